Context: an optimization exercise on an open-source flow, tuned for a short achievable clock period and few clock cycles per item. The choices shown serve that exercise and are no tape-out recipe. The RTL was checked by simulation tests, not by an equivalence proof against the original design. The runs stand in the order in which they began. Some may have run side by side, so a run need not build on the results above it, and the first need not be the original design. Some runs may be left out. An edit can pass the tests and still lose a function that they never use.

===== flow/constraint.sdc =====
create_clock -name core_clock -period 6.0 [get_ports {clk}]
set_input_delay 1.2000 -clock core_clock [delete_from_list [all_inputs] [get_ports {clk}]]
set_output_delay 1.2000 -clock core_clock [all_outputs]
set_load 0.01 [all_outputs]

===== flow/run.sh =====
#!/bin/bash
# synth_recipe.tcl (not shown) runs the flow's synth.tcl, then flattens the netlist and writes it again
# the make line also repeats each setting of config.mk as NAME=value (left out here)
make -C /OpenROAD-flow-scripts/flow DESIGN_CONFIG=/design/flow/config.mk WORK_HOME=/design/flow/orfs CLKGATE_MAP_FILE= SYNTH_SCRIPT=/design/flow/synth_recipe.tcl finish

===== flow/config.mk =====
export PLATFORM = sky130hd
export DESIGN_NAME = multicast_tree_member_table_unit
export DESIGN_NICKNAME = multicast_tree_member_table_unit
export VERILOG_FILES = /design/flow/design.v
export SDC_FILE = /design/flow/constraint.sdc
export NUM_CORES = 4
export LEC_CHECK = 0
export CAP_MARGIN = 20
export CORE_MARGIN = 2
export CORE_UTILIZATION = 40
export SLEW_MARGIN = 20

===== flow/design.v =====
package mtmt_pkg;
    typedef logic [31:0] addr_t;
    typedef logic [9:0]  cost_t;
    typedef struct packed {
        cost_t cost;
        addr_t addr;
    } entry_t;
    typedef struct packed {
        logic shift;
        logic wr_en;
    } ring_ctl_t;
    localparam logic [2:0] ACT_LOAD   = 3'd0;
    localparam logic [2:0] ACT_TJOIN  = 3'd1;
    localparam logic [2:0] ACT_RJOIN  = 3'd2;
    localparam logic [2:0] ACT_CJOIN  = 3'd3;
    localparam logic [2:0] ACT_SEG    = 3'd4;
    localparam logic [2:0] ACT_TPRUNE = 3'd5;
    localparam logic [2:0] ACT_CPRUNE = 3'd6;
    localparam logic [2:0] ACT_DATA   = 3'd7;
    localparam logic [2:0] KIND_DONE         = 3'd0;
    localparam logic [2:0] KIND_JOIN_ROOT    = 3'd1;
    localparam logic [2:0] KIND_SEGMENT      = 3'd2;
    localparam logic [2:0] KIND_SEND_VECTOR  = 3'd3;
    localparam logic [2:0] KIND_JOIN_PARENT  = 3'd4;
    localparam logic [2:0] KIND_PRUNE_ROOT   = 3'd5;
    localparam logic [2:0] KIND_PRUNE_PARENT = 3'd6;
    localparam logic [2:0] KIND_FORWARD      = 3'd7;
    localparam logic [1:0] ST_OK      = 2'd0;
    localparam logic [1:0] ST_PRESENT = 2'd1;
    localparam logic [1:0] ST_FULL    = 2'd2;
    localparam logic [1:0] ST_IGNORED = 2'd3;
    localparam logic CFG_OWN_ADDR  = 1'b0;
    localparam logic CFG_ROOT_ADDR = 1'b1;
    localparam cost_t UNKNOWN_COST = 10'd999;
    localparam cost_t COST_MAX     = 10'd1023;
endpackage
module mtmt_cell #(
    parameter int W = 32
) (
    input  logic         clk,
    input  logic         shift,
    input  logic [W-1:0] din,
    output logic [W-1:0] q
);
    logic [W-1:0] q_reg;
    always_ff @(posedge clk)
    begin
        if (shift)
        begin
            q_reg <= din;
        end
    end
    assign q = q_reg;
endmodule
module mtmt_ring
#(
    parameter int W = 32,
    parameter int N = 16
) (
    input  logic         clk,
    input  mtmt_pkg::ring_ctl_t ctl,
    input  logic [W-1:0] wr_data,
    output logic [W-1:0] head
);
    logic [W-1:0] q [N];
    logic [W-1:0] feed;
    assign feed = ctl.wr_en ? wr_data : q[0];
    assign head = q[0];
    for (genvar i = 0; i < N; i++)
    begin : g_cell
        mtmt_cell #(.W(W)) u_cell (
            .clk   (clk),
            .shift (ctl.shift),
            .din   ((i == N - 1) ? feed : q[(i + 1) % N]),
            .q     (q[i])
        );
    end
endmodule
module multicast_tree_member_table_unit
#(
    parameter int MAX_MEMBERS = 16
) (
    input  logic         clk,
    input  logic         rst_n,
    input  logic         s_tvalid,
    output logic         s_tready,
    input  logic [47:0]  s_tdata,    
    input  logic [2:0]   s_tuser,    
    output logic         m_tvalid,
    input  logic         m_tready,
    output logic [111:0] m_tdata,    
    output logic [2:0]   m_tuser,    
    output logic         m_tlast,
    input  logic         cfg_valid,
    output logic         cfg_ready,
    input  logic         cfg_index,
    input  logic [31:0]  cfg_data
);
    localparam int IW = $clog2(MAX_MEMBERS);
    localparam int CW = $clog2(MAX_MEMBERS + 1);
    localparam int RW = $clog2(2 * MAX_MEMBERS + 2);
    localparam int EW = 42;   
    localparam logic [3:0] S_IDLE   = 4'd0;
    localparam logic [3:0] S_SCAN   = 4'd1;
    localparam logic [3:0] S_DECIDE = 4'd2;
    localparam logic [3:0] S_UPDATE = 4'd3;
    localparam logic [3:0] S_ONE    = 4'd4;
    localparam logic [3:0] S_TWO    = 4'd5;
    localparam logic [3:0] S_RT     = 4'd6;
    localparam logic [3:0] S_RC1    = 4'd7;
    localparam logic [3:0] S_RC2    = 4'd8;
    localparam logic [IW-1:0] POS_LAST = IW'(MAX_MEMBERS - 1);
    localparam logic [CW-1:0] CNT_FULL = CW'(MAX_MEMBERS);
    logic [3:0]    state_reg, state_next;
    logic [IW-1:0] pos_reg, pos_next;
    logic [2:0]    act_reg, act_next;
    mtmt_pkg::addr_t         addr_reg;
    mtmt_pkg::addr_t         addr_next;
    mtmt_pkg::cost_t         val_reg;
    mtmt_pkg::cost_t         val_next;
    mtmt_pkg::addr_t         own_reg;
    mtmt_pkg::addr_t         own_next;
    mtmt_pkg::addr_t         root_reg;
    mtmt_pkg::addr_t         root_next;
    logic [CW-1:0] lcnt_reg, lcnt_next, tcnt_reg, tcnt_next, ccnt_reg, ccnt_next;
    mtmt_pkg::cost_t         path_reg;
    mtmt_pkg::cost_t         path_next;
    mtmt_pkg::addr_t         parent_reg;
    mtmt_pkg::addr_t         parent_next;
    logic          seen_reg, seen_next;
    logic [31:0]   seq_reg, seq_next;
    logic          lk_hit_reg, lk_hit_next, tm_hit_reg, tm_hit_next;
    logic          ch_hit_reg, ch_hit_next;
    mtmt_pkg::cost_t         lk_cost_reg;
    mtmt_pkg::cost_t         lk_cost_next;
    logic [IW-1:0] tm_idx_reg, tm_idx_next, ch_idx_reg, ch_idx_next;
    mtmt_pkg::addr_t         tm_last_reg;
    mtmt_pkg::addr_t         tm_last_next;
    mtmt_pkg::entry_t        ch_last_reg;
    mtmt_pkg::entry_t        ch_last_next;
    logic [1:0]    st_reg, st_next;
    logic [2:0]    one_kind_reg, one_kind_next, two_kind_reg, two_kind_next;
    mtmt_pkg::addr_t         one_dest_reg;
    mtmt_pkg::addr_t         one_dest_next;
    mtmt_pkg::addr_t         two_dest_reg;
    mtmt_pkg::addr_t         two_dest_next;
    mtmt_pkg::addr_t         one_seg_reg;
    mtmt_pkg::addr_t         one_seg_next;
    logic          go_one_reg, go_one_next, go_two_reg, go_two_next;
    logic          go_rc1_reg, go_rc1_next, go_rc2_reg, go_rc2_next;
    logic [RW-1:0] remain_reg, remain_next;
    logic          l_we_reg, l_we_next, t_we_reg, t_we_next, c_we_reg, c_we_next;
    logic [IW-1:0] l_wpos_reg, l_wpos_next, t_wpos_reg, t_wpos_next;
    logic [IW-1:0] c_wpos_reg, c_wpos_next;
    mtmt_pkg::entry_t        l_wdata_reg;
    mtmt_pkg::entry_t        l_wdata_next;
    mtmt_pkg::entry_t        c_wdata_reg;
    mtmt_pkg::entry_t        c_wdata_next;
    mtmt_pkg::addr_t         t_wdata_reg;
    mtmt_pkg::addr_t         t_wdata_next;
    logic          out_valid_reg, out_valid_next, out_last_reg, out_last_next;
    logic [2:0]    out_kind_reg, out_kind_next;
    mtmt_pkg::addr_t         out_dest_reg;
    mtmt_pkg::addr_t         out_dest_next;
    mtmt_pkg::addr_t         out_seg_reg;
    mtmt_pkg::addr_t         out_seg_next;
    mtmt_pkg::cost_t         out_cost_reg;
    mtmt_pkg::cost_t         out_cost_next;
    logic [1:0]    out_st_reg, out_st_next;
    logic [31:0]   out_seq_reg, out_seq_next;
    mtmt_pkg::ring_ctl_t     l_ctl;
    mtmt_pkg::ring_ctl_t     t_ctl;
    mtmt_pkg::ring_ctl_t     c_ctl;
    logic [EW-1:0] l_head_raw, c_head_raw;
    logic [31:0]   t_head;
    mtmt_pkg::entry_t        l_head;
    mtmt_pkg::entry_t        c_head;
    logic          shift, free;
    logic [CW-1:0] pos_ext;
    assign l_head = mtmt_pkg::entry_t'(l_head_raw);
    assign c_head = mtmt_pkg::entry_t'(c_head_raw);
    assign free    = !out_valid_reg || m_tready;
    assign pos_ext = CW'(pos_reg);
    assign shift = (state_reg == S_SCAN) || (state_reg == S_UPDATE) ||
                   (((state_reg == S_RT) || (state_reg == S_RC1) || (state_reg == S_RC2))
                    && free);
    assign l_ctl = {shift, (state_reg == S_UPDATE) && l_we_reg && (pos_reg == l_wpos_reg)};
    assign t_ctl = {shift, (state_reg == S_UPDATE) && t_we_reg && (pos_reg == t_wpos_reg)};
    assign c_ctl = {shift, (state_reg == S_UPDATE) && c_we_reg && (pos_reg == c_wpos_reg)};
    mtmt_ring #(.W(EW), .N(MAX_MEMBERS)) u_link_ring (
        .clk(clk), .ctl(l_ctl), .wr_data(l_wdata_reg), .head(l_head_raw)
    );
    mtmt_ring #(.W(32), .N(MAX_MEMBERS)) u_term_ring (
        .clk(clk), .ctl(t_ctl), .wr_data(t_wdata_reg), .head(t_head)
    );
    mtmt_ring #(.W(EW), .N(MAX_MEMBERS)) u_child_ring (
        .clk(clk), .ctl(c_ctl), .wr_data(c_wdata_reg), .head(c_head_raw)
    );
    assign s_tready  = (state_reg == S_IDLE);
    assign cfg_ready = 1'b1;
    assign m_tvalid  = out_valid_reg;
    assign m_tlast   = out_last_reg;
    assign m_tuser   = out_kind_reg;
    assign m_tdata   = {4'd0, out_seq_reg, out_st_reg, out_cost_reg, out_seg_reg, out_dest_reg};
    always_comb
    begin
        logic          is_root, emit;
        mtmt_pkg::addr_t         cur_par;
        logic [10:0]   sum;
        mtmt_pkg::cost_t         score;
        mtmt_pkg::cost_t         cur_cost;
        logic [CW-1:0] nt, nc;
        logic [2:0]    e_kind;
        mtmt_pkg::addr_t         e_dest;
        mtmt_pkg::addr_t         e_seg;
        mtmt_pkg::cost_t         e_cost;
        state_next = state_reg;  pos_next = pos_reg;
        act_next = act_reg;  addr_next = addr_reg;  val_next = val_reg;
        own_next = own_reg;  root_next = root_reg;
        lcnt_next = lcnt_reg;  tcnt_next = tcnt_reg;  ccnt_next = ccnt_reg;
        path_next = path_reg;  parent_next = parent_reg;  seen_next = seen_reg;
        seq_next = seq_reg;
        lk_hit_next = lk_hit_reg;  tm_hit_next = tm_hit_reg;  ch_hit_next = ch_hit_reg;
        lk_cost_next = lk_cost_reg;  tm_idx_next = tm_idx_reg;  ch_idx_next = ch_idx_reg;
        tm_last_next = tm_last_reg;  ch_last_next = ch_last_reg;
        st_next = st_reg;  one_kind_next = one_kind_reg;  two_kind_next = two_kind_reg;
        one_dest_next = one_dest_reg;  two_dest_next = two_dest_reg;
        one_seg_next = one_seg_reg;
        go_one_next = go_one_reg;  go_two_next = go_two_reg;
        go_rc1_next = go_rc1_reg;  go_rc2_next = go_rc2_reg;
        remain_next = remain_reg;
        l_we_next = l_we_reg;  t_we_next = t_we_reg;  c_we_next = c_we_reg;
        l_wpos_next = l_wpos_reg;  t_wpos_next = t_wpos_reg;  c_wpos_next = c_wpos_reg;
        l_wdata_next = l_wdata_reg;  t_wdata_next = t_wdata_reg;
        c_wdata_next = c_wdata_reg;
        out_valid_next = out_valid_reg && !m_tready;
        out_last_next = out_last_reg;  out_kind_next = out_kind_reg;
        out_dest_next = out_dest_reg;  out_seg_next = out_seg_reg;
        out_cost_next = out_cost_reg;  out_st_next = out_st_reg;
        out_seq_next = out_seq_reg;
        is_root  = (own_reg == root_reg);
        cur_par  = (parent_reg == '0) ? root_reg : parent_reg;
        cur_cost = is_root ? '0 : path_reg;
        sum      = {1'b0, val_reg} + {1'b0, (lk_hit_reg ? lk_cost_reg : mtmt_pkg::UNKNOWN_COST)};
        score    = sum[10] ? mtmt_pkg::COST_MAX : sum[9:0];
        nt       = tcnt_reg;
        nc       = ccnt_reg;
        emit     = 1'b0;
        e_kind   = mtmt_pkg::KIND_DONE;
        e_dest   = '0;
        e_seg    = '0;
        e_cost   = '0;
        if (cfg_valid)
        begin
            if (cfg_index == mtmt_pkg::CFG_OWN_ADDR)
            begin
                own_next = cfg_data;
            end
            else
            begin
                root_next = cfg_data;
            end
        end
        unique case (state_reg)
            S_IDLE:
            begin
                if (s_tvalid)
                begin
                    act_next    = s_tuser;
                    addr_next   = s_tdata[31:0];
                    val_next    = s_tdata[41:32];
                    lk_hit_next = 1'b0;
                    tm_hit_next = 1'b0;
                    ch_hit_next = 1'b0;
                    pos_next    = '0;
                    state_next  = S_SCAN;
                end
            end
            S_SCAN:
            begin
                if ((pos_ext < lcnt_reg) && (l_head.addr == addr_reg) && !lk_hit_reg)
                begin
                    lk_hit_next  = 1'b1;
                    lk_cost_next = l_head.cost;
                end
                if ((pos_ext < tcnt_reg) && (t_head == addr_reg))
                begin
                    tm_hit_next = 1'b1;
                    tm_idx_next = pos_reg;
                end
                if (pos_ext + CW'(1) == tcnt_reg)
                begin
                    tm_last_next = t_head;
                end
                if ((pos_ext < ccnt_reg) && (c_head.addr == addr_reg))
                begin
                    ch_hit_next = 1'b1;
                    ch_idx_next = pos_reg;
                end
                if (pos_ext + CW'(1) == ccnt_reg)
                begin
                    ch_last_next = c_head;
                end
                pos_next = pos_reg + IW'(1);
                if (pos_reg == POS_LAST)
                begin
                    pos_next   = '0;
                    state_next = S_DECIDE;
                end
            end
            S_DECIDE:
            begin
                st_next = mtmt_pkg::ST_OK;
                go_one_next = 1'b1;
                go_two_next = 1'b0;
                go_rc1_next = 1'b0;
                go_rc2_next = 1'b0;
                one_kind_next = mtmt_pkg::KIND_DONE;
                one_dest_next = '0;
                one_seg_next = '0;
                remain_next = RW'(1);
                l_we_next = 1'b0;
                t_we_next = 1'b0;
                c_we_next = 1'b0;
                unique case (act_reg)
                    mtmt_pkg::ACT_LOAD:
                    begin
                        if (lcnt_reg == CNT_FULL)
                        begin
                            st_next = mtmt_pkg::ST_FULL;
                        end
                        else
                        begin
                            l_we_next    = 1'b1;
                            l_wpos_next  = IW'(lcnt_reg);
                            l_wdata_next = {val_reg, addr_reg};
                            lcnt_next    = lcnt_reg + CW'(1);
                            if ((addr_reg == root_reg) && !seen_reg)
                            begin
                                path_next = val_reg;
                                seen_next = 1'b1;
                            end
                        end
                    end
                    mtmt_pkg::ACT_TJOIN:
                    begin
                        if (tm_hit_reg)
                        begin
                            st_next = mtmt_pkg::ST_PRESENT;
                        end
                        else if (tcnt_reg == CNT_FULL)
                        begin
                            st_next = mtmt_pkg::ST_FULL;
                        end
                        else
                        begin
                            t_we_next    = 1'b1;
                            t_wpos_next  = IW'(tcnt_reg);
                            t_wdata_next = addr_reg;
                            tcnt_next    = tcnt_reg + CW'(1);
                        end
                        one_kind_next = mtmt_pkg::KIND_JOIN_ROOT;
                        one_dest_next = root_reg;
                    end
                    mtmt_pkg::ACT_RJOIN:
                    begin
                        if (!is_root)
                        begin
                            st_next = mtmt_pkg::ST_IGNORED;
                        end
                        else
                        begin
                            if (ch_hit_reg)
                            begin
                                st_next = mtmt_pkg::ST_PRESENT;
                            end
                            else if (ccnt_reg == CNT_FULL)
                            begin
                                st_next = mtmt_pkg::ST_FULL;
                            end
                            else
                            begin
                                c_we_next    = 1'b1;
                                c_wpos_next  = IW'(ccnt_reg);
                                c_wdata_next = {(lk_hit_reg ? lk_cost_reg : mtmt_pkg::cost_t'(1)), addr_reg};
                                nc           = ccnt_reg + CW'(1);
                                ccnt_next    = nc;
                            end
                            one_kind_next = mtmt_pkg::KIND_SEGMENT;
                            one_seg_next  = own_reg;
                            go_rc1_next   = (nc != '0);
                            go_rc2_next   = (nc != '0);
                            remain_next   = RW'({nc, 1'b0}) + RW'(1);
                        end
                    end
                    mtmt_pkg::ACT_CJOIN:
                    begin
                        if (ch_hit_reg)
                        begin
                            st_next = mtmt_pkg::ST_PRESENT;
                        end
                        else if (ccnt_reg == CNT_FULL)
                        begin
                            st_next = mtmt_pkg::ST_FULL;
                        end
                        else
                        begin
                            c_we_next    = 1'b1;
                            c_wpos_next  = IW'(ccnt_reg);
                            c_wdata_next = {mtmt_pkg::cost_t'(1), addr_reg};
                            ccnt_next    = ccnt_reg + CW'(1);
                        end
                    end
                    mtmt_pkg::ACT_SEG:
                    begin
                        if ((addr_reg == own_reg) || (score > cur_cost) ||
                            ((score == cur_cost) && (cur_par != addr_reg)))
                        begin
                            st_next = mtmt_pkg::ST_IGNORED;
                        end
                        else
                        begin
                            parent_next = addr_reg;
                            path_next   = score;
                            if (cur_par != addr_reg)
                            begin
                                one_kind_next = mtmt_pkg::KIND_JOIN_PARENT;
                                one_dest_next = addr_reg;
                                two_kind_next = (cur_par == root_reg) ? mtmt_pkg::KIND_PRUNE_ROOT
                                                                      : mtmt_pkg::KIND_PRUNE_PARENT;
                                two_dest_next = cur_par;
                                go_two_next   = 1'b1;
                                remain_next   = RW'(2);
                            end
                        end
                    end
                    mtmt_pkg::ACT_TPRUNE, mtmt_pkg::ACT_CPRUNE:
                    begin
                        if (act_reg == mtmt_pkg::ACT_TPRUNE)
                        begin
                            if (tm_hit_reg)
                            begin
                                t_we_next    = 1'b1;
                                t_wpos_next  = tm_idx_reg;
                                t_wdata_next = tm_last_reg;
                                nt           = tcnt_reg - CW'(1);
                                tcnt_next    = nt;
                            end
                            st_next = tm_hit_reg ? mtmt_pkg::ST_OK : mtmt_pkg::ST_IGNORED;
                        end
                        else
                        begin
                            if (ch_hit_reg)
                            begin
                                c_we_next    = 1'b1;
                                c_wpos_next  = ch_idx_reg;
                                c_wdata_next = ch_last_reg;
                                nc           = ccnt_reg - CW'(1);
                                ccnt_next    = nc;
                            end
                            st_next = ch_hit_reg ? mtmt_pkg::ST_OK : mtmt_pkg::ST_IGNORED;
                        end
                        if ((nt == '0) && (nc == '0) && !is_root)
                        begin
                            one_kind_next = (cur_par == root_reg) ? mtmt_pkg::KIND_PRUNE_ROOT
                                                                  : mtmt_pkg::KIND_PRUNE_PARENT;
                            one_dest_next = cur_par;
                        end
                    end
                    mtmt_pkg::ACT_DATA:
                    begin
                        seq_next    = seq_reg + 32'd1;
                        remain_next = RW'(tcnt_reg) + RW'(ccnt_reg) - RW'(ch_hit_reg);
                        if ((tcnt_reg != '0) || (ccnt_reg != '0 && !(ccnt_reg == CW'(1)
                                                                     && ch_hit_reg)))
                        begin
                            go_one_next = 1'b0;
                            go_rc1_next = 1'b1;
                        end
                        else
                        begin
                            remain_next = RW'(1);
                        end
                    end
                    default:
                    begin
                    end
                endcase
                state_next = S_UPDATE;
            end
            S_UPDATE:
            begin
                pos_next = pos_reg + IW'(1);
                if (pos_reg == POS_LAST)
                begin
                    pos_next   = '0;
                    state_next = go_one_reg ? S_ONE : S_RT;
                end
            end
            S_ONE:
            begin
                if (free)
                begin
                    emit   = 1'b1;
                    e_kind = one_kind_reg;
                    e_dest = one_dest_reg;
                    e_seg  = one_seg_reg;
                    state_next = go_two_reg ? S_TWO : (go_rc1_reg ? S_RC1 : S_IDLE);
                end
            end
            S_TWO:
            begin
                if (free)
                begin
                    emit   = 1'b1;
                    e_kind = two_kind_reg;
                    e_dest = two_dest_reg;
                    state_next = S_IDLE;
                end
            end
            S_RT, S_RC1, S_RC2:
            begin
                if (free)
                begin
                    if (state_reg == S_RT)
                    begin
                        emit   = (pos_ext < tcnt_reg);
                        e_kind = mtmt_pkg::KIND_FORWARD;
                        e_dest = t_head;
                    end
                    else if (state_reg == S_RC2)
                    begin
                        emit   = (pos_ext < ccnt_reg);
                        e_kind = mtmt_pkg::KIND_SEND_VECTOR;
                        e_dest = c_head.addr;
                    end
                    else if (act_reg == mtmt_pkg::ACT_DATA)
                    begin
                        emit   = (pos_ext < ccnt_reg) && (c_head.addr != addr_reg);
                        e_kind = mtmt_pkg::KIND_FORWARD;
                        e_dest = c_head.addr;
                    end
                    else
                    begin
                        emit   = (pos_ext < ccnt_reg);
                        e_kind = mtmt_pkg::KIND_SEGMENT;
                        e_seg  = c_head.addr;
                        e_cost = c_head.cost;
                    end
                    pos_next = pos_reg + IW'(1);
                    if (pos_reg == POS_LAST)
                    begin
                        pos_next = '0;
                        if (state_reg == S_RT)
                        begin
                            state_next = S_RC1;
                        end
                        else if ((state_reg == S_RC1) && go_rc2_reg)
                        begin
                            state_next = S_RC2;
                        end
                        else
                        begin
                            state_next = S_IDLE;
                        end
                    end
                end
            end
            default:
            begin
                state_next = S_IDLE;
            end
        endcase
        if (emit)
        begin
            out_valid_next = 1'b1;
            out_last_next  = (remain_reg == RW'(1));
            remain_next    = remain_reg - RW'(1);
            out_kind_next  = e_kind;
            out_dest_next  = e_dest;
            out_seg_next   = e_seg;
            out_cost_next  = e_cost;
            out_st_next    = st_reg;
            out_seq_next   = (act_reg == mtmt_pkg::ACT_DATA) ? seq_reg : 32'd0;
        end
    end
    always_ff @(posedge clk or negedge rst_n)
    begin
        if (!rst_n)
        begin
            state_reg     <= S_IDLE;
            pos_reg       <= '0;
            own_reg       <= '0;
            root_reg      <= '0;
            lcnt_reg      <= '0;
            tcnt_reg      <= '0;
            ccnt_reg      <= '0;
            path_reg      <= mtmt_pkg::UNKNOWN_COST;
            parent_reg    <= '0;
            seen_reg      <= 1'b0;
            seq_reg       <= '0;
            out_valid_reg <= 1'b0;
            remain_reg    <= '0;
            go_one_reg    <= 1'b0;
            go_two_reg    <= 1'b0;
            go_rc1_reg    <= 1'b0;
            go_rc2_reg    <= 1'b0;
            l_we_reg      <= 1'b0;
            t_we_reg      <= 1'b0;
            c_we_reg      <= 1'b0;
        end
        else
        begin
            state_reg     <= state_next;
            pos_reg       <= pos_next;
            own_reg       <= own_next;
            root_reg      <= root_next;
            lcnt_reg      <= lcnt_next;
            tcnt_reg      <= tcnt_next;
            ccnt_reg      <= ccnt_next;
            path_reg      <= path_next;
            parent_reg    <= parent_next;
            seen_reg      <= seen_next;
            seq_reg       <= seq_next;
            out_valid_reg <= out_valid_next;
            remain_reg    <= remain_next;
            go_one_reg    <= go_one_next;
            go_two_reg    <= go_two_next;
            go_rc1_reg    <= go_rc1_next;
            go_rc2_reg    <= go_rc2_next;
            l_we_reg      <= l_we_next;
            t_we_reg      <= t_we_next;
            c_we_reg      <= c_we_next;
        end
    end
    always_ff @(posedge clk)
    begin
        act_reg      <= act_next;
        addr_reg     <= addr_next;
        val_reg      <= val_next;
        lk_hit_reg   <= lk_hit_next;
        tm_hit_reg   <= tm_hit_next;
        ch_hit_reg   <= ch_hit_next;
        lk_cost_reg  <= lk_cost_next;
        tm_idx_reg   <= tm_idx_next;
        ch_idx_reg   <= ch_idx_next;
        tm_last_reg  <= tm_last_next;
        ch_last_reg  <= ch_last_next;
        st_reg       <= st_next;
        one_kind_reg <= one_kind_next;
        two_kind_reg <= two_kind_next;
        one_dest_reg <= one_dest_next;
        two_dest_reg <= two_dest_next;
        one_seg_reg  <= one_seg_next;
        l_wpos_reg   <= l_wpos_next;
        t_wpos_reg   <= t_wpos_next;
        c_wpos_reg   <= c_wpos_next;
        l_wdata_reg  <= l_wdata_next;
        t_wdata_reg  <= t_wdata_next;
        c_wdata_reg  <= c_wdata_next;
        out_last_reg <= out_last_next;
        out_kind_reg <= out_kind_next;
        out_dest_reg <= out_dest_next;
        out_seg_reg  <= out_seg_next;
        out_cost_reg <= out_cost_next;
        out_st_reg   <= out_st_next;
        out_seq_reg  <= out_seq_next;
    end
endmodule

==> results.json, run 1 <==
{
  "cts_tree": "done",
  "cts_sinks": 2515,
  "finalNetCount": 5061,
  "netlist.area_leader.share_pct": 79.8,
  "post_cts_buffers": 0,
  "cp-end-kind": "flop",
  "grt_use_met3_pct": 3.63,
  "cp.required_ps": 6550,
  "yosysUniqueCellTypes": 79,
  "dp_slack_ps": 458,
  "synth_edf_count": 2339,
  "vias": 41100,
  "htreeDepth": 5,
  "fin_skew_ps": 75.3,
  "cp.arrival_ps": 6050,
  "use_met2_pct": 25.5,
  "drv_slew": 0,
  "crit_chain": "nor2b_1 -> inv_1 -> ha_1 -> fa_1 -> a21oi_1 -> o211ai_1 -> o41ai_1 -> nor2b_1 -> o21a_1 -> or3_1 -> ha_1 -> a21o_1 -> a21o_1 -> a211o_1 -> a21oi_1 -> o32ai_2 -> or3b_2 -> nor3_2 -> buf_4",
  "finalNonFillerCells": 7980,
  "drive_above_1_share_pct": 14.6,
  "cts_buffers": 274,
  "met1_usage_pct": 26.2,
  "drc": 0,
  "die_w_um": 473,
  "synth_warnings": 7,
  "fin_setup_tns_ps": 0,
  "area_delta_synth_final_pct": 16.9,
  "coreArea_um2": 219000,
  "synthArstFlopShare_pct": 7.00,
  "status": "timing/DRC/antenna clean",
  "initial_core_util_pct": 40.1,
  "grt_pass1_wl_mm": 282,
  "dieArea_um2": 224000,
  "yosysSeqAreaShare_pct": 84.8,
  "busiest_layer": "met1",
  "path_delay_family": "compound AO/OA/AOI/OAI gates",
  "grt_pass1_vias": 39700,
  "worstSetupStartpointType": "flop",
  "first_iter_violations": 4620,
  "first_pass_iters": 6,
  "synthCells": 4492,
  "synth.avg_cell_area_um2": 19.6,
  "cpMaxStageDelayCell": "or3b_2",
  "ys_ff_latch": 2515,
  "slew_headroom_pct": 21.0,
  "syn_area_um2": 88000,
  "finalWeightedCongestion": 0.888,
  "setup_ws_ps": 501,
  "vias_per_cell": 5.15,
  "cp_num_buf_inv": 2,
  "worst_pin_slew_ps": 1170,
  "ant_nets": 0,
  "holdBufCountCts": 0,
  "clk_pin_slew_ps": 60,
  "hold_class": "in -> async",
  "maxCapViolations": 0,
  "cp_max_fo": 10,
  "crit_type": "reg -> reg",
  "grt_usage_pct": 17.5,
  "routed_wl_mm": 199,
  "ioPinCount": 208,
  "wl_per_cell_um": 24.9,
  "cts-root-buf": "clkbuf_16",
  "holdWs_ps": 164,
  "std_cell_rows": 172,
  "min_period_ps": 5500,
  "min_period_over_period_pct": 91.6,
  "rsz0062_at_grt": "false",
  "grt-ovfl-total": 0,
  "clkLatencyLatePin_ps": 930,
  "antenna_found_initial": 23,
  "cts_buffer_depth": 4,
  "synthFlopType": "edfxtp_1",
  "grt_max_degree": 144,
  "numPortBuffers": 196,
  "die_h_um": 473,
  "clock.fmax_mhz": 182,
  "setup_viol": 0,
  "cpPeakStageDelay_ps": 500,
  "post-place-cells": 7512,
  "synth.area.top_cells": "edfxtp_1 (80%), dfrtp_1 (4.8%), mux2_2 (2.5%), xnor2_1 (2.1%), nand2_1 (1.2%)",
  "dp_hpwl_mm": 132,
  "nFillCells": 18200,
  "yosys.area.top_type": "edfxtp_1",
  "hold_violations": 0
}
## synth_stat cells (53+ instances only)
cell and instances:
nor2_1 76, mux2_2 192, clkbuf_1 138, nand2_1 291, a22oi_1 72, o21ai_0 83, xnor2_1 207, edfxtp_1 2339
ha_1 53, dfrtp_1 168, inv_1 93, xor2_1 91, and2_1 78
## through the flow
step	util (%)	cell area, µm²
3_5_place_dp	43.0	94300
2_1_floorplan	-	88100
5_1_grt	46.9	103000
3_3_place_gp	43.0	94300
4_1_cts	46.9	103000
6_report	46.9	103000
## worst reg2reg max path: cells and delay by family (launching register included)
family	cells	cell delay [ps]
buf+inv	2	370
fa+ha+maj	3	950
compound gates	9	2040
simple gates	5	1440
flops	1	360
## cells in the final DEF, fill, tap and decap left out, drive strengths merged, types with 10 or more instances in the layout
cell              n
edfxtp         2339
clkbuf          331
nand2           291
xnor2           207
mux2            203
clkdlybuf4s50   195
dfrtp           168
buf             128
inv             105
o21ai            98
xor2             91
clkinv           88
nor2             79
and2             78
a22oi            72
ha               53
nand4            52
nor3             50
a22o             48
nor4             43
a21oi            41
a221o            34
nand3            32
and3             28
bufinv           25
a21o             24
nand2b           18
o22ai            16
a31oi            12
o31ai            11
o221ai           10
mux2i            10
## final cells by class
cell class | count | area, µm² | share of cell area [%]
Sequential cell | 2515 | 74700 | 72.5
Multi-Input combinational cell | 1707 | 12500 | 12.1
Clock buffer | 331 | 7220 | 7.01
Tap cell | 2871 | 3590 | 3.49
Timing Repair Buffer | 323 | 3250 | 3.16
Clock inverter | 129 | 1320 | 1.29
Inverter | 96 | 380 | 0.370
Antenna cell | 8 | 20.0 | 0.0195
## layer usage
| metal | up-vias | wire length (µm) |
|---|---|---|
| li1 | 18100 | - |
| met1 | 21100 | 92400 |
| met2 | 1427 | 87300 |
| met3 | 348 | 13200 |
| met4 | 6 | 5750 |
| met5 | - | 43 |
## worst paths after layout
kind / start / to / slack, ps / cells after the start
hold / removal: rst_n / seq_reg[20] / 160 / 1
max in group asynchronous: rst_n / own_reg[21] / 4530 / 2
setup reg to reg: lk_cost_reg[0] / two_dest_reg[8] / 500 / 19
setup / recovery: lk_cost_reg[0] / two_dest_reg[8] / 500 / 19
min in group core_clock: u_link_ring.g_cell[12].u_cell.q_reg[8] / u_link_ring.g_cell[11].u_cell.q_reg[8] / 380 / 0
hold reg to reg: u_link_ring.g_cell[12].u_cell.q_reg[8] / u_link_ring.g_cell[11].u_cell.q_reg[8] / 380 / 0
## cell families after synthesis
group | count (synthesis) | synth area share, %
AO/OA/AOI/OAI | 433 | 3.53
XOR/XNOR | 298 | 2.97
adder cells (fa/ha/maj) | 55 | 0.799
buffers and inverters | 273 | 1.23
flip-flops | 2515 | 84.8
multiplexers | 213 | 2.71
other | 2 | 0.00853
AND/OR/NAND/NOR | 703 | 3.93
## timing repair
item / in CTS / in global routing
hold endpoints to repair: 0 / 0
resized for setup: 0 / 1
endpoints found under the setup margin: 0 / 3
Testbench counts, summed over its fixed seeds: cycles 125,337, items 2,624.
Power of run 1 is not shown: the default activity estimate is doubtful for this run.
==> run 2, diff against run 1 <==
==> flow/design.v (replaced) <==
package mtmt_pkg;
    typedef logic [31:0] addr_t;
    typedef logic [9:0]  cost_t;
    typedef struct packed {
        cost_t cost;
        addr_t addr;
    } entry_t;
    typedef struct packed {
        logic shift;
        logic wr_en;
    } ring_ctl_t;
    localparam logic [2:0] ACT_LOAD   = 3'd0;
    localparam logic [2:0] ACT_TJOIN  = 3'd1;
    localparam logic [2:0] ACT_RJOIN  = 3'd2;
    localparam logic [2:0] ACT_CJOIN  = 3'd3;
    localparam logic [2:0] ACT_SEG    = 3'd4;
    localparam logic [2:0] ACT_TPRUNE = 3'd5;
    localparam logic [2:0] ACT_CPRUNE = 3'd6;
    localparam logic [2:0] ACT_DATA   = 3'd7;
    localparam logic [2:0] KIND_DONE         = 3'd0;
    localparam logic [2:0] KIND_JOIN_ROOT    = 3'd1;
    localparam logic [2:0] KIND_SEGMENT      = 3'd2;
    localparam logic [2:0] KIND_SEND_VECTOR  = 3'd3;
    localparam logic [2:0] KIND_JOIN_PARENT  = 3'd4;
    localparam logic [2:0] KIND_PRUNE_ROOT   = 3'd5;
    localparam logic [2:0] KIND_PRUNE_PARENT = 3'd6;
    localparam logic [2:0] KIND_FORWARD      = 3'd7;
    localparam logic [1:0] ST_OK      = 2'd0;
    localparam logic [1:0] ST_PRESENT = 2'd1;
    localparam logic [1:0] ST_FULL    = 2'd2;
    localparam logic [1:0] ST_IGNORED = 2'd3;
    localparam logic CFG_OWN_ADDR  = 1'b0;
    localparam logic CFG_ROOT_ADDR = 1'b1;
    localparam cost_t UNKNOWN_COST = 10'd999;
    localparam cost_t COST_MAX     = 10'd1023;
endpackage
module mtmt_cell #(
    parameter int W = 32
) (
    input  logic         clk,
    input  logic         shift,
    input  logic [W-1:0] din,
    output logic [W-1:0] q
);
    logic [W-1:0] q_reg;
    always_ff @(posedge clk)
    begin
        if (shift)
        begin
            q_reg <= din;
        end
    end
    assign q = q_reg;
endmodule
module mtmt_ring
#(
    parameter int W = 32,
    parameter int N = 16
) (
    input  logic         clk,
    input  mtmt_pkg::ring_ctl_t ctl,
    input  logic [W-1:0] wr_data,
    output logic [W-1:0] head
);
    logic [W-1:0] q [N];
    logic [W-1:0] feed;
    assign feed = ctl.wr_en ? wr_data : q[0];
    assign head = q[0];
    for (genvar i = 0; i < N; i++)
    begin : g_cell
        mtmt_cell #(.W(W)) u_cell (
            .clk   (clk),
            .shift (ctl.shift),
            .din   ((i == N - 1) ? feed : q[(i + 1) % N]),
            .q     (q[i])
        );
    end
endmodule
module multicast_tree_member_table_unit
#(
    parameter int MAX_MEMBERS = 16
) (
    input  logic         clk,
    input  logic         rst_n,
    input  logic         s_tvalid,
    output logic         s_tready,
    input  logic [47:0]  s_tdata,    
    input  logic [2:0]   s_tuser,    
    output logic         m_tvalid,
    input  logic         m_tready,
    output logic [111:0] m_tdata,    
    output logic [2:0]   m_tuser,    
    output logic         m_tlast,
    input  logic         cfg_valid,
    output logic         cfg_ready,
    input  logic         cfg_index,
    input  logic [31:0]  cfg_data
);
    localparam int N = MAX_MEMBERS;
    localparam logic [2:0] ACT_LOAD   = 3'd0;
    localparam logic [2:0] ACT_TJOIN  = 3'd1;
    localparam logic [2:0] ACT_RJOIN  = 3'd2;
    localparam logic [2:0] ACT_CJOIN  = 3'd3;
    localparam logic [2:0] ACT_SEG    = 3'd4;
    localparam logic [2:0] ACT_TPRUNE = 3'd5;
    localparam logic [2:0] ACT_CPRUNE = 3'd6;
    localparam logic [2:0] ACT_DATA   = 3'd7;
    localparam logic [2:0] KIND_DONE         = 3'd0;
    localparam logic [2:0] KIND_JOIN_ROOT    = 3'd1;
    localparam logic [2:0] KIND_SEGMENT      = 3'd2;
    localparam logic [2:0] KIND_SEND_VECTOR  = 3'd3;
    localparam logic [2:0] KIND_JOIN_PARENT  = 3'd4;
    localparam logic [2:0] KIND_PRUNE_ROOT   = 3'd5;
    localparam logic [2:0] KIND_PRUNE_PARENT = 3'd6;
    localparam logic [2:0] KIND_FORWARD      = 3'd7;
    localparam logic [1:0] ST_OK      = 2'd0;
    localparam logic [1:0] ST_PRESENT = 2'd1;
    localparam logic [1:0] ST_FULL    = 2'd2;
    localparam logic [1:0] ST_IGNORED = 2'd3;
    localparam logic [9:0] UNKNOWN_COST = 10'd999;
    localparam logic [9:0] COST_MAX     = 10'd1023;
    logic [32*N-1:0] t_addr;                  
    logic [32*N-1:0] c_addr;                  
    logic [10*N-1:0] c_cost;                  
    logic [32*N-1:0] l_addr;                  
    logic [10*N-1:0] l_cost;                  
    logic [N-1:0]    tv, cv, lv;              
    logic [N-1:0]    t_app, c_app, l_app;     
    logic [N-1:0]    t_last, c_last;          
    logic [31:0] own_r, root_r, cur_par_r;
    logic        is_root_r, cp_is_root_r, par_zero_r;
    logic [9:0]  path_r;
    logic        seen_r;
    logic [31:0] seq_r;
    logic        cfg_v_r, cfg_i_r;
    logic [31:0] cfg_d_r;
    assign t_app  = ~tv & {tv[N-2:0], 1'b1};
    assign c_app  = ~cv & {cv[N-2:0], 1'b1};
    assign l_app  = ~lv & {lv[N-2:0], 1'b1};
    assign t_last = tv & ~{1'b0, tv[N-1:1]};
    assign c_last = cv & ~{1'b0, cv[N-1:1]};
    logic        is_v;
    logic [2:0]  is_act;
    logic [31:0] is_a;
    logic [9:0]  is_val;
    logic        m1_v;
    logic [2:0]  m1_act;
    logic [31:0] m1_a;
    logic [9:0]  m1_val;
    logic        m2_v;
    logic [2:0]  m2_act;
    logic [31:0] m2_a;
    logic [9:0]  m2_val;
    logic [N-1:0] m2_eqt, m2_eqc, m2_eql;
    logic        m2_eq_own, m2_eq_root, m2_eq_cp, m2_eq_zero;
    logic        m3_v;
    logic [2:0]  m3_act;
    logic [31:0] m3_a;
    logic [9:0]  m3_val;
    logic [N-1:0] m3_eqt, m3_eqc;
    logic        m3_lk_hit;
    logic [9:0]  m3_lk_cost;
    logic        m3_eq_own, m3_eq_root, m3_eq_cp, m3_eq_zero;
    logic        c_v;
    logic [2:0]  c_act;
    logic [31:0] c_a;
    logic [9:0]  c_val;
    logic [N-1:0] c_eqt, c_eqc;
    logic        c_lk_hit;
    logic [9:0]  c_lk_cost;
    logic [9:0]  c_score;
    logic        c_eq_own, c_eq_root, c_eq_cp, c_eq_zero;
    logic        e_v;
    logic        e_ph_h, e_ph_h2, e_ph_t, e_ph_c, e_ph_c2;
    logic [N-1:0] e_idx, e_cend, e_skip, e_cfirst;
    logic        e_cfe, e_hasc, e_rj, e_data, e_two, e_last;
    logic [2:0]  e_k1, e_k2;
    logic [31:0] e_d1, e_d2, e_s1;
    logic [1:0]  e_st;
    logic        o_v, o_last;
    logic [2:0]  o_kind;
    logic [31:0] o_dest, o_seg, o_seq;
    logic [9:0]  o_cost;
    logic [1:0]  o_st;
    logic        k_v, k_last;
    logic [2:0]  k_kind;
    logic [31:0] k_dest, k_seg, k_seq;
    logic [9:0]  k_cost;
    logic [1:0]  k_st;
    logic e_free, pipe_adv, c_fire, e_adv;
    assign e_adv    = e_v && !k_v;
    assign e_free   = !e_v || (e_last && !k_v);
    assign pipe_adv = !c_v || e_free;
    assign c_fire   = c_v && e_free;
    assign s_tready  = !is_v;
    assign cfg_ready = 1'b1;
    assign m_tvalid  = o_v;
    assign m_tlast   = o_last;
    assign m_tuser   = o_kind;
    assign m_tdata   = {4'd0, o_seq, o_st, o_cost, o_seg, o_dest};
    logic [N-1:0] tm, cm;
    logic         thit, chit, tfull, cfull, lfull;
    logic         is_load, is_tj, is_rj, is_cj, is_seg, is_tp, is_cp, is_data;
    logic         seg_gt, seg_eq, seg_ok;
    logic         t_inc, t_dec, c_inc, c_dec, l_inc;
    logic [1:0]   st_c;
    logic [9:0]   rj_cost;
    logic         prune_out;
    logic [2:0]   cp_kind;
    logic [N-1:0] tw_oh, cw_oh, lw_oh;
    logic         tw_app, cw_app, l_app_ok, seg_commit;
    logic [31:0]  t_move;
    logic [41:0]  c_move;
    always_comb
    begin
        t_move = '0;
        c_move = '0;
        for (int i = 0; i < N; i++)
        begin
            t_move = t_move | (t_addr[32*i +: 32] & {32{t_last[i]}});
            c_move = c_move | ({c_cost[10*i +: 10], c_addr[32*i +: 32]} & {42{c_last[i]}});
        end
    end
    assign is_load = (c_act == ACT_LOAD);
    assign is_tj   = (c_act == ACT_TJOIN);
    assign is_rj   = (c_act == ACT_RJOIN);
    assign is_cj   = (c_act == ACT_CJOIN);
    assign is_seg  = (c_act == ACT_SEG);
    assign is_tp   = (c_act == ACT_TPRUNE);
    assign is_cp   = (c_act == ACT_CPRUNE);
    assign is_data = (c_act == ACT_DATA);
    assign tm    = c_eqt & tv;
    assign cm    = c_eqc & cv;
    assign thit  = |tm;
    assign chit  = |cm;
    assign tfull = tv[N-1];
    assign cfull = cv[N-1];
    assign lfull = lv[N-1];
    assign seg_gt = is_root_r ? (c_score != 10'd0) : (c_score > path_r);
    assign seg_eq = is_root_r ? (c_score == 10'd0) : (c_score == path_r);
    assign seg_ok = !c_eq_own && !seg_gt && !(seg_eq && !c_eq_cp);
    assign t_inc = is_tj && !thit && !tfull;
    assign t_dec = is_tp && thit;
    assign c_inc = (is_cj || (is_rj && is_root_r)) && !chit && !cfull;
    assign c_dec = is_cp && chit;
    assign l_inc = is_load && !lfull;
    assign rj_cost = is_rj ? (c_lk_hit ? c_lk_cost : 10'd1) : 10'd1;
    assign cp_kind = cp_is_root_r ? KIND_PRUNE_ROOT : KIND_PRUNE_PARENT;
    always_comb
    begin
        logic nt0, nc0;
        st_c = ST_OK;
        unique case (c_act)
            ACT_LOAD:  st_c = lfull ? ST_FULL : ST_OK;
            ACT_TJOIN: st_c = thit ? ST_PRESENT : (tfull ? ST_FULL : ST_OK);
            ACT_RJOIN: st_c = !is_root_r ? ST_IGNORED : (chit ? ST_PRESENT : (cfull ? ST_FULL : ST_OK));
            ACT_CJOIN: st_c = chit ? ST_PRESENT : (cfull ? ST_FULL : ST_OK);
            ACT_SEG:   st_c = seg_ok ? ST_OK : ST_IGNORED;
            ACT_TPRUNE: st_c = thit ? ST_OK : ST_IGNORED;
            ACT_CPRUNE: st_c = chit ? ST_OK : ST_IGNORED;
            default:   st_c = ST_OK;
        endcase
        nt0 = is_tp ? (thit ? !tv[1] : !tv[0]) : !tv[0];
        nc0 = is_cp ? (chit ? !cv[1] : !cv[0]) : !cv[0];
        prune_out = nt0 && nc0 && !is_root_r;
    end
    assign tw_oh      = {N{c_fire}} & (is_tj ? t_app : (is_tp ? tm : '0));
    assign cw_oh      = {N{c_fire}} & ((is_cj || is_rj) ? c_app : (is_cp ? cm : '0));
    assign lw_oh      = {N{c_fire && is_load}} & l_app;
    assign tw_app     = is_tj;
    assign cw_app     = is_cj || is_rj;
    assign l_app_ok   = c_fire && l_inc;
    assign seg_commit = c_fire && is_seg && seg_ok;
    logic [N-1:0] m1_eqt, m1_eqc, m1_eql;
    logic [N-1:0] m1_eqt_p, m1_eqc_p, m1_eql_p;
    logic         m1_eq_own, m1_eq_root, m1_eq_cp, m1_eq_zero, m1_eq_ca, m1_eq_cp_p;
    logic [N-1:0] m2_eqt_p, m2_eqc_p;
    logic         m2_eq_ca, m2_eq_cp_p;
    logic [N-1:0] m2_first;
    logic         m2_lk_hit, m2_lk_hit_p;
    logic [9:0]   m2_lk_cost, m2_lk_cost_p;
    logic [N-1:0] m3_eqt_p, m3_eqc_p;
    logic         m3_eq_ca, m3_eq_cp_p, m3_lk_hit_p, m3_lpatch;
    logic [9:0]   m3_lk_cost_p, m3_score, m3_alt, m3_score_p;
    always_comb
    begin
        for (int i = 0; i < N; i++)
        begin
            m1_eqt[i] = (t_addr[32*i +: 32] == m1_a);
            m1_eqc[i] = (c_addr[32*i +: 32] == m1_a);
            m1_eql[i] = (l_addr[32*i +: 32] == m1_a);
        end
    end
    assign m1_eq_own  = (m1_a == own_r);
    assign m1_eq_root = (m1_a == root_r);
    assign m1_eq_cp   = (m1_a == cur_par_r);
    assign m1_eq_zero = (m1_a == 32'd0);
    assign m1_eq_ca   = (m1_a == c_a);
    assign m2_eq_ca   = (m2_a == c_a);
    assign m3_eq_ca   = (m3_a == c_a);
    always_comb
    begin
        for (int i = 0; i < N; i++)
        begin
            m1_eqt_p[i] = tw_oh[i] ? (tw_app ? m1_eq_ca : |(m1_eqt & t_last)) : m1_eqt[i];
            m1_eqc_p[i] = cw_oh[i] ? (cw_app ? m1_eq_ca : |(m1_eqc & c_last)) : m1_eqc[i];
            m1_eql_p[i] = lw_oh[i] ? m1_eq_ca : m1_eql[i];
            m2_eqt_p[i] = tw_oh[i] ? (tw_app ? m2_eq_ca : |(m2_eqt & t_last)) : m2_eqt[i];
            m2_eqc_p[i] = cw_oh[i] ? (cw_app ? m2_eq_ca : |(m2_eqc & c_last)) : m2_eqc[i];
            m3_eqt_p[i] = tw_oh[i] ? (tw_app ? m3_eq_ca : |(m3_eqt & t_last)) : m3_eqt[i];
            m3_eqc_p[i] = cw_oh[i] ? (cw_app ? m3_eq_ca : |(m3_eqc & c_last)) : m3_eqc[i];
        end
    end
    assign m1_eq_cp_p = seg_commit ? (c_eq_zero ? m1_eq_root : m1_eq_ca) : m1_eq_cp;
    assign m2_eq_cp_p = seg_commit ? (c_eq_zero ? m2_eq_root : m2_eq_ca) : m2_eq_cp;
    assign m3_eq_cp_p = seg_commit ? (c_eq_zero ? m3_eq_root : m3_eq_ca) : m3_eq_cp;
    always_comb
    begin
        logic [N-1:0] lm;
        logic         seen_hit;
        lm = m2_eql & lv;
        seen_hit = 1'b0;
        m2_lk_cost = '0;
        for (int i = 0; i < N; i++)
        begin
            m2_first[i] = lm[i] && !seen_hit;
            seen_hit    = seen_hit || lm[i];
            m2_lk_cost  = m2_lk_cost | (l_cost[10*i +: 10] & {10{m2_first[i]}});
        end
        m2_lk_hit = |lm;
    end
    assign m2_lk_hit_p  = m2_lk_hit || (l_app_ok && m2_eq_ca);
    assign m2_lk_cost_p = m2_lk_hit ? m2_lk_cost : c_val;
    always_comb
    begin
        logic [10:0] sum, alt;
        sum = {1'b0, m3_val} + {1'b0, (m3_lk_hit ? m3_lk_cost : UNKNOWN_COST)};
        alt = {1'b0, m3_val} + {1'b0, c_val};
        m3_score = sum[10] ? COST_MAX : sum[9:0];
        m3_alt   = alt[10] ? COST_MAX : alt[9:0];
    end
    assign m3_lpatch    = l_app_ok && m3_eq_ca && !m3_lk_hit;
    assign m3_lk_hit_p  = m3_lk_hit || m3_lpatch;
    assign m3_lk_cost_p = m3_lk_hit ? m3_lk_cost : c_val;
    assign m3_score_p   = m3_lpatch ? m3_alt : m3_score;
    always_ff @(posedge clk or negedge rst_n)
    begin
        if (!rst_n)
        begin
            is_v <= 1'b0;
            m1_v <= 1'b0;
            m2_v <= 1'b0;
            m3_v <= 1'b0;
            c_v  <= 1'b0;
        end
        else
        begin
            if (pipe_adv)
            begin
                m1_v <= is_v || s_tvalid;
                m2_v <= m1_v;
                m3_v <= m2_v;
                c_v  <= m3_v;
                is_v <= 1'b0;
            end
            else if (!is_v)
            begin
                is_v <= s_tvalid;
            end
        end
    end
    always_ff @(posedge clk)
    begin
        if (!is_v)
        begin
            is_act <= s_tuser;
            is_a   <= s_tdata[31:0];
            is_val <= s_tdata[41:32];
        end
        if (pipe_adv)
        begin
            m1_act <= is_v ? is_act : s_tuser;
            m1_a   <= is_v ? is_a : s_tdata[31:0];
            m1_val <= is_v ? is_val : s_tdata[41:32];
            m2_act     <= m1_act;
            m2_a       <= m1_a;
            m2_val     <= m1_val;
            m2_eqt     <= m1_eqt_p;
            m2_eqc     <= m1_eqc_p;
            m2_eql     <= m1_eql_p;
            m2_eq_own  <= m1_eq_own;
            m2_eq_root <= m1_eq_root;
            m2_eq_cp   <= m1_eq_cp_p;
            m2_eq_zero <= m1_eq_zero;
            m3_act     <= m2_act;
            m3_a       <= m2_a;
            m3_val     <= m2_val;
            m3_eqt     <= m2_eqt_p;
            m3_eqc     <= m2_eqc_p;
            m3_lk_hit  <= m2_lk_hit_p;
            m3_lk_cost <= m2_lk_cost_p;
            m3_eq_own  <= m2_eq_own;
            m3_eq_root <= m2_eq_root;
            m3_eq_cp   <= m2_eq_cp_p;
            m3_eq_zero <= m2_eq_zero;
            c_act     <= m3_act;
            c_a       <= m3_a;
            c_val     <= m3_val;
            c_eqt     <= m3_eqt_p;
            c_eqc     <= m3_eqc_p;
            c_lk_hit  <= m3_lk_hit_p;
            c_lk_cost <= m3_lk_cost_p;
            c_score   <= m3_score_p;
            c_eq_own  <= m3_eq_own;
            c_eq_root <= m3_eq_root;
            c_eq_cp   <= m3_eq_cp_p;
            c_eq_zero <= m3_eq_zero;
        end
    end
    always_ff @(posedge clk)
    begin
        for (int i = 0; i < N; i++)
        begin
            if (tw_oh[i])
            begin
                t_addr[32*i +: 32] <= tw_app ? c_a : t_move;
            end
            if (cw_oh[i])
            begin
                c_addr[32*i +: 32] <= cw_app ? c_a : c_move[31:0];
                c_cost[10*i +: 10] <= cw_app ? rj_cost : c_move[41:32];
            end
            if (lw_oh[i])
            begin
                l_addr[32*i +: 32] <= c_a;
                l_cost[10*i +: 10] <= c_val;
            end
        end
    end
    always_ff @(posedge clk or negedge rst_n)
    begin
        if (!rst_n)
        begin
            tv           <= '0;
            cv           <= '0;
            lv           <= '0;
            own_r        <= '0;
            root_r       <= '0;
            cur_par_r    <= '0;
            is_root_r    <= 1'b1;
            cp_is_root_r <= 1'b1;
            par_zero_r   <= 1'b1;
            path_r       <= UNKNOWN_COST;
            seen_r       <= 1'b0;
            seq_r        <= '0;
            cfg_v_r      <= 1'b0;
        end
        else
        begin
            cfg_v_r   <= cfg_valid;
            is_root_r <= (own_r == root_r);
            if (cfg_v_r)
            begin
                if (!cfg_i_r)
                begin
                    own_r <= cfg_d_r;
                end
                else
                begin
                    root_r <= cfg_d_r;
                    if (par_zero_r)
                    begin
                        cur_par_r <= cfg_d_r;
                    end
                end
            end
            if (c_fire)
            begin
                if (t_inc)
                begin
                    tv <= {tv[N-2:0], 1'b1};
                end
                if (t_dec)
                begin
                    tv <= {1'b0, tv[N-1:1]};
                end
                if (c_inc)
                begin
                    cv <= {cv[N-2:0], 1'b1};
                end
                if (c_dec)
                begin
                    cv <= {1'b0, cv[N-1:1]};
                end
                if (l_inc)
                begin
                    lv <= {lv[N-2:0], 1'b1};
                    if (c_eq_root && !seen_r)
                    begin
                        path_r <= c_val;
                        seen_r <= 1'b1;
                    end
                end
                if (is_seg && seg_ok)
                begin
                    path_r     <= c_score;
                    par_zero_r <= c_eq_zero;
                    cur_par_r  <= c_eq_zero ? root_r : c_a;
                end
                if (is_data)
                begin
                    seq_r <= seq_r + 32'd1;
                end
            end
            if (seg_commit)
            begin
                cp_is_root_r <= c_eq_zero || c_eq_root;
            end
            else
            begin
                cp_is_root_r <= (cur_par_r == root_r);
            end
        end
    end
    always_ff @(posedge clk)
    begin
        cfg_i_r <= cfg_index;
        cfg_d_r <= cfg_data;
    end
    logic [31:0] r_t_sel, r_c_sel;
    logic [9:0]  r_c_cost;
    logic [2:0]  r_kind;
    logic [31:0] r_dest, r_seg, r_seq;
    logic [9:0]  r_cost;
    always_comb
    begin
        r_t_sel  = '0;
        r_c_sel  = '0;
        r_c_cost = '0;
        for (int i = 0; i < N; i++)
        begin
            r_t_sel  = r_t_sel  | (t_addr[32*i +: 32] & {32{e_idx[i]}});
            r_c_sel  = r_c_sel  | (c_addr[32*i +: 32] & {32{e_idx[i]}});
            r_c_cost = r_c_cost | (c_cost[10*i +: 10] & {10{e_idx[i]}});
        end
        r_kind = e_ph_h  ? e_k1 :
                 e_ph_h2 ? e_k2 :
                 e_ph_t  ? KIND_FORWARD :
                 e_ph_c  ? (e_rj ? KIND_SEGMENT : KIND_FORWARD) : KIND_SEND_VECTOR;
        r_dest = e_ph_h  ? e_d1 :
                 e_ph_h2 ? e_d2 :
                 e_ph_t  ? r_t_sel :
                 ((e_ph_c && !e_rj) || e_ph_c2) ? r_c_sel : 32'd0;
        r_seg  = e_ph_h ? e_s1 : ((e_ph_c && e_rj) ? r_c_sel : 32'd0);
        r_cost = (e_ph_c && e_rj) ? r_c_cost : 10'd0;
        r_seq  = e_data ? seq_r : 32'd0;
    end
    logic         p_ph_h, p_ph_t, p_ph_c;
    logic [N-1:0] p_idx, p_cend, p_skip, p_cfirst;
    logic         p_cfe, p_hasc, p_rj, p_data, p_two, p_last;
    logic [2:0]   p_k1, p_k2;
    logic [31:0]  p_d1, p_d2, p_s1;
    always_comb
    begin
        logic has_t, has_c;
        p_ph_h   = 1'b1;
        p_ph_t   = 1'b0;
        p_ph_c   = 1'b0;
        p_idx    = {{(N-1){1'b0}}, 1'b1};
        p_skip   = cm;
        p_cfirst = cm[0] ? {{(N-2){1'b0}}, 2'b10} : {{(N-1){1'b0}}, 1'b1};
        p_cend   = |(cm & c_last) ? {1'b0, c_last[N-1:1]} : c_last;
        p_cfe    = |(p_cfirst & p_cend);
        has_t    = tv[0];
        has_c    = cv[0] && !(chit && !cv[1]);
        p_hasc   = has_c;
        p_rj     = 1'b0;
        p_data   = 1'b0;
        p_two    = 1'b0;
        p_last   = 1'b1;
        p_k1     = KIND_DONE;
        p_k2     = cp_kind;
        p_d1     = '0;
        p_d2     = cur_par_r;
        p_s1     = '0;
        unique case (c_act)
            ACT_TJOIN:
            begin
                p_k1 = KIND_JOIN_ROOT;
                p_d1 = root_r;
            end
            ACT_RJOIN:
            begin
                if (is_root_r)
                begin
                    p_k1   = KIND_SEGMENT;
                    p_s1   = own_r;
                    p_rj   = 1'b1;
                    p_last = 1'b0;
                    p_skip = '0;
                    p_cend = c_inc ? c_app : c_last;
                end
            end
            ACT_SEG:
            begin
                if (seg_ok && !c_eq_cp)
                begin
                    p_k1   = KIND_JOIN_PARENT;
                    p_d1   = c_a;
                    p_two  = 1'b1;
                    p_last = 1'b0;
                end
            end
            ACT_TPRUNE, ACT_CPRUNE:
            begin
                if (prune_out)
                begin
                    p_k1 = cp_kind;
                    p_d1 = cur_par_r;
                end
            end
            ACT_DATA:
            begin
                p_data = 1'b1;
                if (has_t)
                begin
                    p_ph_h = 1'b0;
                    p_ph_t = 1'b1;
                    p_last = !tv[1] && !has_c;
                end
                else if (has_c)
                begin
                    p_ph_h = 1'b0;
                    p_ph_c = 1'b1;
                    p_idx  = p_cfirst;
                    p_last = p_cfe;
                end
            end
            default:
            begin
            end
        endcase
    end
    logic [N-1:0] e_cnext, e_tnext;
    logic         e_at_t, e_at_c, e_at_c2;
    assign e_tnext = {e_idx[N-2:0], 1'b0};
    assign e_cnext = |(e_tnext & e_skip) ? {e_idx[N-3:0], 2'b00} : e_tnext;
    assign e_at_t  = |(e_idx & t_last);
    assign e_at_c  = |(e_idx & e_cend);
    assign e_at_c2 = |(e_idx & c_last);
    always_ff @(posedge clk or negedge rst_n)
    begin
        if (!rst_n)
        begin
            e_v <= 1'b0;
        end
        else
        begin
            if (c_fire)
            begin
                e_v <= 1'b1;
            end
            else if (e_adv && e_last)
            begin
                e_v <= 1'b0;
            end
        end
    end
    always_ff @(posedge clk)
    begin
        if (c_fire)
        begin
            e_ph_h   <= p_ph_h;
            e_ph_h2  <= 1'b0;
            e_ph_t   <= p_ph_t;
            e_ph_c   <= p_ph_c;
            e_ph_c2  <= 1'b0;
            e_idx    <= p_idx;
            e_cend   <= p_cend;
            e_skip   <= p_skip;
            e_cfirst <= p_cfirst;
            e_cfe    <= p_cfe;
            e_hasc   <= p_hasc;
            e_rj     <= p_rj;
            e_data   <= p_data;
            e_two    <= p_two;
            e_last   <= p_last;
            e_k1     <= p_k1;
            e_k2     <= p_k2;
            e_d1     <= p_d1;
            e_d2     <= p_d2;
            e_s1     <= p_s1;
            e_st     <= st_c;
        end
        else if (e_adv && !e_last)
        begin
            if (e_ph_h)
            begin
                e_ph_h <= 1'b0;
                if (e_two)
                begin
                    e_ph_h2 <= 1'b1;
                    e_last  <= 1'b1;
                end
                else
                begin
                    e_ph_c <= 1'b1;
                    e_idx  <= {{(N-1){1'b0}}, 1'b1};
                    e_last <= 1'b0;
                end
            end
            else if (e_ph_t)
            begin
                if (e_at_t)
                begin
                    e_ph_t <= 1'b0;
                    e_ph_c <= 1'b1;
                    e_idx  <= e_cfirst;
                    e_last <= e_cfe;
                end
                else
                begin
                    e_idx  <= e_tnext;
                    e_last <= !e_hasc && |(e_tnext & t_last);
                end
            end
            else if (e_ph_c)
            begin
                if (e_at_c)
                begin
                    e_ph_c  <= 1'b0;
                    e_ph_c2 <= 1'b1;
                    e_idx   <= {{(N-1){1'b0}}, 1'b1};
                    e_last  <= c_last[0];
                end
                else
                begin
                    e_idx  <= e_cnext;
                    e_last <= !e_rj && |(e_cnext & e_cend);
                end
            end
            else
            begin
                e_idx  <= e_tnext;
                e_last <= |(e_tnext & c_last);
            end
        end
    end
    logic o_load;
    assign o_load = !o_v || m_tready;
    always_ff @(posedge clk or negedge rst_n)
    begin
        if (!rst_n)
        begin
            o_v <= 1'b0;
            k_v <= 1'b0;
        end
        else
        begin
            if (o_load)
            begin
                o_v <= k_v || e_v;
                k_v <= 1'b0;
            end
            else if (!k_v)
            begin
                k_v <= e_v;
            end
        end
    end
    always_ff @(posedge clk)
    begin
        if (!k_v)
        begin
            k_last <= e_last;
            k_kind <= r_kind;
            k_dest <= r_dest;
            k_seg  <= r_seg;
            k_cost <= r_cost;
            k_st   <= e_st;
            k_seq  <= r_seq;
        end
        if (o_load)
        begin
            o_last <= k_v ? k_last : e_last;
            o_kind <= k_v ? k_kind : r_kind;
            o_dest <= k_v ? k_dest : r_dest;
            o_seg  <= k_v ? k_seg  : r_seg;
            o_cost <= k_v ? k_cost : r_cost;
            o_st   <= k_v ? k_st   : e_st;
            o_seq  <= k_v ? k_seq  : r_seq;
        end
    end
endmodule
==> results.json, run 2 <==
{
  "htreeDepth": 5,
  "vias": 100000,
  "holdBufCountCts": 0,
  "fin_skew_ps": 63.7,
  "min_period_over_period_pct": 80.1,
  "clk_pin_slew_ps": 60,
  "die_w_um": 581,
  "numPortBuffers": 196,
  "vias_per_cell": 6.81,
  "first_iter_violations": 20100,
  "final_cell_mix": "edfxtp_1 (2465), xnor2_1 (1139), a22oi_1 (842)",
  "final_common_cell": "edfxtp_1",
  "grt_usage_pct": 36.6,
  "post-place-cells": 14100,
  "post_cts_buffers": 0,
  "clock.fmax_mhz": 208,
  "cp_max_fo": 32,
  "drive_above_1_share_pct": 12.8,
  "std_cell_rows": 211,
  "routed_wl_mm": 638,
  "synthFlopType": "edfxtp_1",
  "coreArea_um2": 331000,
  "yosysSeqAreaShare_pct": 62.3,
  "drc": 0,
  "maxCapViolations": 0,
  "cts-resized-gates": 0,
  "grt_pass1_wl_mm": 845,
  "ys_ff_latch": 2856,
  "yosys.area.top_type": "edfxtp_1",
  "hold_class": "in -> async",
  "fin_setup_tns_ps": 0,
  "rsz0062_at_grt": "false",
  "finalNonFillerCells": 14700,
  "area_delta_synth_final_pct": 13.8,
  "dp_hpwl_mm": 418,
  "finalWeightedCongestion": 1.11,
  "nFillCells": 29200,
  "finalNetCount": 10200,
  "synthArstFlopShare_pct": 6.97,
  "worstSetupStartpoint": "m1_a[25]",
  "dieArea_um2": 337000,
  "cts_tree": "done",
  "worst_pin_slew_ps": 1370,
  "hold_violations": 0,
  "clkLatencyLatePin_ps": 990,
  "wl_per_cell_um": 43.3,
  "yosysUniqueCellTypes": 89,
  "synth.area.top_cells": "edfxtp_1 (56%), xnor2_1 (7.5%), a22oi_1 (4.7%), xor2_1 (4.6%), dfrtp_1 (3.5%)",
  "synth_edf_count": 2465,
  "cts_buffer_depth": 4,
  "synth.most_common_cell": "edfxtp_1",
  "min_period_ps": 4800,
  "ant_nets": 0,
  "cts_sinks": 2856,
  "synth.avg_cell_area_um2": 13.5,
  "cp-end-kind": "flop",
  "crit_type": "reg -> reg",
  "cts_buffers": 309,
  "cts-root-buf": "clkbuf_16",
  "setup_viol": 0,
  "cp.arrival_ps": 5570,
  "die_h_um": 581,
  "r2r-start": "m1_a[25]",
  "initial_core_util_pct": 40.2,
  "cp.required_ps": 6760,
  "drv_slew": 0,
  "grt-ovfl-total": 0,
  "grt_pass1_vias": 94400,
  "status": "timing/DRC/antenna clean",
  "syn_area_um2": 133000,
  "netlist.area_leader.share_pct": 55.6,
  "grt_max_degree": 106,
  "worstSetupStartpointType": "flop",
  "synth_commonest_cells": "edfxtp_1 (2465), xnor2_1 (1140), a22oi_1 (842)",
  "ioPinCount": 208,
  "first_pass_iters": 9,
  "synth_warnings": 1,
  "slew_headroom_pct": 8.11,
  "synthCells": 9884,
  "antenna_found_initial": 71
}
-- run 2: cell types whose count changed after synthesis, moves of 201 or more --
cell / change
nor2_1: +259
xor2_1: +606
nand4_1: +423
nor4_1: +215
clkbuf_1: +255
xnor2_1: +933
nand3_1: +201
a221oi_1: +215
a22oi_1: +770
-- run 2: path summary, 6_finish.rpt --
| kind | end | slack, ps | cells past startpoint |
|---|---|---|---|
| max reg2reg | m2_eqc[3] | 1200 | 9 |
| min in group core_clock | m3_val[8] | 410 | 0 |
| max | m2_eqc[3] | 1200 | 9 |
| min reg2reg | m3_val[8] | 410 | 0 |
| max in group asynchronous | tv[15] | 4460 | 2 |
| min | cur_par_r[11] | 360 | 1 |
-- run 2: worst max-delay path: stages (launching register included) --
cell	delay [ps]
edfxtp_1	410
buf_4	350
xnor2_1	660
nand4_1	540
nor4_1	1050
nand2_1	460
o2111ai_1	420
o31ai_4	210
buf_6	220
o31ai_1	200
-- run 2: logic make-up after synthesis --
logic type | count (synthesis) | synth area share [%]
AO/OA/AOI/OAI | 1997 | 11.0
XOR/XNOR | 1837 | 12.1
adder cells (fa/ha/maj) | 33 | 0.322
buffers and inverters | 841 | 3.40
flip-flops | 2856 | 62.3
multiplexers | 375 | 3.15
other | 2 | 0.00564
AND/OR/NAND/NOR | 1943 | 7.74
-- run 2: layout make-up --
type                            instances  area (µm²)  area share [%]
Timing Repair Buffer                  617        5920            3.91
Multi-Input combinational cell       6190       46400            30.6
Antenna cell                           43         108          0.0710
Tap cell                             4366        5460            3.61
Sequential cell                      2856       82900            54.7
Clock buffer                          400        8430            5.57
Clock inverter                        163        1960            1.29
Inverter                               93         359           0.237
-- run 2: metrics by stage --
stage                     utilization, %  worst slack, ps  area, µm²  hold WS (ps)
after CTS                           45.7             1600     151000           355
after global placement              42.5             1400     141000           404
final                               45.8             1200     151000           364
after global routing                45.8             1330     151000           414
after floorplan                        -              866     133000           400
after detailed placement            42.5             1620     141000           405
-- run 2: routing by layer --
metal	GRT usage, %	share of wire, %
met5	0.142	0.070
met4	26.3	9.0
met3	14.4	15
met2	51.7	41
met1	45.5	35
Testbench counts for the RTL of run 2, summed over its fixed seeds: cycles 21,862, items 2,624.
Power of run 2 is not shown: the default activity estimate is doubtful for this run.
==> run 3, diff against run 2 <==
--- a/flow/design.v
+++ b/flow/design.v
@@ -119,6 +119,32 @@
     localparam logic [1:0] ST_IGNORED = 2'd3;
     localparam logic [9:0] UNKNOWN_COST = 10'd999;
     localparam logic [9:0] COST_MAX     = 10'd1023;
+    function automatic logic [9:0] sat_add(input logic [9:0] a, input logic [9:0] b);
+        logic [9:0] g, p, gg, pp, gn, pn;
+        g  = a & b;
+        p  = a ^ b;
+        gg = g;
+        pp = p;
+        for (int d = 1; d < 10; d = d * 2)
+        begin
+            for (int i = 0; i < 10; i++)
+            begin
+                if (i >= d)
+                begin
+                    gn[i] = gg[i] | (pp[i] & gg[i-d]);
+                    pn[i] = pp[i] & pp[i-d];
+                end
+                else
+                begin
+                    gn[i] = gg[i];
+                    pn[i] = pp[i];
+                end
+            end
+            gg = gn;
+            pp = pn;
+        end
+        sat_add = (p ^ {gg[8:0], 1'b0}) | {10{gg[9]}};
+    endfunction
     logic [32*N-1:0] t_addr;                  
     logic [32*N-1:0] c_addr;                  
     logic [10*N-1:0] c_cost;                  
@@ -130,16 +156,23 @@
     logic [31:0] own_r, root_r, cur_par_r;
     logic        is_root_r, cp_is_root_r, par_zero_r;
     logic [9:0]  path_r;
+    logic        not_root_r, cp_not_root_r, par_set_r;
+    logic [9:0]  path_x_r;
     logic        seen_r;
     logic [31:0] seq_r;
     logic        cfg_v_r, cfg_i_r;
     logic [31:0] cfg_d_r;
+    assign is_root_r    = !not_root_r;
+    assign cp_is_root_r = !cp_not_root_r;
+    assign par_zero_r   = !par_set_r;
+    assign path_r       = path_x_r ^ UNKNOWN_COST;
     assign t_app  = ~tv & {tv[N-2:0], 1'b1};
     assign c_app  = ~cv & {cv[N-2:0], 1'b1};
     assign l_app  = ~lv & {lv[N-2:0], 1'b1};
     assign t_last = tv & ~{1'b0, tv[N-1:1]};
     assign c_last = cv & ~{1'b0, cv[N-1:1]};
     logic        is_v;
+    logic        s_rdy_r;                     
     logic [2:0]  is_act;
     logic [31:0] is_a;
     logic [9:0]  is_val;
@@ -151,18 +184,20 @@
     logic [2:0]  m2_act;
     logic [31:0] m2_a;
     logic [9:0]  m2_val;
-    logic [N-1:0] m2_eqt, m2_eqc, m2_eql;
+    logic [8*N-1:0] m2_pt, m2_pc, m2_pl;      
     logic        m2_eq_own, m2_eq_root, m2_eq_cp, m2_eq_zero;
     logic        m3_v;
     logic [2:0]  m3_act;
     logic [31:0] m3_a;
     logic [9:0]  m3_val;
-    logic [N-1:0] m3_eqt, m3_eqc;
-    logic        m3_lk_hit;
-    logic [9:0]  m3_lk_cost;
+    logic [N-1:0] m3_eqt, m3_eqc, m3_first;   
+    logic [10*N-1:0] m3_lsum;                 
+    logic [9:0]  m3_miss;                     
+    logic [9:0]  m3_alt;                      
     logic        m3_eq_own, m3_eq_root, m3_eq_cp, m3_eq_zero;
     logic        c_v;
     logic [2:0]  c_act;
+    logic [7:0]  c_onehot;                    
     logic [31:0] c_a;
     logic [9:0]  c_val;
     logic [N-1:0] c_eqt, c_eqc;
@@ -172,27 +207,26 @@
     logic        c_eq_own, c_eq_root, c_eq_cp, c_eq_zero;
     logic        e_v;
     logic        e_ph_h, e_ph_h2, e_ph_t, e_ph_c, e_ph_c2;
-    logic [N-1:0] e_idx, e_cend, e_skip, e_cfirst;
+    logic [N-1:0] e_idx, e_skip, e_cfirst;
+    logic [N-1:0] e_rem, e_crem;              
     logic        e_cfe, e_hasc, e_rj, e_data, e_two, e_last;
     logic [2:0]  e_k1, e_k2;
     logic [31:0] e_d1, e_d2, e_s1;
     logic [1:0]  e_st;
     logic        o_v, o_last;
+    logic        o_idle_r;                    
     logic [2:0]  o_kind;
     logic [31:0] o_dest, o_seg, o_seq;
     logic [9:0]  o_cost;
     logic [1:0]  o_st;
-    logic        k_v, k_last;
-    logic [2:0]  k_kind;
-    logic [31:0] k_dest, k_seg, k_seq;
-    logic [9:0]  k_cost;
-    logic [1:0]  k_st;
-    logic e_free, pipe_adv, c_fire, e_adv;
-    assign e_adv    = e_v && !k_v;
-    assign e_free   = !e_v || (e_last && !k_v);
-    assign pipe_adv = !c_v || e_free;
-    assign c_fire   = c_v && e_free;
-    assign s_tready  = !is_v;
+    logic e_free, pipe_adv, c_fire, e_adv, o_load;
+    logic c_wait_r, c_gt, c_eq;
+    assign o_load   = o_idle_r || m_tready;
+    assign e_adv    = e_v && o_load;
+    assign e_free   = !e_v || (e_last && o_load);
+    assign pipe_adv = !c_v || (e_free && !c_wait_r);
+    assign c_fire   = c_v && e_free && !c_wait_r;
+    assign s_tready  = s_rdy_r;
     assign cfg_ready = 1'b1;
     assign m_tvalid  = o_v;
     assign m_tlast   = o_last;
@@ -201,7 +235,7 @@
     logic [N-1:0] tm, cm;
     logic         thit, chit, tfull, cfull, lfull;
     logic         is_load, is_tj, is_rj, is_cj, is_seg, is_tp, is_cp, is_data;
-    logic         seg_gt, seg_eq, seg_ok;
+    logic         seg_ok;
     logic         t_inc, t_dec, c_inc, c_dec, l_inc;
     logic [1:0]   st_c;
     logic [9:0]   rj_cost;
@@ -221,14 +255,14 @@
             c_move = c_move | ({c_cost[10*i +: 10], c_addr[32*i +: 32]} & {42{c_last[i]}});
         end
     end
-    assign is_load = (c_act == ACT_LOAD);
-    assign is_tj   = (c_act == ACT_TJOIN);
-    assign is_rj   = (c_act == ACT_RJOIN);
-    assign is_cj   = (c_act == ACT_CJOIN);
-    assign is_seg  = (c_act == ACT_SEG);
-    assign is_tp   = (c_act == ACT_TPRUNE);
-    assign is_cp   = (c_act == ACT_CPRUNE);
-    assign is_data = (c_act == ACT_DATA);
+    assign is_load = c_onehot[ACT_LOAD];
+    assign is_tj   = c_onehot[ACT_TJOIN];
+    assign is_rj   = c_onehot[ACT_RJOIN];
+    assign is_cj   = c_onehot[ACT_CJOIN];
+    assign is_seg  = c_onehot[ACT_SEG];
+    assign is_tp   = c_onehot[ACT_TPRUNE];
+    assign is_cp   = c_onehot[ACT_CPRUNE];
+    assign is_data = c_onehot[ACT_DATA];
     assign tm    = c_eqt & tv;
     assign cm    = c_eqc & cv;
     assign thit  = |tm;
@@ -236,9 +270,23 @@
     assign tfull = tv[N-1];
     assign cfull = cv[N-1];
     assign lfull = lv[N-1];
-    assign seg_gt = is_root_r ? (c_score != 10'd0) : (c_score > path_r);
-    assign seg_eq = is_root_r ? (c_score == 10'd0) : (c_score == path_r);
-    assign seg_ok = !c_eq_own && !seg_gt && !(seg_eq && !c_eq_cp);
+    assign seg_ok = !c_eq_own && !c_gt && !(c_eq && !c_eq_cp);
+    always_ff @(posedge clk or negedge rst_n)
+    begin
+        if (!rst_n)
+        begin
+            c_wait_r <= 1'b0;
+        end
+        else
+        begin
+            c_wait_r <= pipe_adv && m3_v && (m3_act == ACT_SEG);
+        end
+    end
+    always_ff @(posedge clk)
+    begin
+        c_gt <= seg_gt(c_score, path_r);
+        c_eq <= seg_eq(c_score, path_r);
+    end
     assign t_inc = is_tj && !thit && !tfull;
     assign t_dec = is_tp && thit;
     assign c_inc = (is_cj || (is_rj && is_root_r)) && !chit && !cfull;
@@ -271,24 +319,43 @@
     assign cw_app     = is_cj || is_rj;
     assign l_app_ok   = c_fire && l_inc;
     assign seg_commit = c_fire && is_seg && seg_ok;
-    logic [N-1:0] m1_eqt, m1_eqc, m1_eql;
-    logic [N-1:0] m1_eqt_p, m1_eqc_p, m1_eql_p;
+    function automatic logic seg_gt(input logic [9:0] sc, input logic [9:0] p);
+        seg_gt = is_root_r ? (sc != 10'd0) : (sc > p);
+    endfunction
+    function automatic logic seg_eq(input logic [9:0] sc, input logic [9:0] p);
+        seg_eq = is_root_r ? (sc == 10'd0) : (sc == p);
+    endfunction
+    logic [8*N-1:0] m1_pt, m1_pc, m1_pl, m1_pt_p, m1_pc_p, m1_pl_p;
+    logic [7:0]   m1_pt_last, m1_pc_last;
     logic         m1_eq_own, m1_eq_root, m1_eq_cp, m1_eq_zero, m1_eq_ca, m1_eq_cp_p;
-    logic [N-1:0] m2_eqt_p, m2_eqc_p;
+    logic [N-1:0] m2_eqt, m2_eqc, m2_eql, m2_eqt_p, m2_eqc_p, m2_first, m2_first_p;
+    logic         m2_lk_hit;
+    logic [9:0]   m2_miss, m2_alt, m2_alt_next;
+    logic [10*N-1:0] m2_lsum, m2_lsum_p;
     logic         m2_eq_ca, m2_eq_cp_p;
-    logic [N-1:0] m2_first;
-    logic         m2_lk_hit, m2_lk_hit_p;
-    logic [9:0]   m2_lk_cost, m2_lk_cost_p;
     logic [N-1:0] m3_eqt_p, m3_eqc_p;
-    logic         m3_eq_ca, m3_eq_cp_p, m3_lk_hit_p, m3_lpatch;
-    logic [9:0]   m3_lk_cost_p, m3_score, m3_alt, m3_score_p;
+    logic         m3_eq_ca, m3_eq_cp_p, m3_lk_hit, m3_lk_hit_p, m3_lpatch;
+    logic [9:0]   m3_lk_cost, m3_lk_cost_p, m3_score_hit, m3_score, m3_score_p;
     always_comb
     begin
+        m1_pt_last = '0;
+        m1_pc_last = '0;
         for (int i = 0; i < N; i++)
         begin
-            m1_eqt[i] = (t_addr[32*i +: 32] == m1_a);
-            m1_eqc[i] = (c_addr[32*i +: 32] == m1_a);
-            m1_eql[i] = (l_addr[32*i +: 32] == m1_a);
+            for (int g = 0; g < 8; g++)
+            begin
+                m1_pt[8*i+g] = (t_addr[32*i+4*g +: 4] == m1_a[4*g +: 4]);
+                m1_pc[8*i+g] = (c_addr[32*i+4*g +: 4] == m1_a[4*g +: 4]);
+                m1_pl[8*i+g] = (l_addr[32*i+4*g +: 4] == m1_a[4*g +: 4]);
+            end
+            m1_pt_last = m1_pt_last | (m1_pt[8*i +: 8] & {8{t_last[i]}});
+            m1_pc_last = m1_pc_last | (m1_pc[8*i +: 8] & {8{c_last[i]}});
+        end
+        for (int i = 0; i < N; i++)
+        begin
+            m1_pt_p[8*i +: 8] = tw_oh[i] ? (tw_app ? {8{m1_eq_ca}} : m1_pt_last) : m1_pt[8*i +: 8];
+            m1_pc_p[8*i +: 8] = cw_oh[i] ? (cw_app ? {8{m1_eq_ca}} : m1_pc_last) : m1_pc[8*i +: 8];
+            m1_pl_p[8*i +: 8] = lw_oh[i] ? {8{m1_eq_ca}} : m1_pl[8*i +: 8];
         end
     end
     assign m1_eq_own  = (m1_a == own_r);
@@ -296,49 +363,64 @@
     assign m1_eq_cp   = (m1_a == cur_par_r);
     assign m1_eq_zero = (m1_a == 32'd0);
     assign m1_eq_ca   = (m1_a == c_a);
-    assign m2_eq_ca   = (m2_a == c_a);
-    assign m3_eq_ca   = (m3_a == c_a);
-    always_comb
-    begin
-        for (int i = 0; i < N; i++)
-        begin
-            m1_eqt_p[i] = tw_oh[i] ? (tw_app ? m1_eq_ca : |(m1_eqt & t_last)) : m1_eqt[i];
-            m1_eqc_p[i] = cw_oh[i] ? (cw_app ? m1_eq_ca : |(m1_eqc & c_last)) : m1_eqc[i];
-            m1_eql_p[i] = lw_oh[i] ? m1_eq_ca : m1_eql[i];
-            m2_eqt_p[i] = tw_oh[i] ? (tw_app ? m2_eq_ca : |(m2_eqt & t_last)) : m2_eqt[i];
-            m2_eqc_p[i] = cw_oh[i] ? (cw_app ? m2_eq_ca : |(m2_eqc & c_last)) : m2_eqc[i];
-            m3_eqt_p[i] = tw_oh[i] ? (tw_app ? m3_eq_ca : |(m3_eqt & t_last)) : m3_eqt[i];
-            m3_eqc_p[i] = cw_oh[i] ? (cw_app ? m3_eq_ca : |(m3_eqc & c_last)) : m3_eqc[i];
-        end
-    end
     assign m1_eq_cp_p = seg_commit ? (c_eq_zero ? m1_eq_root : m1_eq_ca) : m1_eq_cp;
-    assign m2_eq_cp_p = seg_commit ? (c_eq_zero ? m2_eq_root : m2_eq_ca) : m2_eq_cp;
-    assign m3_eq_cp_p = seg_commit ? (c_eq_zero ? m3_eq_root : m3_eq_ca) : m3_eq_cp;
     always_comb
     begin
+        logic [10:0]  sum;
         logic [N-1:0] lm;
         logic         seen_hit;
+        for (int i = 0; i < N; i++)
+        begin
+            m2_eqt[i] = &m2_pt[8*i +: 8];
+            m2_eqc[i] = &m2_pc[8*i +: 8];
+            m2_eql[i] = &m2_pl[8*i +: 8];
+        end
+        sum = {1'b0, m2_val} + {1'b0, UNKNOWN_COST};
+        m2_miss = sum[10] ? COST_MAX : sum[9:0];
+        m2_alt  = sat_add(m2_val, c_val);
+        m2_alt_next = sat_add(m2_val, m3_val);
+        for (int i = 0; i < N; i++)
+        begin
+            m2_lsum[10*i +: 10] = sat_add(m2_val, l_cost[10*i +: 10]);
+            m2_lsum_p[10*i +: 10] = lw_oh[i] ? m2_alt : m2_lsum[10*i +: 10];
+        end
         lm = m2_eql & lv;
         seen_hit = 1'b0;
-        m2_lk_cost = '0;
         for (int i = 0; i < N; i++)
         begin
             m2_first[i] = lm[i] && !seen_hit;
             seen_hit    = seen_hit || lm[i];
-            m2_lk_cost  = m2_lk_cost | (l_cost[10*i +: 10] & {10{m2_first[i]}});
         end
         m2_lk_hit = |lm;
+        m2_first_p = m2_lk_hit ? m2_first : (lw_oh & {N{m2_eq_ca}});
+        for (int i = 0; i < N; i++)
+        begin
+            m2_eqt_p[i] = tw_oh[i] ? (tw_app ? m2_eq_ca : |(m2_eqt & t_last)) : m2_eqt[i];
+            m2_eqc_p[i] = cw_oh[i] ? (cw_app ? m2_eq_ca : |(m2_eqc & c_last)) : m2_eqc[i];
+        end
     end
-    assign m2_lk_hit_p  = m2_lk_hit || (l_app_ok && m2_eq_ca);
-    assign m2_lk_cost_p = m2_lk_hit ? m2_lk_cost : c_val;
+    assign m2_eq_ca   = (m2_a == c_a);
+    assign m2_eq_cp_p = seg_commit ? (c_eq_zero ? m2_eq_root : m2_eq_ca) : m2_eq_cp;
     always_comb
     begin
-        logic [10:0] sum, alt;
-        sum = {1'b0, m3_val} + {1'b0, (m3_lk_hit ? m3_lk_cost : UNKNOWN_COST)};
-        alt = {1'b0, m3_val} + {1'b0, c_val};
-        m3_score = sum[10] ? COST_MAX : sum[9:0];
-        m3_alt   = alt[10] ? COST_MAX : alt[9:0];
+        logic [10:0]  sum;
+        m3_lk_cost   = '0;
+        m3_score_hit = '0;
+        for (int i = 0; i < N; i++)
+        begin
+            m3_lk_cost   = m3_lk_cost   | (l_cost[10*i +: 10]  & {10{m3_first[i]}});
+            m3_score_hit = m3_score_hit | (m3_lsum[10*i +: 10] & {10{m3_first[i]}});
+        end
+        m3_lk_hit = |m3_first;
+        m3_score  = m3_lk_hit ? m3_score_hit : m3_miss;
+        for (int i = 0; i < N; i++)
+        begin
+            m3_eqt_p[i] = tw_oh[i] ? (tw_app ? m3_eq_ca : |(m3_eqt & t_last)) : m3_eqt[i];
+            m3_eqc_p[i] = cw_oh[i] ? (cw_app ? m3_eq_ca : |(m3_eqc & c_last)) : m3_eqc[i];
+        end
     end
+    assign m3_eq_ca     = (m3_a == c_a);
+    assign m3_eq_cp_p   = seg_commit ? (c_eq_zero ? m3_eq_root : m3_eq_ca) : m3_eq_cp;
     assign m3_lpatch    = l_app_ok && m3_eq_ca && !m3_lk_hit;
     assign m3_lk_hit_p  = m3_lk_hit || m3_lpatch;
     assign m3_lk_cost_p = m3_lk_hit ? m3_lk_cost : c_val;
@@ -347,7 +429,8 @@
     begin
         if (!rst_n)
         begin
-            is_v <= 1'b0;
+            is_v    <= 1'b0;
+            s_rdy_r <= 1'b1;
             m1_v <= 1'b0;
             m2_v <= 1'b0;
             m3_v <= 1'b0;
@@ -355,6 +438,7 @@
         end
         else
         begin
+            s_rdy_r <= !(is_v ? !pipe_adv : (s_tvalid && !pipe_adv));
             if (pipe_adv)
             begin
                 m1_v <= is_v || s_tvalid;
@@ -379,15 +463,11 @@
         end
         if (pipe_adv)
         begin
-            m1_act <= is_v ? is_act : s_tuser;
-            m1_a   <= is_v ? is_a : s_tdata[31:0];
-            m1_val <= is_v ? is_val : s_tdata[41:32];
             m2_act     <= m1_act;
             m2_a       <= m1_a;
-            m2_val     <= m1_val;
-            m2_eqt     <= m1_eqt_p;
-            m2_eqc     <= m1_eqc_p;
-            m2_eql     <= m1_eql_p;
+            m2_pt      <= m1_pt_p;
+            m2_pc      <= m1_pc_p;
+            m2_pl      <= m1_pl_p;
             m2_eq_own  <= m1_eq_own;
             m2_eq_root <= m1_eq_root;
             m2_eq_cp   <= m1_eq_cp_p;
@@ -397,15 +477,16 @@
             m3_val     <= m2_val;
             m3_eqt     <= m2_eqt_p;
             m3_eqc     <= m2_eqc_p;
-            m3_lk_hit  <= m2_lk_hit_p;
-            m3_lk_cost <= m2_lk_cost_p;
+            m3_first   <= m2_first_p;
+            m3_miss    <= m2_miss;
+            m3_alt     <= m2_alt_next;
+            m3_lsum    <= m2_lsum_p;
             m3_eq_own  <= m2_eq_own;
             m3_eq_root <= m2_eq_root;
             m3_eq_cp   <= m2_eq_cp_p;
             m3_eq_zero <= m2_eq_zero;
             c_act     <= m3_act;
-            c_a       <= m3_a;
-            c_val     <= m3_val;
+            c_onehot  <= 8'd1 << m3_act;
             c_eqt     <= m3_eqt_p;
             c_eqc     <= m3_eqc_p;
             c_lk_hit  <= m3_lk_hit_p;
@@ -417,6 +498,27 @@
             c_eq_zero <= m3_eq_zero;
         end
     end
+    always_ff @(posedge clk or negedge rst_n)
+    begin
+        if (!rst_n)
+        begin
+            m1_act <= '0;
+            m1_a   <= '0;
+            m1_val <= '0;
+            m2_val <= '0;
+            c_a    <= '0;
+            c_val  <= '0;
+        end
+        else if (pipe_adv)
+        begin
+            m1_act <= is_v ? is_act : s_tuser;
+            m1_a   <= is_v ? is_a : s_tdata[31:0];
+            m1_val <= is_v ? is_val : s_tdata[41:32];
+            m2_val <= m1_val;
+            c_a    <= m3_a;
+            c_val  <= m3_val;
+        end
+    end
     always_ff @(posedge clk)
     begin
         for (int i = 0; i < N; i++)
@@ -447,10 +549,10 @@
             own_r        <= '0;
             root_r       <= '0;
             cur_par_r    <= '0;
-            is_root_r    <= 1'b1;
-            cp_is_root_r <= 1'b1;
-            par_zero_r   <= 1'b1;
-            path_r       <= UNKNOWN_COST;
+            not_root_r    <= 1'b0;
+            cp_not_root_r <= 1'b0;
+            par_set_r     <= 1'b0;
+            path_x_r      <= '0;
             seen_r       <= 1'b0;
             seq_r        <= '0;
             cfg_v_r      <= 1'b0;
@@ -458,7 +560,7 @@
         else
         begin
             cfg_v_r   <= cfg_valid;
-            is_root_r <= (own_r == root_r);
+            not_root_r <= (own_r != root_r);
             if (cfg_v_r)
             begin
                 if (!cfg_i_r)
@@ -497,14 +599,14 @@
                     lv <= {lv[N-2:0], 1'b1};
                     if (c_eq_root && !seen_r)
                     begin
-                        path_r <= c_val;
+                        path_x_r <= c_val ^ UNKNOWN_COST;
                         seen_r <= 1'b1;
                     end
                 end
                 if (is_seg && seg_ok)
                 begin
-                    path_r     <= c_score;
-                    par_zero_r <= c_eq_zero;
+                    path_x_r   <= c_score ^ UNKNOWN_COST;
+                    par_set_r  <= !c_eq_zero;
                     cur_par_r  <= c_eq_zero ? root_r : c_a;
                 end
                 if (is_data)
@@ -514,11 +616,11 @@
             end
             if (seg_commit)
             begin
-                cp_is_root_r <= c_eq_zero || c_eq_root;
+                cp_not_root_r <= !(c_eq_zero || c_eq_root);
             end
             else
             begin
-                cp_is_root_r <= (cur_par_r == root_r);
+                cp_not_root_r <= (cur_par_r != root_r);
             end
         end
     end
@@ -532,17 +634,30 @@
     logic [2:0]  r_kind;
     logic [31:0] r_dest, r_seg, r_seq;
     logic [9:0]  r_cost;
+    logic [31:0] t_pre, t_n1;
+    logic [41:0] c_pre, c_n1, c_n2, c_0, c_1;
+    assign c_0 = {c_cost[9:0], c_addr[31:0]};
+    assign c_1 = {c_cost[19:10], c_addr[63:32]};
     always_comb
     begin
-        r_t_sel  = '0;
-        r_c_sel  = '0;
-        r_c_cost = '0;
-        for (int i = 0; i < N; i++)
+        t_n1 = '0;
+        c_n1 = '0;
+        c_n2 = '0;
+        for (int i = 0; i < N - 1; i++)
         begin
-            r_t_sel  = r_t_sel  | (t_addr[32*i +: 32] & {32{e_idx[i]}});
-            r_c_sel  = r_c_sel  | (c_addr[32*i +: 32] & {32{e_idx[i]}});
-            r_c_cost = r_c_cost | (c_cost[10*i +: 10] & {10{e_idx[i]}});
+            t_n1 = t_n1 | (t_addr[32*(i+1) +: 32] & {32{e_idx[i]}});
+            c_n1 = c_n1 | ({c_cost[10*(i+1) +: 10], c_addr[32*(i+1) +: 32]} & {42{e_idx[i]}});
         end
+        for (int i = 0; i < N - 2; i++)
+        begin
+            c_n2 = c_n2 | ({c_cost[10*(i+2) +: 10], c_addr[32*(i+2) +: 32]} & {42{e_idx[i]}});
+        end
+    end
+    always_comb
+    begin
+        r_t_sel  = t_pre;
+        r_c_sel  = c_pre[31:0];
+        r_c_cost = c_pre[41:32];
         r_kind = e_ph_h  ? e_k1 :
                  e_ph_h2 ? e_k2 :
                  e_ph_t  ? KIND_FORWARD :
@@ -556,7 +671,7 @@
         r_seq  = e_data ? seq_r : 32'd0;
     end
     logic         p_ph_h, p_ph_t, p_ph_c;
-    logic [N-1:0] p_idx, p_cend, p_skip, p_cfirst;
+    logic [N-1:0] p_idx, p_skip, p_cfirst, p_rem, p_crem;
     logic         p_cfe, p_hasc, p_rj, p_data, p_two, p_last;
     logic [2:0]   p_k1, p_k2;
     logic [31:0]  p_d1, p_d2, p_s1;
@@ -569,8 +684,9 @@
         p_idx    = {{(N-1){1'b0}}, 1'b1};
         p_skip   = cm;
         p_cfirst = cm[0] ? {{(N-2){1'b0}}, 2'b10} : {{(N-1){1'b0}}, 1'b1};
-        p_cend   = |(cm & c_last) ? {1'b0, c_last[N-1:1]} : c_last;
-        p_cfe    = |(p_cfirst & p_cend);
+        p_crem   = chit ? {1'b0, cv[N-1:1]} : cv;
+        p_cfe    = !p_crem[1];
+        p_rem    = tv;
         has_t    = tv[0];
         has_c    = cv[0] && !(chit && !cv[1]);
         p_hasc   = has_c;
@@ -598,7 +714,6 @@
                     p_rj   = 1'b1;
                     p_last = 1'b0;
                     p_skip = '0;
-                    p_cend = c_inc ? c_app : c_last;
                 end
             end
             ACT_SEG:
@@ -633,6 +748,7 @@
                     p_ph_h = 1'b0;
                     p_ph_c = 1'b1;
                     p_idx  = p_cfirst;
+                    p_rem  = p_crem;
                     p_last = p_cfe;
                 end
             end
@@ -642,12 +758,10 @@
         endcase
     end
     logic [N-1:0] e_cnext, e_tnext;
-    logic         e_at_t, e_at_c, e_at_c2;
-    assign e_tnext = {e_idx[N-2:0], 1'b0};
-    assign e_cnext = |(e_tnext & e_skip) ? {e_idx[N-3:0], 2'b00} : e_tnext;
-    assign e_at_t  = |(e_idx & t_last);
-    assign e_at_c  = |(e_idx & e_cend);
-    assign e_at_c2 = |(e_idx & c_last);
+    logic         e_at_end;
+    assign e_tnext  = {e_idx[N-2:0], 1'b0};
+    assign e_cnext  = |(e_tnext & e_skip) ? {e_idx[N-3:0], 2'b00} : e_tnext;
+    assign e_at_end = !e_rem[1];
     always_ff @(posedge clk or negedge rst_n)
     begin
         if (!rst_n)
@@ -670,13 +784,16 @@
     begin
         if (c_fire)
         begin
+            t_pre    <= t_addr[31:0];
+            c_pre    <= p_cfirst[1] ? c_1 : c_0;
             e_ph_h   <= p_ph_h;
             e_ph_h2  <= 1'b0;
             e_ph_t   <= p_ph_t;
             e_ph_c   <= p_ph_c;
             e_ph_c2  <= 1'b0;
             e_idx    <= p_idx;
-            e_cend   <= p_cend;
+            e_rem    <= p_rem;
+            e_crem   <= p_crem;
             e_skip   <= p_skip;
             e_cfirst <= p_cfirst;
             e_cfe    <= p_cfe;
@@ -706,89 +823,83 @@
                 begin
                     e_ph_c <= 1'b1;
                     e_idx  <= {{(N-1){1'b0}}, 1'b1};
+                    e_rem  <= cv;
                     e_last <= 1'b0;
+                    c_pre  <= c_0;
                 end
             end
             else if (e_ph_t)
             begin
-                if (e_at_t)
+                if (e_at_end)
                 begin
                     e_ph_t <= 1'b0;
                     e_ph_c <= 1'b1;
                     e_idx  <= e_cfirst;
+                    e_rem  <= e_crem;
                     e_last <= e_cfe;
+                    c_pre  <= e_cfirst[1] ? c_1 : c_0;
                 end
                 else
                 begin
                     e_idx  <= e_tnext;
-                    e_last <= !e_hasc && |(e_tnext & t_last);
+                    e_rem  <= {1'b0, e_rem[N-1:1]};
+                    e_last <= !e_hasc && !e_rem[2];
+                    t_pre  <= t_n1;
                 end
             end
             else if (e_ph_c)
             begin
-                if (e_at_c)
+                if (e_at_end)
                 begin
                     e_ph_c  <= 1'b0;
                     e_ph_c2 <= 1'b1;
                     e_idx   <= {{(N-1){1'b0}}, 1'b1};
-                    e_last  <= c_last[0];
+                    e_rem   <= cv;
+                    e_last  <= !cv[1];
+                    c_pre   <= c_0;
                 end
                 else
                 begin
                     e_idx  <= e_cnext;
-                    e_last <= !e_rj && |(e_cnext & e_cend);
+                    e_rem  <= {1'b0, e_rem[N-1:1]};
+                    e_last <= !e_rj && !e_rem[2];
+                    c_pre  <= |(e_tnext & e_skip) ? c_n2 : c_n1;
                 end
             end
             else
             begin
                 e_idx  <= e_tnext;
-                e_last <= |(e_tnext & c_last);
+                e_rem  <= {1'b0, e_rem[N-1:1]};
+                e_last <= !e_rem[2];
+                c_pre  <= c_n1;
             end
         end
     end
-    logic o_load;
-    assign o_load = !o_v || m_tready;
     always_ff @(posedge clk or negedge rst_n)
     begin
         if (!rst_n)
         begin
-            o_v <= 1'b0;
-            k_v <= 1'b0;
-        end
-        else
-        begin
-            if (o_load)
-            begin
-                o_v <= k_v || e_v;
-                k_v <= 1'b0;
-            end
-            else if (!k_v)
-            begin
-                k_v <= e_v;
-            end
-        end
-    end
-    always_ff @(posedge clk)
-    begin
-        if (!k_v)
-        begin
-            k_last <= e_last;
-            k_kind <= r_kind;
-            k_dest <= r_dest;
-            k_seg  <= r_seg;
-            k_cost <= r_cost;
-            k_st   <= e_st;
-            k_seq  <= r_seq;
-        end
-        if (o_load)
-        begin
-            o_last <= k_v ? k_last : e_last;
-            o_kind <= k_v ? k_kind : r_kind;
-            o_dest <= k_v ? k_dest : r_dest;
-            o_seg  <= k_v ? k_seg  : r_seg;
-            o_cost <= k_v ? k_cost : r_cost;
-            o_st   <= k_v ? k_st   : e_st;
-            o_seq  <= k_v ? k_seq  : r_seq;
+            o_v    <= 1'b0;
+            o_idle_r <= 1'b1;
+            o_last <= 1'b0;
+            o_kind <= '0;
+            o_dest <= '0;
+            o_seg  <= '0;
+            o_cost <= '0;
+            o_st   <= '0;
+            o_seq  <= '0;
+        end
+        else if (o_load)
+        begin
+            o_v    <= e_v;
+            o_idle_r <= !e_v;
+            o_last <= e_last;
+            o_kind <= r_kind;
+            o_dest <= r_dest;
+            o_seg  <= r_seg;
+            o_cost <= r_cost;
+            o_st   <= e_st;
+            o_seq  <= r_seq;
         end
     end
 endmodule
--- a/flow/config.mk
+++ b/flow/config.mk
@@ -5,7 +5,9 @@
 export SDC_FILE = /design/flow/constraint.sdc
 export NUM_CORES = 4
 export LEC_CHECK = 0
+export ABC_CLOCK_PERIOD_IN_PS = 2000
 export CAP_MARGIN = 20
 export CORE_MARGIN = 2
-export CORE_UTILIZATION = 40
+export CORE_UTILIZATION = 50
+export SETUP_SLACK_MARGIN = 3.4
 export SLEW_MARGIN = 20
==> results.json, run 3 <==
{
  "status": "timing/DRC/antenna clean",
  "grt_usage_pct": 47.7,
  "dp_slack_ps": 1030,
  "clk_pin_slew_ps": 60,
  "std_cell_rows": 211,
  "crit_path_frequent_cell": "buf_12",
  "final_util_pct": 61.1,
  "maxCapViolations": 0,
  "routed_wl_mm": 829,
  "rr_endpoint": "m2_pc[63]",
  "vias_per_cell": 7.47,
  "grt_max_degree": 203,
  "finalNetCount": 14000,
  "drc": 0,
  "coreArea_um2": 330000,
  "cpMaxStageDelayCell": "dfrtp_4",
  "htreeDepth": 5,
  "hold_class": "in -> async",
  "cpPeakStageDelay_ps": 490,
  "drive_above_1_share_pct": 23.3,
  "yosysSeqAreaShare_pct": 59.3,
  "worstSetupStartpointType": "flop",
  "synth_commonest_cells": "edfxtp_1 (2872), a22oi_1 (1093), xor2_1 (997)",
  "initial_core_util_pct": 50.2,
  "grt_pass1_wl_mm": 1090,
  "fin_setup_tns_ps": 0,
  "clock.fmax_mhz": 345,
  "cts_buffers": 367,
  "drt-met1-wl_mm": 283,
  "cts-root-buf": "clkbuf_16",
  "top_layer": "met5",
  "rsz0062_at_grt": "true",
  "netlist.area_leader.share_pct": 52.1,
  "grt_pass1_vias": 128000,
  "r2r-start": "m1_a[5]",
  "ioPinCount": 208,
  "final_cell_mix": "edfxtp_1 (2872), xor2_1 (955), a22oi_1 (953)",
  "synth.area.top_cells": "edfxtp_1 (52%), dfrtp_1 (6.2%), xor2_1 (5.3%), xnor2_1 (5.1%), a22oi_1 (5.0%)",
  "min_period_over_period_pct": 48.3,
  "die_h_um": 579,
  "dp_hpwl_mm": 492,
  "dieArea_um2": 336000,
  "ys_ff_latch": 3364,
  "area_delta_synth_final_pct": 21.8,
  "setup_viol": 0,
  "r2r_slack_ps": 3100,
  "ant_nets": 0,
  "hold_violations": 0,
  "synthCells": 12800,
  "fin_skew_ps": 93.6,
  "syn_area_um2": 166000,
  "cp.required_ps": 6800,
  "clkLatencyLatePin_ps": 1020,
  "synth.avg_cell_area_um2": 12.9,
  "cp.arrival_ps": 3700,
  "met3WireLength_mm": 131,
  "vias": 138000,
  "die_w_um": 579,
  "wl_per_cell_um": 45.0,
  "numPortBuffers": 196,
  "worst_pin_slew_ps": 1200,
  "first_pass_iters": 17,
  "finalWeightedCongestion": 1.03,
  "cts_sinks": 3364,
  "slew_headroom_pct": 19.3,
  "cp-end-kind": "flop",
  "synth_edf_count": 2872,
  "yosysUniqueCellTypes": 92,
  "holdBufCountCts": 0,
  "cp_max_fo": 16,
  "antenna_found_initial": 62,
  "synth_warnings": 1,
  "wl_met2_mm": 333,
  "rr_worst_depth": 12,
  "crit_chain": "buf_12 -> buf_8 -> xnor2_2 -> nand4_1 -> nor4_4 -> buf_12 -> a21o_4 -> buf_12 -> buf_8 -> o31ai_4 -> buf_12 -> mux2i_1",
  "min_period_ps": 2900,
  "grt-ovfl-total": 0,
  "synthArstFlopShare_pct": 12.2,
  "drv_slew": 0,
  "yosys.area.top_type": "edfxtp_1",
  "crit_type": "reg -> reg",
  "first_iter_violations": 26600,
  "synth.most_common_cell": "edfxtp_1",
  "cts_tree": "done",
  "final_common_cell": "edfxtp_1",
  "cts_buffer_depth": 4,
  "setup_ws_ps": 3100,
  "synthFlopType": "edfxtp_1"
}
==> run 3: cell families after synthesis <==
family	after synthesis	synth area share [%]
AOI/OAI and AO/OA	3330	15.3
xor gates and xnor gates	1960	10.4
adders and majority gates	210	1.67
buffers and inverters	1150	3.30
DFF	3364	59.3
muxes	452	2.94
other	2	0.00454
and+or+nand+nor	2378	7.13
==> run 3: per-stage QoR <==
step | area (µm²) | cells | hold WS (ps)
global route | 202000 | 18400 | 163
CTS | 198000 | 18200 | 127
floorplan | 166000 | 12900 | 400
finish | 202000 | 18400 | 138
global placement | 174000 | 17000 | 412
detailed placement | 174000 | 17000 | 406
==> run 3: worst max-delay path: cells and delay by family, from the launching register on <==
family,cells,cell delay (ps)
compound gates,2,210
xor+xnor,1,120
buf+inv,6,1020
flops,1,490
mux,1,180
simple gates,2,610
==> run 3: per-layer routing <==
layer | GRT usage (%) | vias to the layer above
li1 | - | 52000
met1 | 60.3 | 68100
met5 | 0 | -
met3 | 17.9 | 3846
met2 | 65.9 | 13600
met4 | 37.1 | 46
==> run 3: worst max-delay path by stage <==
stage / startpoint / end / slack (ps) / depth (start not counted)
finish: m1_a[5] / m2_pc[63] / 3100 / 12
global route: m2_val[0] / m3_lsum[88] / 3090 / 14
CTS: o_cost[9] / m_tdata[73] / 3060 / 1
detailed placement: m_tready / m3_lsum[108] / 1030 / 11
global placement: m_tready / m3_lsum[109] / 1020 / 11
floorplan: m_tready / c_act[0] / 1990 / 5
==> run 3: final cells by class <==
| class | count | area, µm² |
|---|---|---|
| fill | 25500 | 128000 |
| multi-input combinational | 8358 | 68000 |
| inverter | 160 | 883 |
| sequential | 3364 | 98400 |
| tap | 4366 | 5460 |
| clock inverter | 171 | 1790 |
| clock buffer | 509 | 10300 |
| timing repair inverter | 2 | 25.0 |
| timing repair buffer | 1427 | 16600 |
| antenna | 57 | 143 |
==> run 3: repair_timing <==
action | 4_1_cts | 5_1_grt
setup endpoints to repair | 5020 | 2209
resized for setup | 1873 | 544
cloned | 62 | 25
pin swaps | 275 | 197
endpoints found under the hold margin | 0 | 0
setup buffers | 490 | 139
Testbench counts for the RTL of run 3, summed over its fixed seeds: cycles 22,034, items 2,624.
Power of run 3 is not shown: the default activity estimate is doubtful for this run.

re-timing with driven ports:
Ports are ideal in the flow. The routed layouts listed here were re-timed in OpenROAD. Step 1 sets driving cells, clkbuf_16 on the clock port and buf_2 on the other inputs (assumed; they add their load-dependent delay and slew). Step 2, shift: input delay + t, output delay - t, t = (earliest + latest rising clock arrival at the registers) / 2. This alone moves slack from input paths to output paths. Slacks: ideal / step 1 / step 2; pairs: ideal / step 1.
run	t, ns	setup WS [ns]	worst setup path after step 2
run 1	0.976	0.501 / 0.501 / 0.501	register to register
run 2	1.069	1.196 / 1.196 / 1.196	register to register
run 3	1.084	3.102 / 3.014 / 2.188	input to register
After both steps setup and hold are still met in every run listed. For run 3, which loses most, drivers alone change the setup slack by -0.088 ns; drivers and shift together by -0.914 ns.
